Source: an optimization exercise on an open RTL-to-GDS flow (aim: small area). Production flows keep margins and buffers that such runs may drop.
At most, simulation tests tie the RTL to the original design; equivalence was not proved.
Runs are listed by start time; runs that overlapped did not see each other's results, and the first one shown may already differ from the original design.
The series may have gaps, and a smaller design here may also do less where the tests do not look.
No functional check of the RTL was part of runs 3 and 4.
The clock cells of run 19 come from the design's own scripts or RTL, not from TritonCTS.
No driver is modelled on the clock port, so clock power and skew are understated where the tree is cut down; a real chip needs a root buffer or a tree.
Power is estimated from default activity; no workload was simulated.

File: flow/config.mk
export PLATFORM = sky130hd
export DESIGN_NAME = psum_collector
export DESIGN_NICKNAME = psum_collector
export VERILOG_FILES = /design/flow/design.v
export SDC_FILE = /design/flow/constraint.sdc
export NUM_CORES = 4
export LEC_CHECK = 0
export CAP_MARGIN = 20
export CORE_MARGIN = 2
export CORE_UTILIZATION = 40
export SLEW_MARGIN = 20
File: flow/constraint.sdc
create_clock -name core_clock -period 5.0 [get_ports {clk}]
set_input_delay 1.0000 -clock core_clock [delete_from_list [all_inputs] [get_ports {clk}]]
set_output_delay 1.0000 -clock core_clock [all_outputs]
set_load 0.01 [all_outputs]
File: flow/design.v
module psum_collector #(
    parameter int DATA_WIDTH = 16,
    parameter int X_dim      = 5,
    parameter int NUM_ITER   = 5
) (
    input  logic                          clk,
    input  logic                          reset,
    input  logic [X_dim*DATA_WIDTH-1:0]   pe_out_flat,
    input  logic                          compute_done,
    output logic [DATA_WIDTH-1:0]         out_data,
    output logic                          out_valid,
    input  logic                          out_ready,
    output logic                          out_last,
    output logic [$clog2(NUM_ITER+1)-1:0] iter_count,
    output logic                          overflow
);
    localparam int DEPTH = X_dim * NUM_ITER;
    localparam int PW    = (DEPTH > 1) ? $clog2(DEPTH) : 1;
    localparam int IW    = $clog2(NUM_ITER + 1);
    localparam logic [IW-1:0] LAST_ITER = IW'(NUM_ITER - 1);
    localparam logic [PW-1:0] LAST_PTR  = PW'(DEPTH - 1);
    localparam logic [PW-1:0] STRIDE    = PW'(X_dim);
    typedef enum logic {
        COLLECT = 1'b0,
        DRAIN   = 1'b1
    } state_t;
    logic [DATA_WIDTH-1:0] pe_out [X_dim-1:0];
    for (genvar g = 0; g < X_dim; g++) begin : g_unpack
        assign pe_out[g] = pe_out_flat[g*DATA_WIDTH +: DATA_WIDTH];
    end
    state_t                state;
    logic                  done_q;
    logic                  cap;
    logic [PW-1:0]         rd_ptr;
    logic [PW-1:0]         rd_next;
    logic [PW-1:0]         wr_base;
    logic [DATA_WIDTH-1:0] mem [DEPTH];
    assign cap     = compute_done & ~done_q;
    assign rd_next = rd_ptr + 1'b1;
    always_ff @(posedge clk) begin
        if (reset && state == COLLECT && cap) begin
            for (int i = 0; i < X_dim; i++) begin
                mem[wr_base + PW'(i)] <= pe_out[X_dim-1-i];
            end
        end
    end
    always_ff @(posedge clk) begin
        if (!reset) begin
            state      <= COLLECT;
            done_q     <= 1'b0;
            iter_count <= '0;
            rd_ptr     <= '0;
            wr_base    <= '0;
            out_valid  <= 1'b0;
            out_last   <= 1'b0;
            out_data   <= '0;
            overflow   <= 1'b0;
        end else begin
            done_q <= compute_done;
            case (state)
                COLLECT: begin
                    if (cap) begin
                        iter_count <= iter_count + 1'b1;
                        if (iter_count == LAST_ITER) begin
                            state     <= DRAIN;
                            rd_ptr    <= '0;
                            wr_base   <= '0;
                            out_valid <= 1'b1;
                            out_last  <= (DEPTH == 1);
                            out_data  <= (NUM_ITER == 1) ? pe_out[X_dim-1] : mem[0];
                        end else begin
                            wr_base <= wr_base + STRIDE;
                        end
                    end
                end
                DRAIN: begin
                    if (cap) begin
                        overflow <= 1'b1;
                    end
                    if (out_ready) begin
                        if (out_last) begin
                            state      <= COLLECT;
                            iter_count <= '0;
                            rd_ptr     <= '0;
                            out_valid  <= 1'b0;
                            out_last   <= 1'b0;
                        end else begin
                            rd_ptr   <= rd_next;
                            out_data <= mem[rd_next];
                            out_last <= (rd_next == LAST_PTR);
                        end
                    end
                end
            endcase
        end
    end
endmodule
File: flow/run.sh
#!/bin/bash
# synth_recipe.tcl (not shown) runs the flow's synth.tcl, then flattens the netlist and writes it again
# the make line also repeats each setting of config.mk as NAME=value (left out here)
make -C /OpenROAD-flow-scripts/flow DESIGN_CONFIG=/design/flow/config.mk WORK_HOME=/design/flow/orfs CLKGATE_MAP_FILE= SYNTH_SCRIPT=/design/flow/synth_recipe.tcl finish
==> impl_results.md, run 1 <==
- Status: timing/DRC/antenna clean
- FFs w/ async S/R, synth: 0%
- Minimum clock period: 4.06 ns
- Fin. Hold Viols: 0
- CTS Buffer Depth: 3
- HPWL Detailed: 108000 um
- CTS sink count: 434
- Clk network pwr share: a little over two fifths
- Clock Skews: around 0.043 ns
- Fmax: 246 MHz
- Combinational Power Share: 15.8%
- Initial Util: 40.5%
- Final Wtd Congestion: 1.03
- Syn Area/Cell: 9.23 sq um
- Top Ports: 106
- Layout cell share with drive strength beyond 1: 13.9%
- CP max FO: 23
- Synth Cell Area: 34600 sq um
- Tightest Pin Transition: 1.37 ns
- Min-delay worst type: reg2reg
- Synth top area cells: edfxtp_1 35%, mux2i_1 11%, a221o_1 7.4%
- CTS Hold Buffers Added: 0
- Nets: 3724
- Clk Latency, worst-skew pair: 0.64 ns
- Synth warn: 2
- First-pass GRT wire length: 237000 um
- IO buf count: 105
- Endpoints failing setup: 0
- Relative slew slack: between 8 and 9%
- Sw Share: 28.9%
- Seq cells post-synth: 434
- Setup bufs post-CTS: 0
- Post-synth EDFFs: 400
- Sw Pwr: 2.79 mW
- Die footprint: 88900 sq um
- Yosys top cell area share: 34.7%
- Maximum vdd ir drop: 0.241 mV
- Routed length per instance: 34.9 um
- CTS tree: built
- Via Count: between 30k and 40k
- Placed Area: roughly 37000 sq um
- Post-synth net total: 3849
- Congestion Overflow GR: 0
- Fill cell count: 8250
- Setup ws final: approximately 0.94 ns
- Crit end category: register
- DR pass1 iterations: 7
- Violation count after the first detailed-route iteration: ~5.7k
- Largest net degree at the start of global routing: 66
- Finished Cell Area: between 30000 and 40000 sq um
- Reg clk slew, reported paths: 0.06 ns
- Die Y: 298 um
- Core area: 85400 sq um
- Die width: 298 um
- Clock root cell: clkbuf_16
- Worst Path Arrival: between 4 and 5 ns
- Unrepaired setup endpoints after global routing: false
- Worst Path Required: 5.12 ns
- Int Pwr: 6.87 mW
- Pleak: 14.7 nW
- Yosys top cell by area: edfxtp_1
- Tot Pwr: 9.65 mW
- PostCTS Resize Cnt: 0
- H-tree depth: 2
- R2R Setup Slk: 0.94 ns
- Slew Limit Fails: 0
- Setup WS pre-CTS: approximately 0.74 ns
- DRC violations left: 0
- CP startpoint kind: register
- Sequential area share after synthesis: 36.7%
- Syn-to-layout area delta: 11.5%
- Detail-routed via count per cell: 7.04
- Yosys cell types: 82
- Sequential Power Share: between 40% and 50%
- Most frequently used flop master after synthesis: edfxtp_1
- Pwr per Cell Area: 250 nW/um^2
- Initial antenna violation count: 9
- Final ANT Viol Nets: 0
- Final WL: 168000 um
- Sum Neg Setup Slack: 0 ns
- Vias in the first global route: 31.4k
- Period Utilization, post-route: 81.3%
- Max-cap viol count: 0
- Cells after Synth: 3749
- CP Class: reg2reg
- Total global-route track usage: 36.6%
- Total CTS buffers: 54
- Rows: 107
[power by group through the flow]
stage / Combinational (mW) / Clock [mW] / Sequential [mW]
2_1_floorplan: 0.846 / 0 / 4.17
3_3_place_gp: 1.42 / 0 / 4.18
3_5_place_dp: 1.44 / 0 / 4.18
4_1_cts: 1.44 / 4.00 / 4.11
5_1_grt: 1.56 / 4.13 / 4.11
6_report: 1.53 / 4.02 / 4.11
[routing by layer]
metal	global-route usage (%)	vias up	part of all wire, %
met3	11.8	625	15
li1	-	14100	-
met5	0	-	0.045
met2	51.4	2895	40
met1	48.5	16200	37
met4	22.9	12	7.7
[cells in the mapped netlist (all sizes together) (69+ instances only)]
master,n
a211oi,165
and3,154
nor2,530
clkbuf,345
a21oi,189
buf,188
mux2i,380
o21ai,69
nand2,253
nand3,157
edfxtp,400
a221o,256
[registers in the layout, indices dropped and copies added (netlist names)]
name / cells
done_q: 1
rd_ptr: 5
iter_count: 3
state: 1
out_valid: 1
wr_base: 5
overflow: 1
mem: 400
out_data: 16
out_last: 1
[logic make-up (layout without fill, tap and decap cells)]
kind of cell,count (synthesis),in the layout,synth area share (%)
xor+xnor,14,14,0.506
buf+inv,558,476,7.11
mux,462,462,15.7
compound gates,1036,1036,23.3
flops,434,434,36.7
other cells,0,1,0
fa+ha+maj,16,16,0.578
simple gates,1229,1229,16.1
[critical path: stages, from the launching register on]
cell	delay, ns
dfxtp_1	0.57
buf_4	0.34
inv_1	0.10
ha_1	0.45
nand2b_1	0.21
or2_2	0.29
a21boi_0	0.88
o2111ai_2	0.70
[cells in the final DEF, fill, tap and decap left out, types with 17 or more instances in the layout]
master	n
mux2_2	18
a211oi_1	146
nand3_1	156
nor2_1	517
inv_1	25
nor3_1	34
o22ai_1	48
nor2b_1	33
o21ai_1	17
mux2i_1	380
mux4_2	64
a21oi_1	188
o211ai_1	63
and3_1	154
nand2_1	251
clkbuf_16	55
a221o_1	256
o21ai_0	48
dfxtp_1	33
clkdlybuf4s50_1	95
a22oi_1	31
edfxtp_1	400
a211o_1	62
buf_4	245
[area by class of cell]
class | count | area, sq um | area share (%)
Antenna cell | 1 | 2.50 | 0.00649
Clock buffer | 71 | 1500 | 3.89
Clock inverter | 28 | 240 | 0.623
Inverter | 25 | 93.8 | 0.243
Multi-Input combinational cell | 2757 | 19700 | 51.2
Sequential cell | 434 | 12700 | 32.9
Tap cell | 1144 | 1430 | 3.71
Timing Repair Buffer | 352 | 2880 | 7.47
[worst paths after layout]
kind | from | end | depth (start not counted)
worst max-delay path | wr_base[2] | mem[9][1] | 7
worst min-delay path | overflow | overflow | 1
worst max register to register | wr_base[2] | mem[9][1] | 7
worst min register to register | overflow | overflow | 1
[stage by stage]
step | hold WS, ns | instances | util, %
2_1_floorplan | 0.505 | 3749 | -
3_3_place_gp | 0.448 | 4711 | 43.1
4_1_cts | 0.470 | 4810 | 45.1
3_5_place_dp | 0.456 | 4711 | 43.1
5_1_grt | 0.497 | 4811 | 45.2
6_report | 0.468 | 4812 | 45.2
==> run 2: changes to the inputs <==
==> flow/design.v (replaced) <==
module psum_collector #(
    parameter int DATA_WIDTH = 16,
    parameter int X_dim      = 5,
    parameter int NUM_ITER   = 5
) (
    input  logic                          clk,
    input  logic                          reset,
    input  logic [X_dim*DATA_WIDTH-1:0]   pe_out_flat,
    input  logic                          compute_done,
    output logic [DATA_WIDTH-1:0]         out_data,
    output logic                          out_valid,
    input  logic                          out_ready,
    output logic                          out_last,
    output logic [$clog2(NUM_ITER+1)-1:0] iter_count,
    output logic                          overflow
);
    localparam int IW = $clog2(NUM_ITER + 1);
    localparam int CW = (X_dim > 1) ? $clog2(X_dim) : 1;
    localparam int RW = (NUM_ITER > 1) ? $clog2(NUM_ITER) : 1;
    localparam logic [CW-1:0] LAST_COL = CW'(X_dim - 1);
    localparam logic [RW-1:0] LAST_ROW = RW'(NUM_ITER - 1);
    logic [DATA_WIDTH-1:0] pe_out [X_dim];
    for (genvar g = 0; g < X_dim; g++) begin : g_unpack
        assign pe_out[g] = pe_out_flat[g*DATA_WIDTH +: DATA_WIDTH];
    end
    logic                  done_q;
    logic                  cap;
    logic                  valid;
    logic                  ovf;
    logic [RW-1:0]         cnt;
    logic [CW-1:0]         col;
    logic                  take;
    logic                  col_wrap;
    logic                  cnt_wrap;
    logic                  shift;
    logic [DATA_WIDTH-1:0] rows [NUM_ITER][X_dim];
    assign cap      = compute_done & ~done_q;
    assign take     = valid & out_ready;
    assign col_wrap = (col == LAST_COL);
    assign cnt_wrap = (cnt == LAST_ROW);
    assign shift    = valid ? (out_ready & col_wrap) : cap;
    always_ff @(posedge clk) begin
        if (shift) begin
            for (int r = 0; r < NUM_ITER - 1; r++)
                for (int c = 0; c < X_dim; c++) rows[r][c] <= rows[r+1][c];
            for (int c = 0; c < X_dim; c++) rows[NUM_ITER-1][c] <= pe_out[X_dim-1-c];
        end
    end
    always_ff @(posedge clk) begin
        if (!reset) begin
            done_q <= 1'b0;
            valid  <= 1'b0;
            ovf    <= 1'b0;
            cnt    <= '0;
            col    <= '0;
        end else begin
            done_q <= compute_done;
            if (shift) begin
                cnt <= cnt_wrap ? '0 : cnt + 1'b1;
                if (cnt_wrap) valid <= ~valid;
            end
            if (take) col <= col_wrap ? '0 : col + 1'b1;
            if (valid && cap) ovf <= 1'b1;
        end
    end
    assign out_valid  = valid;
    assign out_last   = valid & cnt_wrap & col_wrap;
    assign iter_count = valid ? IW'(NUM_ITER) : IW'(cnt);
    assign overflow   = ovf;
    assign out_data   = rows[0][col];
endmodule
==> run 2 against run 1 <==
Still clean. Utilization is 4.5 points higher. Global-route usage down 25 points. Synthesized cell count is 85% lower. Wire length decreased by 88%. Clock skew down 0.021 ns. Synthesized area fell by 61%. Non-clock buffer count is 232 lower. Setup slack lost 0.76 ns. Power fell by 23%. Critical path type is now reg2out.
==> impl_results.md, run 2 <==
- Status: timing/DRC/antenna clean
- CTS sink count: 409 (-5.8%)
- Max reg flops: 400 (unchanged)
- Placed Area: 15100 sq um (-59%)
- CP Class: reg2out
- Synth warn: 3 (+1)
- Final Wtd Congestion: 0.755 (-27%)
- Via Count: 5736 (-83%)
- Tot Pwr: 7.39 mW (-23%)
- Vias in the first global route: 5947 (-81%)
- Detail-routed via count per cell: 4.77 (-32%)
- HPWL Detailed: 12700 um (-88%)
- Most common cell after layout, fill and taps aside: edfxtp_1
- Relative slew slack: 44.0% (+35 points)
- Worst Path Arrival: 3.83 ns (-0.36 ns)
- Congestion Overflow GR: 0 (unchanged)
- Syn Area/Cell: 23.3 sq um (+150%)
- Total CTS buffers: 42 (-22%)
- Worst Path Required: 4.00 ns (-1.12 ns)
- Yosys top cell by area: edfxtp_1
- Fin. Hold Viols: 0 (unchanged)
- First-pass GRT wire length: 32600 um (-86%)
- Placed Instances: 1125 (-76%)
- Clock Skews: 0.0222 ns (-0.0207 ns)
- Slew Limit Fails: 0 (unchanged)
- Initial antenna violation count: 0 (-9)
- Commonest cells after routing, fill and taps aside: 400 x edfxtp_1, 105 x clkdlybuf4s50_1, 43 x clkbuf_16
- Sequential area share after synthesis: 90.8% (+54 points)
- Final WL: 21000 um (-88%)
- Min-delay worst type: reg2reg
- Maximum vdd ir drop: 0.290 mV (+20%)
- Clk Latency, worst-skew pair: 0.55 ns (-0.09 ns)
- Rows: 67 (-37%)
- Violation count after the first detailed-route iteration: 458 (-92%)
- Pwr per Cell Area: 447 nW/um^2 (+79%)
- Crit end category: output port
- Top Ports: 106 (unchanged)
- Yosys top cell area share: 89.5% (+55 points)
- Setup ws final: 0.173 ns (-0.763 ns)
- Die width: 187 um (-37%)
- Yosys cell types: 33 (-60%)
- Synth top area cells: edfxtp_1 89%, a221o_1 1.6%, dfxtp_1 1.3%
- Synth cell count leaders: 400 x edfxtp_1, 22 x a221o_1, 18 x a22o_1
- FFs w/ async S/R, synth: 0% (unchanged)
- Setup bufs post-CTS: 0 (unchanged)
- Finished Cell Area: 16500 sq um (-57%)
- Setup WS pre-CTS: 0.722 ns (-0.0146 ns)
- Tightest Pin Transition: 0.839 ns (-0.528 ns)
- Endpoints failing setup: 0 (unchanged)
- Post-synth EDFFs: 400 (unchanged)
- Largest regs: rows (400), cnt (3), col (3)
- Final ANT Viol Nets: 0 (unchanged)
- Layout cell share with drive strength beyond 1: 12.6% (-1.3 points)
- Most frequently used flop master after synthesis: edfxtp_1
- Max-cap viol count: 0 (unchanged)
- CTS tree: built
- R2R Setup Slk: 1.87 ns (+0.93 ns)
- Seq cells post-synth: 409 (-5.8%)
- PostCTS Resize Cnt: 0 (unchanged)
- H-tree depth: 2 (unchanged)
- DRC violations left: 0 (unchanged)
- Core area: 33300 sq um (-61%)
- Die footprint: 35000 sq um (-61%)
- Total global-route track usage: 12.1% (-25 points)
- Syn-to-layout area delta: 23.2%
- Unrepaired setup endpoints after global routing: false
- Cells after Synth: 577 (-85%)
- Post-synth net total: 669 (-83%)
- Minimum clock period: 4.83 ns (+0.763 ns)
- CP max FO: 19 (-17%)
- Pleak: 5.48 nW (-63%)
- Fmax: 207 MHz (-16%)
- CTS Hold Buffers Added: 0 (unchanged)
- IO buf count: 105 (unchanged)
- Largest net degree at the start of global routing: 107 (+62%)
- Clock root cell: clkbuf_16
- Synth Cell Area: 13400 sq um (-61%)
- CP startpoint kind: register
- Nets: 813 (-78%)
- Sum Neg Setup Slack: 0 ns (unchanged)
- Top reg by flops: rows
- Util after Layout: 49.7% (+4.5 points)
- Non-filler cells, final: 1202 (-75%)
- DR pass1 iterations: 5 (-2)
- Worst hold slack: 0.411 ns (-0.0571 ns)
- Die Y: 187 um (-37%)
- Reg clk slew, reported paths: 0.06 ns (about the same)
- Routed length per instance: 17.5 um (-50%)
- Period Utilization, post-route: 96.5% (+15 points)
- CTS Buffer Depth: 3 (unchanged)
- Initial Util: 40.3% (-0.18 points)
- Most common cell in the netlist: edfxtp_1
## run 2: final timing paths
check,start,to,depth (start not counted)
worst max register to register,col[0],rows[2][8],5
worst min register to register,rows[8][15],rows[3][15],0
worst max-delay path,col[2],out_data[7],7
worst min-delay path,rows[8][15],rows[3][15],0
## run 2: cell type report
type,count,area [sq um]
multi-input cells,140,1130
diodes,1,2.50
clock inverters,25,309
clock buffers,51,1110
inverters,8,30.0
flip-flops and latches,409,12200
fillers,2684,16700
well taps,448,561
repair buffers,120,1210
## run 2: kinds of logic after synthesis
logic type	count (synthesis)	share of synthesized area, %
adders and majority gates	8	0.746
muxes	14	1.17
DFF	409	90.8
and+or+nand+nor	38	1.52
buffers and inverters	28	0.923
AOI/OAI and AO/OA	80	4.84
## run 2: worst max-delay path, cell delays in order, from the launching register on
cell and delay, ns:
dfxtp_1 0.33, buf_4 0.24, inv_1 0.20, ha_1 0.26, or4_4 0.64, or2_0 0.54, a31oi_1 0.45, clkdlybuf4s50_1 0.62
## run 2: report_power, final
| part | switching (mW) | leakage, nW | total, mW | internal (mW) |
|---|---|---|---|---|
| registers | 0.0590 | 3.91 | 4.06 | 4.00 |
| clock network | 1.23 | 0.682 | 3.12 | 1.90 |
| logic | 0.113 | 0.896 | 0.213 | 0.100 |
| total | 1.40 | 5.48 | 7.39 | 5.99 |
## run 2: per-layer routing
| metal | global-route usage [%] | routed length, um | vias to the layer above |
|---|---|---|---|
| li1 | - | - | 2669 |
| met1 | 14.9 | 8900 | 2867 |
| met2 | 20.2 | 10400 | 156 |
| met3 | 2.98 | 1060 | 44 |
| met4 | 5.62 | 653 | 0 |
| met5 | 0 | 0 | - |
==> run 3: changes to the inputs <==
--- a/flow/design.v
+++ b/flow/design.v
@@ -29,4 +29,6 @@
     logic                  ovf;
-    logic [RW-1:0]         cnt;
-    logic [CW-1:0]         col;
+    logic [2:0]            cnt;
+    logic [2:0]            cnt_inc;
+    logic [2:0]            col;
+    logic [4:0]            sel;
     logic                  take;
@@ -36,7 +38,21 @@
     logic [DATA_WIDTH-1:0] rows [NUM_ITER][X_dim];
+    assign sel[0]   = ~col[0] & ~col[1];
+    assign sel[1]   =  col[0] & ~col[1];
+    assign sel[2]   =  col[1] & ~col[2];
+    assign sel[3]   =  col[0] &  col[2];
+    assign sel[4]   = ~col[0] &  col[1];
     assign cap      = compute_done & ~done_q;
     assign take     = valid & out_ready;
-    assign col_wrap = (col == LAST_COL);
-    assign cnt_wrap = (cnt == LAST_ROW);
+    assign col_wrap = sel[4];
+    assign cnt_wrap = cnt[2];
     assign shift    = valid ? (out_ready & col_wrap) : cap;
+    always_comb begin
+        case (cnt)
+            3'd0:    cnt_inc = 3'd1;
+            3'd1:    cnt_inc = 3'd2;
+            3'd2:    cnt_inc = 3'd3;
+            3'd3:    cnt_inc = 3'd4;
+            default: cnt_inc = 3'd0;
+        endcase
+    end
     always_ff @(posedge clk) begin
@@ -58,6 +74,6 @@
             if (shift) begin
-                cnt <= cnt_wrap ? '0 : cnt + 1'b1;
+                cnt <= cnt_inc;
                 if (cnt_wrap) valid <= ~valid;
             end
-            if (take) col <= col_wrap ? '0 : col + 1'b1;
+            if (take) col <= {col[1] & col[0], col[0], ~(col[2] & col[1])};
             if (valid && cap) ovf <= 1'b1;
@@ -65,7 +81,10 @@
     end
+    always_comb begin
+        out_data = '0;
+        for (int c = 0; c < X_dim; c++) out_data |= {DATA_WIDTH{sel[c]}} & rows[0][c];
+    end
     assign out_valid  = valid;
     assign out_last   = valid & cnt_wrap & col_wrap;
-    assign iter_count = valid ? IW'(NUM_ITER) : IW'(cnt);
+    assign iter_count = valid ? 3'd5 : cnt;
     assign overflow   = ovf;
-    assign out_data   = rows[0][col];
 endmodule
--- a/flow/config.mk
+++ b/flow/config.mk
@@ -9,3 +9,4 @@
 export CORE_MARGIN = 2
-export CORE_UTILIZATION = 40
+export CORE_UTILIZATION = 70
+export CTS_BUF_LIST = sky130_fd_sc_hd__clkbuf_4
 export SLEW_MARGIN = 20
==> run 3 against run 2 <==
Still clean. Cell count fell by 12%. Design area fell by 5.4%. Critical endpoint unchanged. Die area fell by 44%. Setup slack improved by 0.84 ns.
==> impl_results.md, run 3 <==
- Yosys top cell area share: 91.9% (+2.4 points)
- Routed length per instance: 17.6 um (+0.70%)
- Sequential area share after synthesis: 93.2% (+2.4 points)
- Initial antenna violation count: 1 (+1)
- Detail-routed via count per cell: 5.28 (+11%)
- H-tree depth: 3 (+1)
- Nets: 841 (+3.4%)
- Hold Path Depth: 0 (unchanged)
- Period Utilization, post-route: 79.8% (-17 points)
- IO buf count: 105 (unchanged)
- Core area: 18100 sq um (-45%)
- CP max FO: 19 (unchanged)
- HPWL Detailed: 10800 um (-15%)
- Crit end category: output port
- Most frequently used flop master after synthesis: edfxtp_1
- Congestion Overflow GR: 0 (unchanged)
- Maximum vdd ir drop: 0.355 mV (+23%)
- Status: timing/DRC/antenna clean
- CP Class: reg2out
- Clock Skews: 0.0290 ns (+0.00679 ns)
- Clk network pwr share: 36.7% (-5.6 points)
- Synth cell count leaders: 400 x edfxtp_1, 23 x nand2_1, 19 x inv_1, 19 x nor2_1, 18 x o21ai_0
- Clk Latency, worst-skew pair: 0.70 ns (+0.15 ns)
- Top Ports: 106 (unchanged)
- DRC violations left: 0 (unchanged)
- Post-synth net total: 645 (-3.6%)
- Rows: 49 (-27%)
- Final WL: 18600 um (-11%)
- Fill cell count: 767 (-71%)
- Via Count: 5588 (-2.6%)
- FFs w/ async S/R, synth: 0% (unchanged)
- Cells after Synth: 561 (-2.8%)
- Relative slew slack: 46.9% (+2.9 points)
- Fmax: 251 MHz (+21%)
- Sw Pwr: 1.35 mW (-3.4%)
- Int Pwr: 5.38 mW (-10%)
- Top reg by flops: rows
- Worst Path Required: 4.00 ns (about the same)
- Layout cell share with drive strength beyond 1: 19.4% (+6.8 points)
- Seq cells post-synth: 409 (unchanged)
- Reg clk slew, reported paths: 0.07 ns (about the same)
- Combinational Power Share: 3.1% (+0.2 points)
- Clock root cell: clkbuf_4
- Endpoints failing setup: 0 (unchanged)
- CTS Hold Buffers Added: 0 (unchanged)
- Die footprint: 19800 sq um (-44%)
- Most common cell in the netlist: edfxtp_1
- Max reg flops: 400 (unchanged)
- Die Y: 141 um (-25%)
- DR pass1 iterations: 5 (unchanged)
- Total global-route track usage: 19.7% (+7.6 points)
- Commonest cells after routing, fill and taps aside: 400 x edfxtp_1, 140 x clkbuf_4, 105 x clkdlybuf4s50_1
- Largest net degree at the start of global routing: 85 (-21%)
- Pleak: 5.37 nW (-2.1%)
- Yosys cell types: 28 (-15%)
- CTS Buffer Depth: 3 (unchanged)
- R2R Setup Slk: 2.13 ns (+0.26 ns)
- Final Wtd Congestion: 0.745 (-1.3%)
- CP startpoint kind: register
- Min-delay worst type: reg2reg
- Total CTS buffers: 94 (+120%)
- Unrepaired setup endpoints after global routing: false
- Placed Instances: 890 (-21%)
- Non-filler cells, final: 1059 (-12%)
- Pwr per Cell Area: 430 nW/um^2 (-3.9%)
- Post-synth EDFFs: 400 (unchanged)
- First-pass GRT wire length: 29100 um (-11%)
- Syn Area/Cell: 23.3 sq um (+0.17%)
- Die width: 141 um (-25%)
- Initial Util: 72.1% (+32 points)
- Violation count after the first detailed-route iteration: 506 (+10%)
- Vias in the first global route: 5739 (-3.5%)
- Reg2reg path depth: 4 (-1)
- Synth Cell Area: 13100 sq um (-2.6%)
- Final ANT Viol Nets: 0 (unchanged)
- Largest regs: rows (400), cnt (3), col (3)
- Worst Path Arrival: 2.99 ns (-0.84 ns)
- Sw Share: 20.1% (+1.2 points)
- CTS sink count: 409 (unchanged)
- Minimum clock period: 3.99 ns (-0.837 ns)
- CTS tree: built
- Max-cap viol count: 0 (unchanged)
- Slew Limit Fails: 0 (unchanged)
- Yosys top cell by area: edfxtp_1
- Setup bufs post-CTS: 0 (unchanged)
- Sequential Power Share: 60.2% (+5.3 points)
- Fin. Hold Viols: 0 (unchanged)
- Most common cell after layout, fill and taps aside: edfxtp_1
- Synth top area cells: edfxtp_1 92%, dfxtp_1 1.4%, a221o_1 1.2%
- Tightest Pin Transition: 0.796 ns (-0.0439 ns)
- Synth warn: 3 (unchanged)
- Sum Neg Setup Slack: 0 ns (unchanged)
- Syn-to-layout area delta: 19.7%
- PostCTS Resize Cnt: 0 (unchanged)
[run 3: power groups by stage]
stage / clock network (mW) / registers, mW / logic, mW
2_1_floorplan: 0 / 4.12 / 0.0884
3_3_place_gp: 0 / 4.11 / 0.205
3_5_place_dp: 0 / 4.12 / 0.213
4_1_cts: 2.55 / 4.05 / 0.214
5_1_grt: 2.72 / 4.06 / 0.230
6_report: 2.47 / 4.05 / 0.211
[run 3: critical path: stages (launching register included)]
cell             delay, ns
dfxtp_1               0.84
nor2b_1               0.27
buf_4                 0.28
a221o_1               0.40
clkdlybuf4s50_1       0.50
[run 3: worst paths after layout]
check                    start           end
setup / recovery        col[2]   out_data[7]
setup reg to reg        col[1]   rows[20][7]
hold reg to reg   rows[22][14]  rows[17][14]
hold / removal    rows[22][14]  rows[17][14]
[run 3: area by class of cell]
type / instances / area (sq um) / area share [%]
clock buffer: 140 / 1050 / 6.71
sequential: 409 / 12200 / 77.9
antenna: 1 / 2.50 / 0.0160
clock inverter: 28 / 129 / 0.823
timing repair buffer: 114 / 1160 / 7.38
inverter: 19 / 71.3 / 0.456
tap: 229 / 287 / 1.83
multi-input combinational: 119 / 766 / 4.89
[run 3: logic make-up (layout without fill, tap and decap cells)]
kind of cell / after synthesis / count (layout) / synth area share, %
buffers and inverters: 33 / 301 / 1.03
other: 0 / 1 / 0
and+or+nand+nor: 59 / 59 / 2.09
AOI/OAI and AO/OA: 44 / 44 / 2.42
muxes: 16 / 16 / 1.22
DFF: 409 / 409 / 93.2
[run 3: per-layer routing]
metal,up-vias,GRT usage (%),routed length [um]
met5,-,0,0
met4,0,8.21,246
met3,24,6.39,1190
met2,182,30.4,9280
met1,2708,26.7,7910
li1,2674,-,-
[run 3: through the flow]
step	util (%)	hold WS, ns	total power [mW]	instance area [sq um]	worst slack (ns)
2_1_floorplan	-	0.400	4.21	13100	0.371
3_3_place_gp	79.8	0.400	4.31	14500	1.66
3_5_place_dp	79.8	0.405	4.34	14500	1.53
4_1_cts	86.3	0.389	6.82	15700	0.941
5_1_grt	86.3	0.405	7.02	15700	0.809
6_report	86.3	0.391	6.73	15700	1.01
==> run 4: changes to the inputs <==
--- a/flow/config.mk
+++ b/flow/config.mk
@@ -10,3 +10,4 @@
 export CORE_UTILIZATION = 70
-export CTS_BUF_LIST = sky130_fd_sc_hd__clkbuf_4
+export CTS_BUF_LIST = sky130_fd_sc_hd__clkbuf_8
+export CTS_CLUSTER_SIZE = 30
 export SLEW_MARGIN = 20
==> run 4 against run 3 <==
Global-route usage is 1.4 points lower. First-iteration DRC count is 3.8% lower. Critical path type unchanged. Largest power group unchanged. Non-clock buffer count stayed put. Critical path depth stayed put.
==> impl_results.md, run 4 <==
- Nets: 806 (-4.2%)
- Sequential Power Share: 62.0% (+1.8 points)
- Yosys cell types: 28 (unchanged)
- Largest net degree at the start of global routing: 85 (unchanged)
- Slew Limit Fails: 0 (unchanged)
- Most common cell in the netlist: edfxtp_1
- Fmax: 259 MHz (+3.3%)
- Clk network pwr share: 34.8% (-1.9 points)
- Clk Latency, worst-skew pair: 0.57 ns (-0.13 ns)
- RR Endpoint: rows[15][7]
- Synth top area cells: edfxtp_1 92%, dfxtp_1 1.4%, a221o_1 1.2%
- Max-cap viol count: 0 (unchanged)
- Worst stage delay on the critical path: 0.83 ns (about the same)
- Crit end category: output port
- Post-synth net total: 645 (unchanged)
- CTS Hold Buffers Added: 0 (unchanged)
- Post-synth EDFFs: 400 (unchanged)
- Tot Pwr: 6.54 mW (-2.8%)
- Maximum vdd ir drop: 0.309 mV (-13%)
- Detail-routed via count per cell: 5.38 (+2.0%)
- Rows: 49 (unchanged)
- Syn Area/Cell: 23.3 sq um (unchanged)
- Combinational Power Share: 3.2% (about the same)
- Min-delay worst type: reg2reg
- Worst Path Buf+Inv: 2 (unchanged)
- Critical R2R Launch: col[1]
- WP depth: 4 (unchanged)
- Final ANT Viol Nets: 0 (unchanged)
- CTS sink count: 409 (unchanged)
- Synth warn: 3 (unchanged)
- H-tree depth: 2 (-1)
- Crit path max-delay family: flip-flops
- Final Wtd Congestion: 0.745 (unchanged)
- Die footprint: 19800 sq um (unchanged)
- Die Y: 141 um (unchanged)
- Setup bufs post-CTS: 0 (unchanged)
- Top Ports: 106 (unchanged)
- Reg clk slew, reported paths: 0.06 ns (about the same)
- Util after Layout: 85.5% (-0.74 points)
- Core area: 18100 sq um (unchanged)
- Layout cell share with drive strength beyond 1: 11.4% (-8.0 points)
- Final WL: 17900 um (-4.1%)
- Violation count after the first detailed-route iteration: 487 (-3.8%)
- Sw Pwr: 1.29 mW (-4.3%)
- Slowest CP cell: dfxtp_1
- CP max FO: 19 (unchanged)
- DR pass1 iterations: 5 (unchanged)
- Setup crit end: out_data[7]
- Endpoints failing setup: 0 (unchanged)
- Worst Path Required: 4.00 ns (about the same)
- FFs w/ async S/R, synth: 0% (unchanged)
- Initial Util: 72.1% (unchanged)
- Total CTS buffers: 59 (-37%)
- Most frequently used flop master after synthesis: edfxtp_1
- CP Class: reg2out
- Unrepaired setup endpoints after global routing: false
- R2R Setup Slk: 2.14 ns (about the same)
- Status: timing/DRC/antenna clean
- Syn-to-layout area delta: 18.7%
- Worst hold slack: 0.413 ns (+0.0217 ns)
- Minimum clock period: 3.86 ns (-0.127 ns)
- DRC violations left: 0 (unchanged)
- Sw Share: 19.8% (-0.32 points)
- Clock Skews: 0.0155 ns (-0.0135 ns)
- Relative slew slack: 47.1% (+0.26 points)
- First-pass GRT wire length: 27300 um (-6.2%)
- Pwr per Cell Area: 421 nW/um^2 (-1.9%)
- Yosys top cell by area: edfxtp_1
- Largest regs: rows (400), cnt (3), col (3)
- Period Utilization, post-route: 77.3% (-2.5 points)
- Total global-route track usage: 18.3% (-1.4 points)
- Initial antenna violation count: 0 (-1)
- Commonest cells after routing, fill and taps aside: 400 x edfxtp_1, 105 x clkdlybuf4s50_1, 59 x clkbuf_8
- Vias in the first global route: 5334 (-7.1%)
- Sequential area share after synthesis: 93.2% (unchanged)
- Fill cell count: 751 (-2.1%)
- Sum Neg Setup Slack: 0 ns (unchanged)
- Synth Cell Area: 13100 sq um (unchanged)
- CP Launch Point: col[2]
- Yosys top cell area share: 91.9% (unchanged)
- Seq cells post-synth: 409 (unchanged)
- CTS Buffer Depth: 3 (unchanged)
- Max reg flops: 400 (unchanged)
- CP startpoint kind: register
- Die width: 141 um (unchanged)
- PostCTS Resize Cnt: 0 (unchanged)
- Cells after Synth: 561 (unchanged)
- Most common cell after layout, fill and taps aside: edfxtp_1
- Routed length per instance: 17.9 um (+1.8%)
- HPWL Detailed: 10800 um (unchanged)
- Clock root cell: clkbuf_8
- Pleak: 5.28 nW (-1.8%)
- Cells along the critical path: nor2b_1 > buf_4 > a221o_1 > clkdlybuf4s50_1
- Tightest Pin Transition: 0.792 ns (-0.00395 ns)
- Via Count: 5373 (-3.8%)
- Reg2reg path depth: 4 (unchanged)
- Int Pwr: 5.25 mW (-2.4%)
- # diodes: 0 (-1)
- CTS tree: built
- IO buf count: 105 (unchanged)
- Synth cell count leaders: 400 x edfxtp_1, 23 x nand2_1, 19 x inv_1, 19 x nor2_1, 18 x o21ai_0
- Min-delay src: rows[15][2]
- Worst Path Arrival: 2.86 ns (-0.13 ns)
- Top reg by flops: rows
- Congestion Overflow GR: 0 (unchanged)
- Fin. Hold Viols: 0 (unchanged)
-- run 4: area by class of cell --
cell class	count	area, sq um	share of cell area (%)
Clock buffer	59	812	5.23
Clock inverter	49	235	1.52
Inverter	19	71.3	0.460
Multi-Input combinational cell	119	766	4.93
Sequential cell	409	12200	78.6
Tap cell	229	287	1.85
Timing Repair Buffer	114	1160	7.45
-- run 4: per-stage QoR --
stage | instances | setup slack, ns | cell area [sq um]
2_1_floorplan | 561 | 0.371 | 13100
3_3_place_gp | 890 | 1.66 | 14500
3_5_place_dp | 890 | 1.53 | 14500
4_1_cts | 998 | 1.08 | 15500
5_1_grt | 998 | 0.986 | 15500
6_report | 998 | 1.14 | 15500
-- run 4: logic make-up (layout without fill, tap and decap cells) --
| family | Yosys count | count (layout) | synth area share [%] |
|---|---|---|---|
| mux | 16 | 16 | 1.22 |
| simple gates | 59 | 59 | 2.09 |
| compound gates | 44 | 44 | 2.42 |
| flops | 409 | 409 | 93.2 |
| buf+inv | 33 | 241 | 1.03 |
-- run 4: power groups by stage --
| stage | sequential [mW] | combinational (mW) | clock, mW |
|---|---|---|---|
| after global placement | 4.11 | 0.205 | 0 |
| after floorplan | 4.12 | 0.0884 | 0 |
| after CTS | 4.05 | 0.213 | 2.34 |
| after detailed placement | 4.12 | 0.213 | 0 |
| final | 4.05 | 0.211 | 2.28 |
| after global routing | 4.07 | 0.229 | 2.49 |
-- run 4: per-layer routing --
layer	GRT usage, %	up-vias	wire, um
met5	0	-	0
met3	4.65	33	1030
met1	25.9	2612	7880
li1	-	2550	-
met4	6.79	0	320
met2	28.5	178	8640
-- run 4: worst min-delay path by stage --
stage	endpoint	slack [ns]	cells past startpoint
CTS	rows[1][14]	0.41	0
global placement	rows[4][3]	0.40	0
finish	rows[10][2]	0.41	0
global route	rows[13][15]	0.42	0
detailed placement	rows[0][9]	0.40	0
floorplan	rows[0][0]	0.40	0
==> run 5: changes to the inputs <==
--- a/flow/design.v
+++ b/flow/design.v
@@ -31,4 +31,3 @@
     logic [2:0]            cnt_inc;
-    logic [2:0]            col;
-    logic [4:0]            sel;
+    logic [X_dim-1:0]      col;
     logic                  take;
@@ -38,10 +37,5 @@
     logic [DATA_WIDTH-1:0] rows [NUM_ITER][X_dim];
-    assign sel[0]   = ~col[0] & ~col[1];
-    assign sel[1]   =  col[0] & ~col[1];
-    assign sel[2]   =  col[1] & ~col[2];
-    assign sel[3]   =  col[0] &  col[2];
-    assign sel[4]   = ~col[0] &  col[1];
     assign cap      = compute_done & ~done_q;
     assign take     = valid & out_ready;
-    assign col_wrap = sel[4];
+    assign col_wrap = col[X_dim-1];
     assign cnt_wrap = cnt[2];
@@ -70,3 +64,3 @@
             cnt    <= '0;
-            col    <= '0;
+            col    <= X_dim'(1);
         end else begin
@@ -77,3 +71,3 @@
             end
-            if (take) col <= {col[1] & col[0], col[0], ~(col[2] & col[1])};
+            if (take) col <= {col[X_dim-2:0], col[X_dim-1]};
             if (valid && cap) ovf <= 1'b1;
@@ -83,3 +77,3 @@
         out_data = '0;
-        for (int c = 0; c < X_dim; c++) out_data |= {DATA_WIDTH{sel[c]}} & rows[0][c];
+        for (int c = 0; c < X_dim; c++) out_data |= {DATA_WIDTH{col[c]}} & rows[0][c];
     end
==> flow/flow/run.sh (new file) <==
#!/bin/bash
# Standard layout with smaller port buffers and a clock tree with fewer, larger clusters.
set -euo pipefail
bash standard.sh "BUFFER_PORTS_ARGS=-buffer_cell sky130_fd_sc_hd__buf_1" "CTS_ARGS=-sink_clustering_enable -repair_clock_nets -buf_list sky130_fd_sc_hd__clkbuf_16 -sink_clustering_size 30 -sink_clustering_max_diameter 100 -sink_buffer_max_cap_derate 1.0" finish > standard.log 2>&1
==> flow/standard.sh (new file) <==
#!/bin/bash
# synth_recipe.tcl (not shown) runs the flow's synth.tcl, then flattens the netlist and writes it again
# the make line also repeats each setting of config.mk as NAME=value (left out here)
make -C /OpenROAD-flow-scripts/flow DESIGN_CONFIG=/design/flow/config.mk WORK_HOME=/design/flow/orfs CLKGATE_MAP_FILE= SYNTH_SCRIPT=/design/flow/synth_recipe.tcl "${@:-finish}"
--- a/flow/config.mk
+++ b/flow/config.mk
@@ -10,4 +10,2 @@
 export CORE_UTILIZATION = 70
-export CTS_BUF_LIST = sky130_fd_sc_hd__clkbuf_8
-export CTS_CLUSTER_SIZE = 30
 export SLEW_MARGIN = 20
removed: flow/run.sh
==> run 5 against run 4 <==
Global-route usage fell by 0.89 points. Cell count shrank 13%. Highest routed layer unchanged. Non-clock buffer count is 1 lower.
==> impl_results.md, run 5 <==
- Finished Cell Area: 14100 sq um (-9.2%)
- Fill cell count: 938 (+25%)
- Top Ports: 106 (unchanged)
- Most common cell after layout, fill and taps aside: edfxtp_1
- CP max FO: 18 (-1)
- HPWL Detailed: 9590 um (-11%)
- Detail-routed via count per cell: 5.60 (+4.1%)
- Worst Path Arrival: 2.09 ns (-0.77 ns)
- Util after Layout: 78.2% (-7.3 points)
- PostCTS Resize Cnt: 0 (unchanged)
- Setup WS pre-CTS: 1.68 ns (+0.153 ns)
- Setup crit end: out_data[4]
- Max-cap viol count: 0 (unchanged)
- Relative slew slack: 31.4% (-16 points)
- CTS tree: built
- Critical R2R Launch: valid
- Clock root cell: clkbuf_16
- Period Utilization, post-route: 61.8% (-15 points)
- Die footprint: 19500 sq um (-1.5%)
- Die Y: 140 um (-0.76%)
- Synth Cell Area: 12900 sq um (-1.6%)
- Sequential cell area: 12200 sq um (+0.32%)
- First-pass GRT wire length: 25800 um (-5.4%)
- Cells after Synth: 513 (-8.6%)
- DR pass1 iterations: 5 (unchanged)
- DRC violations left: 0 (unchanged)
- Commonest cells after routing, fill and taps aside: 400 x edfxtp_1, 105 x buf_1, 23 x nand2_1
- Top reg by flops: rows
- Reg2reg path depth: 3 (-1)
- CTS sink count: 411 (+0.49%)
- Vias in the first global route: 4915 (-7.9%)
- IO buf count: 105 (unchanged)
- Worst stage delay on the critical path: 1.01 ns (+0.18 ns)
- Most frequently used flop master after synthesis: edfxtp_1
- Die width: 140 um (-0.76%)
- Synth warn: 3 (unchanged)
- RR Endpoint: rows[8][12]
- Yosys cell types: 24 (-14%)
- Fin. Hold Viols: 0 (unchanged)
- R2R Setup Slk: 2.27 ns (+0.13 ns)
- Reg clk slew, reported paths: 0.10 ns (+0.04 ns)
- Slowest CP cell: dfxtp_1
- Slew Limit Fails: 0 (unchanged)
- Area of the multi-input gates: 589 sq um (-23%)
- H-tree depth: 1 (-1)
- Syn Area/Cell: 25.1 sq um (+7.7%)
- Post-synth EDFFs: 400 (unchanged)
- # diodes: 0 (unchanged)
- CTS Hold Buffers Added: 0 (unchanged)
- Rows: 49 (unchanged)
- Crit end category: output port
- Core area: 18000 sq um (-0.68%)
- Unrepaired setup endpoints after global routing: false
- CP startpoint kind: register
- CTS Buffer Depth: 3 (unchanged)
- Min-delay worst type: reg2reg
- Post-synth net total: 597 (-7.4%)
- Syn-to-layout area delta: 9.47%
- Minimum clock period: 3.09 ns (-0.771 ns)
- Most common cell in the netlist: edfxtp_1
- Yosys top cell area share: 93.3% (+1.4 points)
- Final WL: 16500 um (-7.9%)
- Largest net degree at the start of global routing: 109 (+28%)
- Pwr per Cell Area: 406 nW/um^2 (-3.7%)
- Placed Area: 13600 sq um (-5.9%)
- CP Class: reg2out
- Congestion Overflow GR: 0 (unchanged)
- Nets: 717 (-11%)
- Clock Skews: 0.0122 ns (-0.00326 ns)
- Pleak: 4.57 nW (-13%)
- Final Wtd Congestion: 0.734 (-1.6%)
- Sequential area share after synthesis: 95.0% (+1.8 points)
- Worst Path Required: 4.00 ns (about the same)
- Initial Util: 71.4% (-0.63 points)
- Via Count: 4887 (-9.0%)
- Endpoints failing setup: 0 (unchanged)
- FFs w/ async S/R, synth: 0% (unchanged)
- Fmax: 323 MHz (+25%)
- Seq cells post-synth: 411 (+0.49%)
- Final ANT Viol Nets: 0 (unchanged)
- Initial antenna violation count: 0 (unchanged)
- Clk Latency, worst-skew pair: 0.50 ns (-0.07 ns)
- Violation count after the first detailed-route iteration: 407 (-16%)
- Max reg flops: 400 (unchanged)
- Tightest Pin Transition: 1.03 ns (+0.236 ns)
- Setup ws final: 1.91 ns (+0.771 ns)
- Largest regs: rows (400), col (5), cnt (3)
- Sum Neg Setup Slack: 0 ns (unchanged)
- Maximum vdd ir drop: 0.378 mV (+22%)
- Synth top area cells: edfxtp_1 93%, dfxtp_1 1.7%, a222oi_1 1.2%
- Layout cell share with drive strength beyond 1: 4.67% (-6.8 points)
- Cells along the critical path: a22oi_1 > nand2_1 > buf_1
- Synth cell count leaders: 400 x edfxtp_1, 24 x nand2_1, 16 x a222oi_1, 16 x a22oi_1, 11 x dfxtp_1
- Total CTS buffers: 17 (-71%)
- Status: timing/DRC/antenna clean
- Routed length per instance: 18.9 um (+5.4%)
- Total global-route track usage: 17.4% (-0.89 points)
- CP Launch Point: col[2]
- Yosys top cell by area: edfxtp_1
- Setup bufs post-CTS: 0 (unchanged)
## run 5: worst min path at each step
stage	endpoint	cells past startpoint	startpoint
floorplan	rows[0][0]	0	rows[5][0]
global placement	rows[9][12]	0	rows[14][12]
detailed placement	rows[0][8]	0	rows[5][8]
CTS	rows[1][13]	0	rows[6][13]
global route	rows[1][15]	0	rows[6][15]
finish	rows[7][1]	0	rows[12][1]
## run 5: report_power, final
group          switching [mW]  total, mW  internal, mW  leakage [nW]
clock                   0.882       1.52         0.633         0.274
sequential             0.0539       4.06          4.00          3.92
combinational           0.106      0.144        0.0387         0.369
## run 5: area by class of cell
class / count / area share, %
Timing Repair Buffer: 113 / 3.49
Clock inverter: 12 / 0.373
Clock buffer: 17 / 3.02
Sequential cell: 411 / 86.8
Inverter: 4 / 0.107
Multi-Input combinational cell: 86 / 4.18
Tap cell: 229 / 2.03
## run 5: stage by stage
step,hold WS [ns],instances,power (mW)
after floorplan,0.400,513,4.22
after global routing,0.426,872,5.92
after detailed placement,0.405,843,4.29
final,0.418,872,5.72
after global placement,0.400,843,4.26
after CTS,0.423,872,5.78
## run 5: worst max-delay path, delay by kind of cell (launching register included)
kind,cells,cell delay [ns]
flops,1,1.01
compound gates,1,0.26
buf+inv,1,0.16
simple gates,1,0.15
## run 5: routing by layer
metal  vias to the layer above  global-route usage, %  share of wire (%)
met3                        28                   2.58                5.6
li1                       2310                      -                  -
met1                      2373                   24.2                 41
met2                       176                   29.1                 51
met4                         0                   6.21                2.4
met5                         -                      0                  0
## run 5: cell families after synthesis
logic type	share of synthesized area, %
buffers and inverters	0.535
flip-flops	95.0
AND/OR/NAND/NOR	1.45
AO/OA/AOI/OAI	3.00
==> run 6: changes to the inputs <==
==> flow/run.sh (new file) <==
#!/bin/bash
# synth_recipe.tcl (not shown) runs the flow's synth.tcl, then flattens the netlist and writes it again
# the make line also repeats each setting of config.mk as NAME=value (left out here)
make -C /OpenROAD-flow-scripts/flow DESIGN_CONFIG=/design/flow/config.mk WORK_HOME=/design/flow/orfs CLKGATE_MAP_FILE= SYNTH_SCRIPT=/design/flow/synth_recipe.tcl finish
--- a/flow/config.mk
+++ b/flow/config.mk
@@ -10,2 +10,3 @@
 export CORE_UTILIZATION = 70
+export CTS_BUF_LIST = sky130_fd_sc_hd__clkbuf_8
 export SLEW_MARGIN = 20
removed: flow/flow/run.sh
removed: flow/standard.sh
==> run 6 against run 5 <==
Still clean on timing, DRC and antenna. Cell count rose by 8.4%. First-iteration DRC count rose by 15%. Setup slack got worse by 0.42 ns. Synthesized cell count did not move. Combinational power rose by 38%. Utilization rose by 6.6 points. Die area did not move. Maximum frequency fell by 12%. Sequential power barely moved. Synthesized area did not move. Non-clock buffer count fell by 2. Design area rose by 8.5%. Critical path type unchanged. Critical endpoint is now out_data[12].
==> impl_results.md, run 6 <==
- Status: timing/DRC/antenna clean
- CTS tree: built
- Via Count: 5120 (+4.8%)
- Max reg flops: 400 (unchanged)
- R2R Setup Slk: 1.73 ns (-0.54 ns)
- Die footprint: 19500 sq um (unchanged)
- Violation count after the first detailed-route iteration: 468 (+15%)
- FFs w/ async S/R, synth: 0% (unchanged)
- Max-cap viol count: 0 (unchanged)
- Synth cell count leaders: 400 x edfxtp_1, 24 x nand2_1, 16 x a222oi_1, 16 x a22oi_1, 11 x dfxtp_1
- IO buf count: 105 (unchanged)
- Die Y: 140 um (unchanged)
- Worst Path Arrival: 2.51 ns (+0.42 ns)
- Yosys cell types: 24 (unchanged)
- Post-synth net total: 597 (unchanged)
- Synth warn: 3 (unchanged)
- Relative slew slack: 33.2% (+1.8 points)
- Clock root cell: clkbuf_8
- Syn-to-layout area delta: 18.7%
- First-pass GRT wire length: 26800 um (+3.9%)
- DR pass1 iterations: 5 (unchanged)
- Nets: 756 (+5.4%)
- Sum Neg Setup Slack: 0 ns (unchanged)
- Initial Util: 71.4% (unchanged)
- Largest net degree at the start of global routing: 104 (-4.6%)
- H-tree depth: 2 (+1)
- Seq cells post-synth: 411 (unchanged)
- Layout cell share with drive strength beyond 1: 10.6% (+5.9 points)
- Pleak: 5.15 nW (+13%)
- Yosys top cell by area: edfxtp_1
- DRC violations left: 0 (unchanged)
- Top Ports: 106 (unchanged)
- Slew Limit Fails: 0 (unchanged)
- Tightest Pin Transition: 1.00 ns (-0.0272 ns)
- Synth Cell Area: 12900 sq um (unchanged)
- Worst Path Required: 4.00 ns (about the same)
- CTS Hold Buffers Added: 0 (unchanged)
- Total CTS buffers: 58 (+41)
- CTS sink count: 411 (unchanged)
- Most common cell in the netlist: edfxtp_1
- Final ANT Viol Nets: 0 (unchanged)
- Syn Area/Cell: 25.1 sq um (unchanged)
- Sequential area share after synthesis: 95.0% (unchanged)
- Minimum clock period: 3.51 ns (+0.420 ns)
- Vias in the first global route: 5206 (+5.9%)
- Min-delay worst type: reg2reg
- Fin. Hold Viols: 0 (unchanged)
- HPWL Detailed: 9700 um (+1.2%)
- Clk Latency, worst-skew pair: 0.58 ns (+0.08 ns)
- Detail-routed via count per cell: 5.42 (-3.3%)
- Top reg by flops: rows
- Most frequently used flop master after synthesis: edfxtp_1
- Setup bufs post-CTS: 0 (unchanged)
- Rows: 49 (unchanged)
- CP max FO: 18 (unchanged)
- # diodes: 0 (unchanged)
- Setup WS pre-CTS: 1.34 ns (-0.343 ns)
- Commonest cells after routing, fill and taps aside: 400 x edfxtp_1, 105 x clkdlybuf4s50_1, 59 x clkbuf_8
- Final Wtd Congestion: 0.754 (+2.7%)
- CP Class: reg2out
- Total global-route track usage: 18.3% (+0.96 points)
- Util after Layout: 84.8% (+6.6 points)
- Largest regs: rows (400), col (5), cnt (3)
- Cells after Synth: 513 (unchanged)
- Final WL: 17300 um (+5.1%)
- Pwr per Cell Area: 426 nW/um^2 (+5.0%)
- Period Utilization, post-route: 70.2% (+8.4 points)
- Post-synth EDFFs: 400 (unchanged)
- Reg clk slew, reported paths: 0.06 ns (-0.04 ns)
- Most common cell after layout, fill and taps aside: edfxtp_1
- Unrepaired setup endpoints after global routing: false
- PostCTS Resize Cnt: 0 (unchanged)
- Endpoints failing setup: 0 (unchanged)
- Yosys top cell area share: 93.3% (unchanged)
- Initial antenna violation count: 0 (unchanged)
- Routed length per instance: 18.3 um (-3.1%)
- Clock Skews: 0.0269 ns (+0.0147 ns)
- Synth top area cells: edfxtp_1 93%, dfxtp_1 1.7%, a222oi_1 1.2%
- Fmax: 285 MHz (-12%)
- Die width: 140 um (unchanged)
- Maximum vdd ir drop: 0.416 mV (+9.9%)
- Core area: 18000 sq um (unchanged)
- Setup ws final: 1.49 ns (-0.420 ns)
- CP startpoint kind: register
- Crit end category: output port
- Congestion Overflow GR: 0 (unchanged)
- CTS Buffer Depth: 3 (unchanged)
-- run 6: cell counts after synthesis --
Identical to the previous run, type by type.
-- run 6: worst paths after layout --
path | from | endpoint | cells past startpoint
max | col[0] | out_data[12] | 3
min | rows[21][6] | rows[16][6] | 0
max reg2reg | col[4] | rows[20][10] | 3
min reg2reg | rows[21][6] | rows[16][6] | 0
-- run 6: logic make-up after synthesis --
kind of cell / after synthesis / share of synthesized area (%)
compound gates: 45 / 3.00
flops: 411 / 95.0
simple gates: 41 / 1.45
buf+inv: 16 / 0.535
-- run 6: final cells by class --
| type | count | area (sq um) |
|---|---|---|
| well taps | 229 | 287 |
| clock buffers | 59 | 812 |
| flip-flops and latches | 411 | 12200 |
| clock inverters | 45 | 205 |
| repair buffers | 111 | 1150 |
| fillers | 751 | 2740 |
| multi-input cells | 86 | 589 |
| inverters | 4 | 15.0 |
-- run 6: worst max-delay path, cell delays in order (launching register included) --
cell             delay [ns]
dfxtp_1                0.96
a222oi_1               0.24
nand2_1                0.18
clkdlybuf4s50_1        0.56
-- run 6: metrics by stage --
step	area [sq um]	cells	hold slack, ns	total power [mW]
6_report	15300	945	0.403	6.51
5_1_grt	15300	945	0.416	6.76
4_1_cts	15300	945	0.413	6.58
3_5_place_dp	14300	841	0.405	4.34
3_3_place_gp	14300	841	0.400	4.32
2_1_floorplan	12900	513	0.400	4.22
-- run 6: report_power, final --
part	internal, mW	switching, mW	leakage (nW)
Sequential	4.01	0.0536	3.92
Clock	1.14	1.11	0.582
Combinational	0.0924	0.106	0.647
-- run 6: metal layers --
metal | up-vias | global-route usage, % | wire [um]
met5 | - | 0 | 0
met4 | 0 | 7.47 | 340
met3 | 32 | 4.89 | 954
met2 | 170 | 29.4 | 8860
met1 | 2489 | 24.8 | 7130
li1 | 2429 | - | -
==> run 7: changes to the inputs <==
==> flow/flow/run.sh (new file) <==
#!/bin/bash
# Standard layout with smaller port buffers and a clock tree with fewer, larger clusters.
set -euo pipefail
bash standard.sh "BUFFER_PORTS_ARGS=-buffer_cell sky130_fd_sc_hd__buf_1" "CTS_ARGS=-sink_clustering_enable -repair_clock_nets -buf_list sky130_fd_sc_hd__clkbuf_8 -sink_clustering_size 20 -sink_clustering_max_diameter 80 -sink_buffer_max_cap_derate 1.0" finish > standard.log 2>&1
==> flow/standard.sh (new file) <==
#!/bin/bash
# synth_recipe.tcl (not shown) runs the flow's synth.tcl, then flattens the netlist and writes it again
# the make line also repeats each setting of config.mk as NAME=value (left out here)
make -C /OpenROAD-flow-scripts/flow DESIGN_CONFIG=/design/flow/config.mk WORK_HOME=/design/flow/orfs CLKGATE_MAP_FILE= SYNTH_SCRIPT=/design/flow/synth_recipe.tcl "${@:-finish}"
--- a/flow/config.mk
+++ b/flow/config.mk
@@ -10,3 +10,2 @@
 export CORE_UTILIZATION = 70
-export CTS_BUF_LIST = sky130_fd_sc_hd__clkbuf_8
 export SLEW_MARGIN = 20
removed: flow/run.sh
==> run 7 against run 6 <==
Combinational power fell by 28%. Die area did not move. First-iteration DRC count rose by 4.1%. Non-clock buffer count rose by 2. Still clean on timing, DRC and antenna. Worst hold slack improved by 0.011 ns. Synthesized cell count did not move. Synthesized area did not move. Critical path depth did not move. Cell count fell by 6.1%.
==> impl_results.md, run 7 <==
- Clk Latency, worst-skew pair: 0.55 ns (-0.03 ns)
- Top reg by flops: rows
- Relative slew slack: 30.1% (-3.1 points)
- DRC violations left: 0 (unchanged)
- Most frequently used flop master after synthesis: edfxtp_1
- Congestion Overflow GR: 0 (unchanged)
- FFs w/ async S/R, synth: 0% (unchanged)
- Clock root cell: clkbuf_8
- # diodes: 0 (unchanged)
- Non-filler cells, final: 887 (-6.1%)
- Slew Limit Fails: 0 (unchanged)
- Final Wtd Congestion: 0.734 (-2.6%)
- Post-synth EDFFs: 400 (unchanged)
- CTS tree: built
- Unrepaired setup endpoints after global routing: false
- Seq cells post-synth: 411 (unchanged)
- CP Class: reg2out
- Setup ws final: 1.83 ns (+0.342 ns)
- Fill cell count: 948 (+26%)
- Sequential area share after synthesis: 95.0% (unchanged)
- Setup WS pre-CTS: 1.68 ns (+0.343 ns)
- Clock Skews: 0.0165 ns (-0.0105 ns)
- CP startpoint kind: register
- Violation count after the first detailed-route iteration: 487 (+4.1%)
- Via Count: 4910 (-4.1%)
- Pleak: 4.57 nW (-11%)
- Fmax: 315 MHz (+11%)
- Vias in the first global route: 4911 (-5.7%)
- CTS Hold Buffers Added: 0 (unchanged)
- Maximum vdd ir drop: 0.254 mV (-39%)
- Min-delay worst type: reg2reg
- Fin. Hold Viols: 0 (unchanged)
- CTS Buffer Depth: 3 (unchanged)
- Worst Path Arrival: 2.17 ns (-0.34 ns)
- CP max FO: 18 (unchanged)
- Post-synth net total: 597 (unchanged)
- Nets: 724 (-4.2%)
- Commonest cells after routing, fill and taps aside: 400 x edfxtp_1, 105 x buf_1, 25 x clkbuf_8
- Minimum clock period: 3.17 ns (-0.342 ns)
- Sum Neg Setup Slack: 0 ns (unchanged)
- Top Ports: 106 (unchanged)
- Yosys cell types: 24 (unchanged)
- Detail-routed via count per cell: 5.54 (+2.2%)
- Layout cell share with drive strength beyond 1: 5.78% (-4.8 points)
- Syn-to-layout area delta: 9.04%
- PostCTS Resize Cnt: 0 (unchanged)
- Cells along the critical path: a222oi_1 > nand2_1 > buf_1
- DR pass1 iterations: 6 (+1)
- Synth warn: 3 (unchanged)
- H-tree depth: 1 (-1)
- XOR/XNOR share of the synthesized area: 0% (unchanged)
- Core area: 18000 sq um (unchanged)
- Endpoints failing setup: 0 (unchanged)
- Die Y: 140 um (unchanged)
- Adder-cell share of the synthesized area: 0% (unchanged)
- Multiplexer share of the synthesized area: 0% (unchanged)
- Synth Cell Area: 12900 sq um (unchanged)
- HPWL Detailed: 9590 um (-1.2%)
- Total CTS buffers: 24 (-59%)
- Status: timing/DRC/antenna clean
- Total global-route track usage: 17.3% (-1.1 points)
- Placed Instances: 843 (+0.24%)
- IO buf count: 105 (unchanged)
- Most common cell in the netlist: edfxtp_1
- Routed length per instance: 18.6 um (+1.5%)
- Yosys top cell area share: 93.3% (unchanged)
- Simple-Gate Fraction of Synth Area: 1.45% (unchanged)
- Max-cap viol count: 0 (unchanged)
- Synth cell count leaders: 400 x edfxtp_1, 24 x nand2_1, 16 x a222oi_1, 16 x a22oi_1, 11 x dfxtp_1
- Rows: 49 (unchanged)
- Reg clk slew, reported paths: 0.11 ns (+0.05 ns)
- Worst Path Required: 4.00 ns (about the same)
- First-pass GRT wire length: 25800 um (-3.7%)
- Largest net degree at the start of global routing: 109 (+4.8%)
- Tightest Pin Transition: 1.05 ns (+0.0465 ns)
- Cells after Synth: 513 (unchanged)
- Die footprint: 19500 sq um (unchanged)
- Die width: 140 um (unchanged)
- Final ANT Viol Nets: 0 (unchanged)
- R2R Setup Slk: 2.25 ns (+0.52 ns)
- Worst stage delay on the critical path: 1.01 ns (+0.05 ns)
- Synth top area cells: edfxtp_1 93%, dfxtp_1 1.7%, a222oi_1 1.2%
- Period Utilization, post-route: 63.4% (-6.8 points)
- Yosys top cell by area: edfxtp_1
- Syn Area/Cell: 25.1 sq um (unchanged)
- Compound-Gate Fraction of Synth Area: 3.00% (unchanged)
- CTS sink count: 411 (unchanged)
- Most common cell after layout, fill and taps aside: edfxtp_1
- Crit end category: output port
- Max reg flops: 400 (unchanged)
- Final WL: 16500 um (-4.7%)
- Initial Util: 71.4% (unchanged)
- Largest regs: rows (400), col (5), cnt (3)
- Setup bufs post-CTS: 0 (unchanged)
- Pwr per Cell Area: 397 nW/um^2 (-6.9%)
- Initial antenna violation count: 0 (unchanged)
- Slowest CP cell: dfxtp_1
- Main combinational cell family by area after synthesis: compound AO/OA/AOI/OAI gates
[run 7: cell counts after synthesis]
Identical to the previous run, type by type.
[run 7: worst paths after layout]
path | from | endpoint | cells past startpoint
worst min-delay path | rows[11][7] | rows[6][7] | 0
worst max-delay path | col[0] | out_data[0] | 3
worst min register to register | rows[11][7] | rows[6][7] | 0
worst max register to register | valid | rows[7][14] | 3
[run 7: metal layers]
layer  global-route usage [%]  part of all wire, %  vias to the layer above
met4                     4.84                  1.9                        0
li1                         -                    -                     2335
met1                     24.9                   41                     2384
met5                        0                    0                        -
met3                     3.37                  6.1                       26
met2                     28.3                   51                      165
[run 7: logic make-up (layout without fill, tap and decap cells)]
family / after synthesis / count (layout)
buf+inv: 16 / 161
flops: 411 / 411
compound gates: 45 / 45
simple gates: 41 / 41
[run 7: report_power, final]
group | switching [mW] | internal [mW] | total, mW
clock network | 0.891 | 0.475 | 1.37
registers | 0.0527 | 4.00 | 4.06
logic | 0.105 | 0.0387 | 0.144
[run 7: area by class of cell]
| type | instances | area [sq um] | share of cell area (%) |
|---|---|---|---|
| multi-input cells | 86 | 589 | 4.20 |
| inverters | 4 | 15.0 | 0.107 |
| repair buffers | 113 | 492 | 3.50 |
| flip-flops and latches | 411 | 12200 | 87.1 |
| well taps | 229 | 287 | 2.04 |
| clock inverters | 19 | 78.8 | 0.562 |
| clock buffers | 25 | 344 | 2.45 |
[run 7: critical path: cells and delay by family (launching register included)]
family | cells | cell delay (ns)
simple gates | 1 | 0.16
flops | 1 | 1.01
compound gates | 1 | 0.29
buf+inv | 1 | 0.17
[run 7: per-stage QoR]
| step | utilization (%) | hold WS [ns] | total power [mW] | instance area, sq um |
|---|---|---|---|---|
| after floorplan | - | 0.400 | 4.22 | 12900 |
| after global placement | 75.5 | 0.400 | 4.26 | 13600 |
| after detailed placement | 75.5 | 0.405 | 4.29 | 13600 |
| after CTS | 77.9 | 0.416 | 5.63 | 14000 |
| after global routing | 77.9 | 0.418 | 5.78 | 14000 |
| final | 77.9 | 0.413 | 5.57 | 14000 |
==> run 8: changes to the inputs <==
--- a/flow/config.mk
+++ b/flow/config.mk
@@ -9,3 +9,3 @@
 export CORE_MARGIN = 2
-export CORE_UTILIZATION = 70
+export CORE_UTILIZATION = 85
 export SLEW_MARGIN = 20
==> run 8 against run 7 <==
The run now fails in detailed placement. Synthesized cell count unchanged. Synthesized area unchanged.
==> impl_results.md, run 8 <==
- HPWL Detailed: 16900 um (+77%)
- Yosys cell types: 24 (unchanged)
- Cells after Synth: 513 (unchanged)
- Top Ports: 106 (unchanged)
- Initial Util: 87.9% (+16 points)
- Post-synth net total: 597 (unchanged)
- Multiplexer share of the synthesized area: 0% (unchanged)
- FFs w/ async S/R, synth: 0% (unchanged)
- Final Wtd Congestion: 0.808 (+10%)
- Syn Area/Cell: 25.1 sq um (unchanged)
- Die Y: 127 um (-9.0%)
- IO buf count: 105 (unchanged)
- Status: did not finish
- Synth top area cells: edfxtp_1 93%, dfxtp_1 1.7%, a222oi_1 1.2%
- Adder-cell share of the synthesized area: 0% (unchanged)
- Synth warn: 3 (unchanged)
- Main combinational cell family by area after synthesis: compound AO/OA/AOI/OAI gates
- Error msg: [ERROR DPL-0033] detailed placement checks failed during check placement.
- Yosys top cell area share: 93.3% (unchanged)
- Sequential area share after synthesis: 95.0% (unchanged)
- Synth Cell Area: 12900 sq um (unchanged)
- Failed at: detailed placement
- Seq cells post-synth: 411 (unchanged)
- Post-synth EDFFs: 400 (unchanged)
- Die width: 127 um (-9.0%)
- Synth cell count leaders: 400 x edfxtp_1, 24 x nand2_1, 16 x a222oi_1, 16 x a22oi_1, 11 x dfxtp_1
- Most frequently used flop master after synthesis: edfxtp_1
- Yosys top cell by area: edfxtp_1
- Rows: 44 (-10%)
- Most common cell in the netlist: edfxtp_1
- XOR/XNOR share of the synthesized area: 0% (unchanged)
- Compound-Gate Fraction of Synth Area: 3.00% (unchanged)
- Simple-Gate Fraction of Synth Area: 1.45% (unchanged)
[run 8: cell counts after synthesis]
No cell type changed its count.
[run 8: cell families after synthesis]
group,count (synthesis)
flops,411
compound gates,45
simple gates,41
buf+inv,16
[run 8: how the worst max path moves through the flow]
stage,startpoint,endpoint,slack [ns],depth (start not counted)
2_1_floorplan,compute_done,rows[0][0],0.34,3
3_3_place_gp,out_ready,rows[24][7],1.87,4
[run 8: per-stage QoR]
step | power, mW | setup slack [ns] | instance area [sq um] | cells
after floorplan | 4.22 | 0.337 | 12900 | 513
after global placement | 4.26 | 1.87 | 13500 | 795
[run 8: power by group through the flow]
stage	clock, mW	combinational [mW]	sequential [mW]
global placement	0	0.137	4.12
floorplan	0	0.0819	4.14
==> run 9: changes to the inputs <==
==> flow/flow/run.sh (replaced) <==
#!/bin/bash
# Standard layout with smaller port buffers and a clock tree with fewer, larger clusters.
set -euo pipefail
bash standard.sh "BUFFER_PORTS_ARGS=-buffer_cell sky130_fd_sc_hd__buf_1" "CTS_ARGS=-sink_clustering_enable -repair_clock_nets -buf_list sky130_fd_sc_hd__clkbuf_4 -sink_clustering_size 10 -sink_clustering_max_diameter 60 -sink_buffer_max_cap_derate 1.0" finish > standard.log 2>&1
==> run 9 against run 8 <==
The flow again stops in detailed placement. Synthesized area stayed put. Synthesized cell count stayed put.
==> impl_results.md, run 9 <==
- Post-synth EDFFs: 400 (unchanged)
- Yosys cell types: 24 (unchanged)
- Die Y: 127 um (unchanged)
- Failed at: detailed placement
- Initial Util: 87.9% (unchanged)
- Post-synth net total: 597 (unchanged)
- Yosys top cell area share: 93.3% (unchanged)
- Seq cells post-synth: 411 (unchanged)
- Synth top area cells: edfxtp_1 93%, dfxtp_1 1.7%, a222oi_1 1.2%
- Yosys top cell by area: edfxtp_1
- Most frequently used flop master after synthesis: edfxtp_1
- Most common cell in the netlist: edfxtp_1
- Die width: 127 um (unchanged)
- Synth Cell Area: 12900 sq um (unchanged)
- Synth warn: 3 (unchanged)
- FFs w/ async S/R, synth: 0% (unchanged)
- IO buf count: 105 (unchanged)
- Status: did not finish
- Sequential area share after synthesis: 95.0% (unchanged)
- Top Ports: 106 (unchanged)
- Error msg: [ERROR DPL-0033] detailed placement checks failed during check placement.
- Syn Area/Cell: 25.1 sq um (unchanged)
- Rows: 44 (unchanged)
- Final Wtd Congestion: 0.808 (unchanged)
- Cells after Synth: 513 (unchanged)
- Synth cell count leaders: 400 x edfxtp_1, 24 x nand2_1, 16 x a222oi_1, 16 x a22oi_1, 11 x dfxtp_1
- HPWL Detailed: 16900 um (unchanged)
run 9: cell counts after synthesis:
Identical to the previous run, type by type.
run 9: kinds of logic after synthesis:
kind of cell	Yosys count	synth area share, %
AND/OR/NAND/NOR	41	1.45
buffers and inverters	16	0.535
flip-flops	411	95.0
AO/OA/AOI/OAI	45	3.00
run 9: how the worst max path moves through the flow:
stage / startpoint / to / slack, ns
after global placement: out_ready / rows[24][7] / 1.87
after floorplan: compute_done / rows[0][0] / 0.34
run 9: per-stage QoR:
stage | hold slack [ns] | instance area [sq um] | cells | power [mW] | setup WS, ns
floorplan | 0.400 | 12900 | 513 | 4.22 | 0.337
global placement | 0.400 | 13500 | 795 | 4.26 | 1.87
run 9: power groups by stage:
stage             combinational, mW  sequential, mW  clock [mW]
global placement              0.137            4.12           0
floorplan                    0.0819            4.14           0
==> run 10: changes to the inputs <==
==> flow/flow/run.sh (replaced) <==
#!/bin/bash
# Standard layout with smaller port buffers and a clock tree with fewer, larger clusters.
set -euo pipefail
bash standard.sh "BUFFER_PORTS_ARGS=-buffer_cell sky130_fd_sc_hd__buf_1" "CTS_ARGS=-sink_clustering_enable -repair_clock_nets -buf_list sky130_fd_sc_hd__clkbuf_8 -sink_clustering_size 20 -sink_clustering_max_diameter 80 -sink_buffer_max_cap_derate 1.0" finish > standard.log 2>&1
--- a/flow/config.mk
+++ b/flow/config.mk
@@ -10,2 +10,3 @@
 export CORE_UTILIZATION = 85
+export PLACE_DENSITY = 0.92
 export SLEW_MARGIN = 20
==> run 10 against run 9 <==
The run again fails in detailed placement. Synthesized area unchanged. Synthesized cell count unchanged.
==> impl_results.md, run 10 <==
- Synth cell count leaders: 400 x edfxtp_1, 24 x nand2_1, 16 x a222oi_1, 16 x a22oi_1, 11 x dfxtp_1
- IO buf count: 105 (unchanged)
- Post-synth net total: 597 (unchanged)
- Rows: 44 (unchanged)
- Synth warn: 3 (unchanged)
- Die Y: 127 um (unchanged)
- Seq cells post-synth: 411 (unchanged)
- Syn Area/Cell: 25.1 sq um (unchanged)
- Post-synth EDFFs: 400 (unchanged)
- Final Wtd Congestion: 0.817 (+1.1%)
- Yosys top cell area share: 93.3% (unchanged)
- Yosys top cell by area: edfxtp_1
- Status: did not finish
- Error msg: [ERROR DPL-0033] detailed placement checks failed during check placement.
- Most common cell in the netlist: edfxtp_1
- FFs w/ async S/R, synth: 0% (unchanged)
- HPWL Detailed: 16100 um (-5.1%)
- Synth top area cells: edfxtp_1 93%, dfxtp_1 1.7%, a222oi_1 1.2%
- Most frequently used flop master after synthesis: edfxtp_1
- Top Ports: 106 (unchanged)
- Sequential area share after synthesis: 95.0% (unchanged)
- Synth Cell Area: 12900 sq um (unchanged)
- Initial Util: 87.9% (unchanged)
- Die width: 127 um (unchanged)
- Failed at: detailed placement
- Cells after Synth: 513 (unchanged)
- Yosys cell types: 24 (unchanged)
run 10: cell counts after synthesis:
No cell type changed its count.
run 10: stage by stage:
| stage | setup slack (ns) | area (sq um) | instances | total power, mW | hold slack [ns] |
|---|---|---|---|---|---|
| floorplan | 0.337 | 12900 | 513 | 4.22 | 0.400 |
| global placement | 1.84 | 13500 | 796 | 4.25 | 0.400 |
run 10: worst max-delay path by stage:
stage	startpoint	to	depth (start not counted)
after floorplan	compute_done	rows[0][0]	3
after global placement	out_ready	rows[24][2]	4
run 10: cells by family after synthesis:
group           after synthesis  synth area share (%)
compound gates               45                  3.00
buf+inv                      16                 0.535
flops                       411                  95.0
simple gates                 41                  1.45
run 10: power by group through the flow:
stage / clock, mW / combinational, mW / sequential (mW)
2_1_floorplan: 0 / 0.0819 / 4.14
3_3_place_gp: 0 / 0.133 / 4.12
==> run 11: changes to the inputs <==
==> flow/flow/run.sh (replaced) <==
#!/bin/bash
# Standard layout with smaller port buffers and a clock tree with fewer, larger clusters.
set -euo pipefail
bash standard.sh "BUFFER_PORTS_ARGS=-buffer_cell sky130_fd_sc_hd__buf_1" "CTS_ARGS=-sink_clustering_enable -repair_clock_nets -buf_list sky130_fd_sc_hd__buf_12 -sink_clustering_size 24 -sink_clustering_max_diameter 80 -sink_buffer_max_cap_derate 1.0" finish > standard.log 2>&1
--- a/flow/config.mk
+++ b/flow/config.mk
@@ -9,4 +9,3 @@
 export CORE_MARGIN = 2
-export CORE_UTILIZATION = 85
-export PLACE_DENSITY = 0.92
+export CORE_UTILIZATION = 75
 export SLEW_MARGIN = 20
==> run 11 against run 10 <==
Synthesized area is the same. Synthesized cell count is the same. Now clean on timing, DRC and antenna.
==> impl_results.md, run 11 <==
- Crit end category: register
- Clk Latency, worst-skew pair: roughly 0.47 ns
- Synth Cell Area: 12900 sq um (unchanged)
- Synth cell count leaders: 400 x edfxtp_1, 24 x nand2_1, 16 x a222oi_1, 16 x a22oi_1, 11 x dfxtp_1
- FFs w/ async S/R, synth: 0% (unchanged)
- CTS Hold Buffers Added: 0
- Total CTS buffers: 21
- Worst Path Arrival: 3.46 ns
- Via Count: 5299
- Seq cells post-synth: 411 (unchanged)
- Post-synth EDFFs: 400 (unchanged)
- Worst stage delay on the critical path: 0.91 ns
- Minimum clock period: around 3.3 ns
- H-tree depth: 1
- Endpoints failing setup: 0
- Die footprint: ~18000 sq um
- Largest regs: rows (400), col (5), cnt (3)
- DR pass1 iterations: 5
- Setup bufs post-CTS: 0
- Commonest cells after routing, fill and taps aside: 400 x edfxtp_1, 105 x buf_1, 24 x buf_12
- CP Class: reg2reg
- Finished Cell Area: 14100 sq um
- # diodes: 0
- HPWL Detailed: 10300 um (-36%)
- PostCTS Resize Cnt: 0
- Sequential area share after synthesis: 95.0% (unchanged)
- Top reg by flops: rows
- Core area: 16700 sq um
- Die Y: 135 um (+6.3%)
- CP startpoint kind: register
- Yosys top cell area share: 93.3% (unchanged)
- Synth warn: 3 (unchanged)
- Min-delay worst type: reg2reg
- Setup ws final: roughly 1.7 ns
- Final ANT Viol Nets: 0
- Synth top area cells: edfxtp_1 93%, dfxtp_1 1.7%, a222oi_1 1.2%
- Vias in the first global route: 5236
- Setup WS pre-CTS: 1.62 ns
- Reg clk slew, reported paths: 0.09 ns
- Total global-route track usage: 24.1%
- IO buf count: 105 (unchanged)
- Yosys top cell by area: edfxtp_1
- Relative slew slack: 32.8%
- CTS sink count: 411
- Fin. Hold Viols: 0
- Pwr per Cell Area: 421 nW/um^2
- CTS tree: built
- Period Utilization, post-route: 66.7%
- Worst Path Required: 5.12 ns
- Rows: 47 (+6.8%)
- Detail-routed via count per cell: roughly 6.1
- Cells after Synth: 513 (unchanged)
- Worst hold slack: 0.411 ns
- Worst Path Buf+Inv: 1
- Routed length per instance: 23.9 um
- Status: timing/DRC/antenna clean
- Clock root cell: buf_12
- Post-synth net total: 597 (unchanged)
- Placed Area: 13600 sq um
- Max-cap viol count: 0
- First-pass GRT wire length: 31200 um
- Layout cell share with drive strength beyond 1: 5.08%
- Slew Limit Fails: 0
- Unrepaired setup endpoints after global routing: false
- Syn Area/Cell: 25.1 sq um (unchanged)
- Cells along the critical path: nand3_1 > nand2_8 > buf_12
- Slowest CP cell: dfxtp_1
- Yosys cell types: 24 (unchanged)
- Sum Neg Setup Slack: 0 ns
- Util after Layout: 84.5%
- Most frequently used flop master after synthesis: edfxtp_1
- Initial antenna violation count: 0
- Nets: between 700 and 800
- Final WL: 20800 um
- Initial Util: 77.1% (-11 points)
- Fmax: around 300 MHz
- Most common cell after layout, fill and taps aside: edfxtp_1
- DRC violations left: 0
- Most common cell in the netlist: edfxtp_1
- Syn-to-layout area delta: 9.57%
- Congestion Overflow GR: 0
- Final Wtd Congestion: 0.757 (-7.3%)
- Largest net degree at the start of global routing: about 110
- Die width: 135 um (+6.3%)
- CTS Buffer Depth: 3
- Crit path max-delay family: simple AND/OR/NAND/NOR gates
- Top Ports: 106 (unchanged)
- Maximum vdd ir drop: between 0.3 and 0.4 mV
- CP max FO: 104
- Max reg flops: 400
- Violation count after the first detailed-route iteration: 612
- Clock Skews: 0.0176 ns
- Tightest Pin Transition: 1.01 ns
- Pleak: 4.58 nW
==> run 11: cell counts after synthesis <==
No cell type changed its count.
==> run 11: layer usage <==
layer / wire [um] / up-vias / GRT usage [%] / share of wire, %
met1: 7680 / 2636 / 32.7 / 37
met4: 501 / 0 / 7.12 / 2.4
li1: - / 2330 / - / -
met3: 1350 / 35 / 3.38 / 6.5
met2: 11300 / 298 / 42.1 / 54
met5: 0 / - / 0 / 0
==> run 11: worst reg2reg max path, cell delays in order (launching register included) <==
cell and delay [ns]:
dfxtp_1 0.91, nand3_1 0.65, nand2_8 0.81, buf_12 0.55
==> run 11: cells by family after synthesis <==
| logic type | after synthesis | synth area share (%) |
|---|---|---|
| AND/OR/NAND/NOR | 41 | 1.45 |
| buffers and inverters | 16 | 0.535 |
| AO/OA/AOI/OAI | 45 | 3.00 |
| flip-flops | 411 | 95.0 |
==> run 11: per-stage QoR <==
| stage | power (mW) | cells |
|---|---|---|
| finish | 5.94 | 870 |
| floorplan | 4.22 | 513 |
| detailed placement | 4.29 | 832 |
| CTS | 5.98 | 870 |
| global placement | 4.26 | 832 |
| global route | 6.10 | 870 |
==> run 11: final cells by class <==
| cell class | count | area, sq um |
|---|---|---|
| Multi-Input combinational cell | 86 | 589 |
| Sequential cell | 411 | 12200 |
| Fill cell | 641 | 2590 |
| Inverter | 4 | 15.0 |
| Tap cell | 220 | 275 |
| Clock buffer | 21 | 420 |
| Clock inverter | 17 | 97.6 |
| Timing Repair Buffer | 111 | 477 |
==> run 11: power breakdown <==
part	leakage (nW)	internal, mW	switching (mW)
Sequential	3.92	4.01	0.0701
Clock	0.295	0.690	1.02
Combinational	0.359	0.0380	0.112
==> run 11: worst paths after layout <==
| path | startpoint | endpoint | slack, ns | cells past startpoint |
|---|---|---|---|---|
| setup / recovery | col[4] | rows[8][7] | 1.66 | 3 |
| hold / removal | rows[10][14] | rows[5][14] | 0.41 | 0 |
| setup reg to reg | col[4] | rows[8][7] | 1.66 | 3 |
| hold reg to reg | rows[10][14] | rows[5][14] | 0.41 | 0 |
==> run 12: changes to the inputs <==
==> flow/flow/run.sh (replaced) <==
#!/bin/bash
# Standard layout with smaller port buffers and a clock tree with fewer, larger clusters.
set -euo pipefail
bash standard.sh "BUFFER_PORTS_ARGS=-buffer_cell sky130_fd_sc_hd__buf_1" "CTS_ARGS=-sink_clustering_enable -repair_clock_nets -buf_list sky130_fd_sc_hd__buf_6 -sink_clustering_size 14 -sink_clustering_max_diameter 60 -sink_buffer_max_cap_derate 1.0" finish > standard.log 2>&1
==> run 12 against run 11 <==
First-iteration DRC count fell by 30%. Power fell by 3.3%. Critical path type unchanged. Clock skew fell by 0.0053 ns. Largest cell class unchanged. Highest routed layer unchanged. Wire length fell by 18%.
==> impl_results.md, run 12 <==
- Status: timing/DRC/antenna clean
- Worst Path Required: 5.15 ns (+0.03 ns)
- Rows: 47 (unchanged)
- Crit path max-delay family: simple AND/OR/NAND/NOR gates
- Die Y: 135 um (unchanged)
- Slowest CP cell: dfxtp_1
- Unrepaired setup endpoints after global routing: false
- Setup ws final: 1.79 ns (+0.129 ns)
- Max reg flops: 400 (unchanged)
- Vias in the first global route: 4932 (-5.8%)
- Yosys top cell area share: 93.3% (unchanged)
- Violation count after the first detailed-route iteration: 426 (-30%)
- Layout cell share with drive strength beyond 1: 7.40% (+2.3 points)
- Routed length per instance: 19.2 um (-19%)
- CTS Buffer Depth: 3 (unchanged)
- Worst Path Buf+Inv: 1 (unchanged)
- Post-synth EDFFs: 400 (unchanged)
- DRC violations left: 0 (unchanged)
- First-pass GRT wire length: 25800 um (-17%)
- PostCTS Resize Cnt: 0 (unchanged)
- CP Launch Point: col[4]
- RR Endpoint: rows[18][10]
- CTS sink count: 411 (unchanged)
- CTS tree: built
- Total global-route track usage: 19.5% (-4.6 points)
- Fmax: 312 MHz (+4.0%)
- R2R Setup Slk: 1.79 ns (+0.13 ns)
- Endpoints failing setup: 0 (unchanged)
- WP depth: 3 (unchanged)
- Setup WS pre-CTS: 1.62 ns (unchanged)
- CP Class: reg2reg
- Clk Latency, worst-skew pair: 0.48 ns (about the same)
- Detail-routed via count per cell: 5.77 (-5.2%)
- Reg2reg path depth: 3 (unchanged)
- Top Ports: 106 (unchanged)
- Nets: 733 (+1.9%)
- Tot Pwr: 5.74 mW (-3.3%)
- Die width: 135 um (unchanged)
- Min-delay worst type: reg2reg
- Clock Skews: 0.0123 ns (-0.00533 ns)
- Post-synth net total: 597 (unchanged)
- Setup bufs post-CTS: 0 (unchanged)
- Synth Cell Area: 12900 sq um (unchanged)
- Fin. Hold Viols: 0 (unchanged)
- Via Count: 5093 (-3.9%)
- Yosys top cell by area: edfxtp_1
- Relative slew slack: 32.6% (-0.23 points)
- Slew Limit Fails: 0 (unchanged)
- Most common cell in the netlist: edfxtp_1
- Sequential area share after synthesis: 95.0% (unchanged)
- Synth cell count leaders: 400 x edfxtp_1, 24 x nand2_1, 16 x a222oi_1, 16 x a22oi_1, 11 x dfxtp_1
- Pwr per Cell Area: 409 nW/um^2 (-2.9%)
- Minimum clock period: 3.21 ns (-0.129 ns)
- Worst Path Arrival: 3.35 ns (-0.11 ns)
- Largest net degree at the start of global routing: 105 (unchanged)
- Initial Util: 77.1% (unchanged)
- Sum Neg Setup Slack: 0 ns (unchanged)
- Commonest cells after routing, fill and taps aside: 400 x edfxtp_1, 105 x buf_1, 36 x buf_6
- # diodes: 0 (unchanged)
- Die footprint: 18200 sq um (unchanged)
- Total CTS buffers: 35 (+67%)
- FFs w/ async S/R, synth: 0% (unchanged)
- Max-cap viol count: 0 (unchanged)
- Most frequently used flop master after synthesis: edfxtp_1
- Worst stage delay on the critical path: 0.90 ns (about the same)
- Seq cells post-synth: 411 (unchanged)
- Final ANT Viol Nets: 0 (unchanged)
- Largest regs: rows (400), col (5), cnt (3)
- Setup crit end: rows[18][10]
- CP startpoint kind: register
- CTS Hold Buffers Added: 0 (unchanged)
- Synth warn: 3 (unchanged)
- Reg clk slew, reported paths: 0.09 ns (about the same)
- Final WL: 17000 um (-18%)
- Pleak: 4.57 nW (about the same)
- Maximum vdd ir drop: 0.321 mV (-13%)
- Final Wtd Congestion: 0.757 (unchanged)
- Crit end category: register
- Congestion Overflow GR: 0 (unchanged)
- Yosys cell types: 24 (unchanged)
- CP max FO: 104 (unchanged)
- Fill cell count: 715 (+12%)
- Synth top area cells: edfxtp_1 93%, dfxtp_1 1.7%, a222oi_1 1.2%
- Initial antenna violation count: 0 (unchanged)
- Top reg by flops: rows
- Syn-to-layout area delta: 9.22%
- H-tree depth: 2 (+1)
- Clock root cell: buf_6
- Core area: 16700 sq um (unchanged)
- Cells after Synth: 513 (unchanged)
- DR pass1 iterations: 5 (unchanged)
- HPWL Detailed: 10300 um (unchanged)
- Most common cell after layout, fill and taps aside: edfxtp_1
- Period Utilization, post-route: 64.2% (-2.6 points)
- IO buf count: 105 (unchanged)
- Critical R2R Launch: col[4]
- Cells along the critical path: nand3_1 > nand2_8 > buf_4
- Syn Area/Cell: 25.1 sq um (unchanged)
- Tightest Pin Transition: 1.01 ns (+0.00342 ns)
[run 12: cell types whose count changed in the layout (fill, tap and decap cells not counted), sizes merged]
cell	delta
inv	-2
buf	+15
clkinv	-1
[run 12: logic make-up after synthesis]
kind of cell	share of synthesized area [%]
buffers and inverters	0.535
AO/OA/AOI/OAI	3.00
flip-flops	95.0
AND/OR/NAND/NOR	1.45
[run 12: per-stage QoR]
step	utilization, %	cell area [sq um]	cells	hold slack [ns]
4_1_cts	84.2	14100	882	0.419
6_report	84.2	14100	882	0.415
2_1_floorplan	-	12900	513	0.400
3_5_place_dp	81.4	13600	832	0.405
3_3_place_gp	81.4	13600	832	0.401
5_1_grt	84.2	14100	882	0.424
[run 12: layout make-up]
cell class | instances | area [sq um] | share of cell area, %
Tap cell | 220 | 275 | 1.96
Inverter | 4 | 15.0 | 0.107
Sequential cell | 411 | 12200 | 87.0
Multi-Input combinational cell | 86 | 589 | 4.19
Timing Repair Buffer | 111 | 477 | 3.39
Clock inverter | 14 | 67.6 | 0.481
Clock buffer | 36 | 405 | 2.88
[run 12: worst min-delay path by stage]
stage                            start  slack, ns  cells past startpoint            to
after floorplan             rows[5][0]       0.40                      0    rows[0][0]
after global placement     rows[13][4]       0.40                      0    rows[8][4]
after detailed placement   rows[17][0]       0.40                      0   rows[12][0]
after CTS                  rows[17][7]       0.42                      0   rows[12][7]
after global routing      rows[22][10]       0.42                      0  rows[17][10]
final                      rows[11][9]       0.42                      0    rows[6][9]
[run 12: where the power goes]
part	total, mW	leakage, nW	internal (mW)	switching [mW]
Sequential	4.07	3.92	4.01	0.0567
Combinational	0.145	0.359	0.0380	0.107
Clock	1.53	0.291	0.579	0.952
Total	5.74	4.57	4.63	1.12
[run 12: routing by layer]
metal	global-route usage, %	part of all wire (%)
met1	27.2	41
met2	30.2	50
met3	4.35	6.5
met4	9.72	3.1
met5	0	0
[run 12: worst register-to-register path, stage by stage (launching register included)]
cell,delay (ns)
dfxtp_1,0.90
nand3_1,0.62
nand2_8,0.75
buf_4,0.60
==> run 13: changes to the inputs <==
==> flow/flow/run.sh (replaced) <==
#!/bin/bash
# Standard layout with smaller port buffers and a clock tree with fewer, larger clusters.
set -euo pipefail
bash standard.sh "BUFFER_PORTS_ARGS=-buffer_cell sky130_fd_sc_hd__buf_1" "CTS_ARGS=-sink_clustering_enable -repair_clock_nets -dont_use_dummy_load -buf_list sky130_fd_sc_hd__clkbuf_8 -sink_clustering_size 20 -sink_clustering_max_diameter 80 -sink_buffer_max_cap_derate 1.0" finish > standard.log 2>&1
==> run 13 against run 12 <==
Non-clock buffer count unchanged. Maximum frequency decreased by 0.72%. Sequential power about the same. Via count down 2.5%. Combinational power barely moved. Flip-flop and latch count stayed put. Utilization down 0.85 points. Design area is 1.0% lower. Critical path depth stayed put. Synthesized area unchanged. Power fell by 4.6%. Clock skew rose by 0.027 ns.
==> impl_results.md, run 13 <==
- Commonest cells after routing, fill and taps aside: 400 x edfxtp_1, 105 x buf_1, 24 x clkbuf_8
- CP startpoint kind: register
- Die width: 135 um (unchanged)
- Post-synth net total: 597 (unchanged)
- CTS tree: built
- Min-delay worst type: reg2reg
- Sequential area share after synthesis: 95.0% (unchanged)
- Fmax: 309 MHz (-0.72%)
- Yosys top cell area share: 93.3% (unchanged)
- Most frequently used flop master after synthesis: edfxtp_1
- Clock root cell: clkbuf_8
- Sw Pwr: 0.999 mW (-10%)
- Die Y: 135 um (unchanged)
- Slew Limit Fails: 0 (unchanged)
- Reg2reg path depth: 3 (unchanged)
- Min-delay src: rows[18][12]
- CTS Buffer Depth: 3 (unchanged)
- Top reg by flops: rows
- PostCTS Resize Cnt: 0 (unchanged)
- Sw Share: 18.2% (-1.2 points)
- Hold Path End: rows[13][12]
- CP Launch Point: col[4]
- Slowest CP cell: dfxtp_1
- Clk network pwr share: 23.2% (-3.5 points)
- CP Class: reg2reg
- Nets: 722 (-1.5%)
- Layout cell share with drive strength beyond 1: 5.35% (-2.1 points)
- Via Count: 4966 (-2.5%)
- Violation count after the first detailed-route iteration: 365 (-14%)
- Setup bufs post-CTS: 0 (unchanged)
- Crit end category: register
- Unrepaired setup endpoints after global routing: false
- Tot Pwr: 5.48 mW (-4.6%)
- DRC violations left: 0 (unchanged)
- Reg clk slew, reported paths: 0.11 ns (+0.02 ns)
- Total CTS buffers: 24 (-31%)
- Top Ports: 106 (unchanged)
- Syn Area/Cell: 25.1 sq um (unchanged)
- HPWL Detailed: 10300 um (unchanged)
- Synth warn: 3 (unchanged)
- Hold Path Depth: 0 (unchanged)
- Period Utilization, post-route: 64.6% (+0.47 points)
- IO buf count: 105 (unchanged)
- Cells along the critical path: nand3_1 > nand2_8 > buf_4
- Int Pwr: 4.48 mW (-3.2%)
- Fin. Hold Viols: 0 (unchanged)
- Most common cell in the netlist: edfxtp_1
- CTS sink count: 411 (unchanged)
- # diodes: 0 (unchanged)
- Status: timing/DRC/antenna clean
- Worst stage delay on the critical path: 0.91 ns (about the same)
- Die footprint: 18200 sq um (unchanged)
- Pwr per Cell Area: 394 nW/um^2 (-3.7%)
- Sum Neg Setup Slack: 0 ns (unchanged)
- Synth top area cells: edfxtp_1 93%, dfxtp_1 1.7%, a222oi_1 1.2%
- R2R Setup Slk: 1.77 ns (-0.02 ns)
- Minimum clock period: 3.23 ns (+0.0234 ns)
- Syn-to-layout area delta: 8.12%
- First-pass GRT wire length: 25500 um (-1.0%)
- Relative slew slack: 35.6% (+3.1 points)
- Max reg flops: 400 (unchanged)
- Synth cell count leaders: 400 x edfxtp_1, 24 x nand2_1, 16 x a222oi_1, 16 x a22oi_1, 11 x dfxtp_1
- CTS Hold Buffers Added: 0 (unchanged)
- Worst hold slack: 0.397 ns (-0.0185 ns)
- Max-cap viol count: 0 (unchanged)
- Final Wtd Congestion: 0.757 (unchanged)
- H-tree depth: 1 (-1)
- Rows: 47 (unchanged)
- CP max FO: 104 (unchanged)
- Endpoints failing setup: 0 (unchanged)
- Worst Path Required: 5.22 ns (+0.07 ns)
- Area of the multi-input gates: 589 sq um (unchanged)
- Sequential cell area: 12200 sq um (unchanged)
- Final WL: 16800 um (-0.90%)
- Most common cell after layout, fill and taps aside: edfxtp_1
- Largest net degree at the start of global routing: 105 (unchanged)
- Yosys cell types: 24 (unchanged)
- Core area: 16700 sq um (unchanged)
- Critical R2R Launch: col[4]
- Seq cells post-synth: 411 (unchanged)
- Congestion Overflow GR: 0 (unchanged)
- Detail-routed via count per cell: 5.80 (+0.47%)
- Clock Skews: 0.0393 ns (+0.0271 ns)
- Worst Path Arrival: 3.45 ns (+0.10 ns)
- Maximum vdd ir drop: 0.435 mV (+36%)
- Post-synth EDFFs: 400 (unchanged)
- Synth Cell Area: 12900 sq um (unchanged)
- Vias in the first global route: 4810 (-2.5%)
- Total global-route track usage: 19.0% (-0.42 points)
- RR Endpoint: rows[24][10]
- Initial Util: 77.1% (unchanged)
- Clk Latency, worst-skew pair: 0.55 ns (+0.07 ns)
- Pleak: 4.45 nW (-2.6%)
- Cells after Synth: 513 (unchanged)
- Combinational Power Share: 2.6% (about the same)
- Fill cell count: 729 (+2.0%)
- DR pass1 iterations: 4 (-1)
- Tightest Pin Transition: 0.964 ns (-0.0461 ns)
- Yosys top cell by area: edfxtp_1
- Largest regs: rows (400), col (5), cnt (3)
- Initial antenna violation count: 0 (unchanged)
- Sequential Power Share: 74.2% (+3.4 points)
- FFs w/ async S/R, synth: 0% (unchanged)
- Routed length per instance: 19.7 um (+2.1%)
- Final ANT Viol Nets: 0 (unchanged)
==> run 13: cell counts after synthesis <==
No cell type changed its count.
==> run 13: how the worst max path moves through the flow <==
stage                     slack, ns      endpoint
after detailed placement       1.62   rows[23][5]
after floorplan                0.34    rows[0][0]
final                          1.77  rows[24][10]
after global routing           1.50   rows[9][15]
after global placement         1.80   rows[24][3]
after CTS                      1.79   rows[24][3]
==> run 13: logic make-up (layout without fill, tap and decap cells) <==
| family | count (synthesis) | count (layout) | share of synthesized area [%] |
|---|---|---|---|
| simple gates | 41 | 41 | 1.45 |
| flops | 411 | 411 | 95.0 |
| compound gates | 45 | 45 | 3.00 |
| buf+inv | 16 | 139 | 0.535 |
==> run 13: cell type report <==
cell class	count	share of cell area, %
Sequential cell	411	87.9
Multi-Input combinational cell	86	4.23
Timing Repair Buffer	111	3.43
Clock buffer	24	2.37
Tap cell	220	1.98
Inverter	4	0.108
==> run 13: per-stage QoR <==
step | instance area, sq um | worst slack (ns) | std cells | util, %
after floorplan | 12900 | 0.337 | 513 | -
after global placement | 13600 | 1.80 | 832 | 81.4
after detailed placement | 13600 | 1.62 | 832 | 81.4
after CTS | 13900 | 1.79 | 856 | 83.3
after global routing | 13900 | 1.50 | 856 | 83.3
final | 13900 | 1.77 | 856 | 83.3
==> run 13: per-layer routing <==
layer	part of all wire (%)	GRT usage, %
met1	41	26.8
met2	50	31.0
met3	5.7	3.64
met4	3.2	6.94
met5	0	0
==> run 13: critical path: cells and delay by family, from the launching register on <==
kind          cells  cell delay, ns
simple gates      2            1.39
flops             1            0.91
buf+inv           1            0.49
==> run 13: power by group through the flow <==
stage	Clock, mW	Combinational [mW]	Sequential (mW)
2_1_floorplan	0	0.0819	4.14
3_3_place_gp	0	0.139	4.12
3_5_place_dp	0	0.147	4.14
4_1_cts	1.32	0.148	4.07
5_1_grt	1.41	0.163	4.08
6_report	1.27	0.145	4.06
==> run 14: changes to the inputs <==
--- a/flow/config.mk
+++ b/flow/config.mk
@@ -9,3 +9,3 @@
 export CORE_MARGIN = 2
-export CORE_UTILIZATION = 75
+export CORE_UTILIZATION = 80
 export SLEW_MARGIN = 20
==> run 14 against run 13 <==
Still clean. Via count increased by 1.8%. Worst hold slack got worse by 0.0085 ns. Highest routed layer unchanged. Combinational power hardly changed. Non-clock buffer count decreased by 3. Critical endpoint is now rows[7][0]. Utilization grew 4.4 points.
==> impl_results.md, run 14 <==
- Status: timing/DRC/antenna clean
- Setup bufs post-CTS: 0 (unchanged)
- Sequential area share after synthesis: 95.0% (unchanged)
- Post-synth EDFFs: 400 (unchanged)
- Routed length per instance: 20.8 um (+5.9%)
- Hold Path Depth: 0 (unchanged)
- Final WL: 17700 um (+5.0%)
- Max-cap viol count: 0 (unchanged)
- Met1 Use GR: 27.3% (+0.46 points)
- Total global-route track usage: 21.1% (+2.1 points)
- # diodes: 0 (unchanged)
- Synth top area cells: edfxtp_1 93%, dfxtp_1 1.7%, a222oi_1 1.2%
- Synth cell count leaders: 400 x edfxtp_1, 24 x nand2_1, 16 x a222oi_1, 16 x a22oi_1, 11 x dfxtp_1
- Tot Pwr: 5.48 mW (about the same)
- Cells after Synth: 513 (unchanged)
- Unrepaired setup endpoints after global routing: false
- Met2 usage: 36.8% (+5.8 points)
- Tightest Pin Transition: 1.04 ns (+0.0731 ns)
- Most common cell after layout, fill and taps aside: edfxtp_1
- Crit end category: register
- CP Class: reg2reg
- Worst Path Arrival: 3.59 ns (+0.14 ns)
- Initial Util: 81.3% (+4.3 points)
- CTS Hold Buffers Added: 0 (unchanged)
- Reg clk slew, reported paths: 0.11 ns (about the same)
- Fill cell count: 528 (-28%)
- Fmax: 293 MHz (-5.3%)
- Worst Path Buf+Inv: 1 (unchanged)
- Layout cell share with drive strength beyond 1: 4.90% (-0.45 points)
- Vias in the first global route: 4973 (+3.4%)
- Slowest CP cell: dfxtp_1
- Fin. Hold Viols: 0 (unchanged)
- DR pass1 iterations: 6 (+2)
- Violation count after the first detailed-route iteration: 522 (+43%)
- Die width: 131 um (-3.1%)
- Crit path max-delay family: simple AND/OR/NAND/NOR gates
- CTS tree: built
- Min-delay worst type: reg2reg
- Reg2reg path depth: 3 (unchanged)
- Core area: 15800 sq um (-5.2%)
- Most Crowded Layer GR: met2
- Congestion Overflow GR: 0 (unchanged)
- FFs w/ async S/R, synth: 0% (unchanged)
- Initial antenna violation count: 0 (unchanged)
- Post-synth net total: 597 (unchanged)
- Hold Path End: rows[2][9]
- Met3 usage: 3.99% (+0.35 points)
- Most frequently used flop master after synthesis: edfxtp_1
- H-tree depth: 1 (unchanged)
- Die footprint: 17100 sq um (-6.1%)
- Seq cells post-synth: 411 (unchanged)
- Syn-to-layout area delta: 7.90%
- Worst stage delay on the critical path: 1.01 ns (+0.10 ns)
- DRC violations left: 0 (unchanged)
- Synth warn: 3 (unchanged)
- Most common cell in the netlist: edfxtp_1
- Cells along the critical path: nand3_1 > nand2_8 > buf_12
- CTS Buffer Depth: 3 (unchanged)
- Yosys top cell area share: 93.3% (unchanged)
- Largest net degree at the start of global routing: 111 (+5.7%)
- Via Count: 5056 (+1.8%)
- Yosys cell types: 24 (unchanged)
- CP max FO: 103 (-0.96%)
- CTS sink count: 411 (unchanged)
- Final Wtd Congestion: 0.751 (-0.78%)
- RR Endpoint: rows[7][0]
- Maximum vdd ir drop: 0.308 mV (-29%)
- Top reg by flops: rows
- Synth Cell Area: 12900 sq um (unchanged)
- Die Y: 131 um (-3.1%)
- Pwr per Cell Area: 395 nW/um^2 (+0.28%)
- PostCTS Resize Cnt: 0 (unchanged)
- R2R Setup Slk: 1.59 ns (-0.18 ns)
- Yosys top cell by area: edfxtp_1
- Critical R2R Launch: col[4]
- Relative slew slack: 30.8% (-4.9 points)
- Max reg flops: 400 (unchanged)
- Area of the multi-input gates: 589 sq um (unchanged)
- Sequential cell area: 12200 sq um (unchanged)
- Final ANT Viol Nets: 0 (unchanged)
- Nets: 719 (-0.42%)
- Endpoints failing setup: 0 (unchanged)
- Rows: 46 (-2.1%)
- Largest regs: rows (400), col (5), cnt (3)
- First-pass GRT wire length: 26100 um (+2.1%)
- HPWL Detailed: 10800 um (+5.0%)
- Clk Latency, worst-skew pair: 0.54 ns (about the same)
- Clock Skews: 0.0337 ns (-0.00561 ns)
- IO buf count: 105 (unchanged)
- Period Utilization, post-route: 68.2% (+3.6 points)
- CP startpoint kind: register
- Worst Path Required: 5.18 ns (-0.04 ns)
- Min-delay src: rows[7][9]
- Syn Area/Cell: 25.1 sq um (unchanged)
- Top Ports: 106 (unchanged)
- Total CTS buffers: 24 (unchanged)
- Clock root cell: clkbuf_8
- Sum Neg Setup Slack: 0 ns (unchanged)
- Detail-routed via count per cell: 5.96 (+2.7%)
- Pleak: 4.44 nW (-0.33%)
- Commonest cells after routing, fill and taps aside: 400 x edfxtp_1, 105 x buf_1, 24 x clkbuf_8
- Slew Limit Fails: 0 (unchanged)
- Minimum clock period: 3.41 ns (+0.179 ns)
-- run 14: cell counts after synthesis --
Identical to the previous run, type by type.
-- run 14: where the power goes --
part           total [mW]  switching, mW  internal (mW)
sequential           4.07         0.0604           4.01
combinational       0.143          0.107         0.0360
clock                1.27          0.838          0.434
total                5.48           1.01           4.48
-- run 14: layer usage --
layer	vias to the layer above	part of all wire, %
met5	-	0
met4	0	2.6
met3	41	6.3
met2	214	54
met1	2498	37
li1	2303	-
-- run 14: layout make-up --
type	instances	area share [%]
clock buffers	24	2.38
inverters	4	0.108
flip-flops and latches	411	88.1
repair buffers	108	3.27
multi-input cells	86	4.24
well taps	216	1.95
-- run 14: per-stage QoR --
step	util [%]	setup WS [ns]	cell area, sq um	cells	hold WS [ns]
4_1_cts	87.8	1.72	13900	849	0.385
3_5_place_dp	85.7	1.67	13600	825	0.405
2_1_floorplan	-	0.337	12900	513	0.400
5_1_grt	87.8	1.44	13900	849	0.393
3_3_place_gp	85.7	1.85	13600	825	0.400
6_report	87.8	1.59	13900	849	0.388
-- run 14: logic make-up (layout without fill, tap and decap cells) --
group / after synthesis / after routing / share of synthesized area [%]
AO/OA/AOI/OAI: 45 / 45 / 3.00
buffers and inverters: 16 / 136 / 0.535
flip-flops: 411 / 411 / 95.0
AND/OR/NAND/NOR: 41 / 41 / 1.45
-- run 14: how the worst max path moves through the flow --
stage / start / to / slack, ns / cells past startpoint
after detailed placement: out_ready / rows[22][9] / 1.67 / 4
after global placement: out_ready / rows[21][9] / 1.85 / 4
final: col[4] / rows[7][0] / 1.59 / 3
after CTS: col[4] / rows[22][9] / 1.72 / 3
after global routing: col[4] / rows[12][9] / 1.44 / 3
after floorplan: compute_done / rows[0][0] / 0.34 / 3
-- run 14: worst reg2reg max path, cell delays in order (launching register included) --
cell and delay (ns):
dfxtp_1 1.01, nand3_1 0.70, nand2_8 0.73, buf_12 0.53
==> run 15: changes to the inputs <==
--- a/flow/config.mk
+++ b/flow/config.mk
@@ -7,5 +7,5 @@
 export LEC_CHECK = 0
-export CAP_MARGIN = 20
+export CAP_MARGIN = 5
 export CORE_MARGIN = 2
 export CORE_UTILIZATION = 80
-export SLEW_MARGIN = 20
+export SLEW_MARGIN = 5
==> run 15 against run 14 <==
Via count unchanged. Combinational power barely moved. Global-route usage stayed put. Still clean. Critical path depth unchanged. Clock-buffer cell count stayed put. Wire length did not move. Sequential power is essentially flat. Clock power about the same. Highest routed layer unchanged.
==> impl_results.md, run 15 <==
- Util after Layout: 87.8% (unchanged)
- Unrepaired setup endpoints after global routing: false
- Clk Latency, worst-skew pair: 0.54 ns (about the same)
- Fmax: 293 MHz (unchanged)
- CP Class: reg2reg
- DRC violations left: 0 (unchanged)
- DR pass1 iterations: 6 (unchanged)
- Die width: 131 um (unchanged)
- CTS sink count: 411 (unchanged)
- Sw Pwr: 1.01 mW (unchanged)
- Yosys top cell by area: edfxtp_1
- Hold Path Depth: 0 (unchanged)
- Worst Path Required: 5.18 ns (about the same)
- R2R Setup Slk: 1.59 ns (about the same)
- Endpoints failing setup: 0 (unchanged)
- RR Endpoint: rows[7][0]
- Synth cell count leaders: 400 x edfxtp_1, 24 x nand2_1, 16 x a222oi_1, 16 x a22oi_1, 11 x dfxtp_1
- Nets: 719 (unchanged)
- Sequential area share after synthesis: 95.0% (unchanged)
- Clock root cell: clkbuf_8
- Top Ports: 106 (unchanged)
- CP startpoint kind: register
- Status: timing/DRC/antenna clean
- CTS tree: built
- # diodes: 0 (unchanged)
- Max-cap viol count: 0 (unchanged)
- Sw Share: 18.3% (unchanged)
- Post-synth EDFFs: 400 (unchanged)
- Period Utilization, post-route: 68.2% (unchanged)
- CTS Buffer Depth: 3 (unchanged)
- Initial antenna violation count: 0 (unchanged)
- Synth top area cells: edfxtp_1 93%, dfxtp_1 1.7%, a222oi_1 1.2%
- Syn Area/Cell: 25.1 sq um (unchanged)
- Die footprint: 17100 sq um (unchanged)
- Final WL: 17700 um (unchanged)
- Placed Area: 13600 sq um (unchanged)
- Critical R2R Launch: col[4]
- Most common cell in the netlist: edfxtp_1
- Reg clk slew, reported paths: 0.11 ns (about the same)
- Reg2reg path depth: 3 (unchanged)
- Relative slew slack: 30.8% (unchanged)
- Synth Cell Area: 12900 sq um (unchanged)
- Clock Skews: 0.0337 ns (unchanged)
- Sequential Power Share: 74.2% (about the same)
- Rows: 46 (unchanged)
- Commonest cells after routing, fill and taps aside: 400 x edfxtp_1, 105 x buf_1, 24 x clkbuf_8
- Crit end category: register
- Total global-route track usage: 21.1% (unchanged)
- Syn-to-layout area delta: 7.90% (unchanged)
- Yosys top cell area share: 93.3% (unchanged)
- Synth warn: 3 (unchanged)
- Slew Limit Fails: 0 (unchanged)
- Pwr per Cell Area: 395 nW/um^2 (unchanged)
- FFs w/ async S/R, synth: 0% (unchanged)
- Int Pwr: 4.48 mW (unchanged)
- Initial Util: 81.3% (unchanged)
- PostCTS Resize Cnt: 0 (unchanged)
- Combinational Power Share: 2.6% (about the same)
- First-pass GRT wire length: 26100 um (unchanged)
- Clk network pwr share: 23.2% (about the same)
- Most common cell after layout, fill and taps aside: edfxtp_1
- Max reg flops: 400 (unchanged)
- Sum Neg Setup Slack: 0 ns (unchanged)
- Final Wtd Congestion: 0.751 (unchanged)
- Top reg by flops: rows
- Layout cell share with drive strength beyond 1: 4.90% (unchanged)
- IO buf count: 105 (unchanged)
- Min-delay worst type: reg2reg
- Tightest Pin Transition: 1.04 ns (unchanged)
- Via Count: 5056 (unchanged)
- Core area: 15800 sq um (unchanged)
- Cells after Synth: 513 (unchanged)
- Detail-routed via count per cell: 5.96 (unchanged)
- Finished Cell Area: 13900 sq um (unchanged)
- Violation count after the first detailed-route iteration: 522 (unchanged)
- Pleak: 4.44 nW (unchanged)
- Routed length per instance: 20.8 um (unchanged)
- Most frequently used flop master after synthesis: edfxtp_1
- Min-delay src: rows[7][9]
- H-tree depth: 1 (unchanged)
- Minimum clock period: 3.41 ns (unchanged)
- Total CTS buffers: 24 (unchanged)
- HPWL Detailed: 10800 um (unchanged)
- Die Y: 131 um (unchanged)
- Setup bufs post-CTS: 0 (unchanged)
- Largest net degree at the start of global routing: 111 (unchanged)
- Final ANT Viol Nets: 0 (unchanged)
- Fin. Hold Viols: 0 (unchanged)
- Vias in the first global route: 4973 (unchanged)
- Hold Path End: rows[2][9]
- Seq cells post-synth: 411 (unchanged)
- Maximum vdd ir drop: 0.308 mV (unchanged)
- Fill cell count: 528 (unchanged)
- Congestion Overflow GR: 0 (unchanged)
- CTS Hold Buffers Added: 0 (unchanged)
- CP max FO: 103 (unchanged)
- Worst Path Arrival: 3.59 ns (about the same)
- Yosys cell types: 24 (unchanged)
- Largest regs: rows (400), col (5), cnt (3)
- Post-synth net total: 597 (unchanged)
[run 15: cell counts after synthesis]
No cell type changed its count.
[run 15: critical path, cell delays in order (launching register included)]
cell     delay [ns]
dfxtp_1        1.01
nand3_1        0.69
nand2_8        0.73
buf_12         0.47
[run 15: worst max-delay path by stage]
stage / slack, ns / endpoint / from
after floorplan: 0.34 / rows[0][0] / compute_done
after detailed placement: 1.67 / rows[22][9] / out_ready
after global routing: 1.44 / rows[12][9] / col[4]
after CTS: 1.72 / rows[22][9] / col[4]
after global placement: 1.85 / rows[21][9] / out_ready
final: 1.59 / rows[7][0] / col[4]
[run 15: routing by layer]
metal  share of wire [%]  track usage [%]
met5                   0                0
met2                  54             36.8
met3                 6.3             3.99
met4                 2.6             8.01
met1                  37             27.3
[run 15: logic make-up after synthesis]
kind of cell / share of synthesized area, %
AOI/OAI and AO/OA: 3.00
buffers and inverters: 0.535
DFF: 95.0
and+or+nand+nor: 1.45
[run 15: layout make-up]
cell class | instances | area, sq um | share of cell area, %
clock buffer | 24 | 330 | 2.38
inverter | 4 | 15.0 | 0.108
timing repair buffer | 108 | 454 | 3.27
sequential | 411 | 12200 | 88.1
tap | 216 | 270 | 1.95
multi-input combinational | 86 | 589 | 4.24
[run 15: power by group through the flow]
stage / clock [mW] / sequential [mW] / combinational [mW]
2_1_floorplan: 0 / 4.14 / 0.0819
3_3_place_gp: 0 / 4.12 / 0.135
3_5_place_dp: 0 / 4.15 / 0.144
4_1_cts: 1.31 / 4.07 / 0.144
5_1_grt: 1.42 / 4.08 / 0.159
6_report: 1.27 / 4.07 / 0.143
[run 15: through the flow]
step | setup slack, ns | total power [mW] | cells | hold slack [ns]
floorplan | 0.337 | 4.22 | 513 | 0.400
global placement | 1.85 | 4.26 | 825 | 0.400
detailed placement | 1.67 | 4.29 | 825 | 0.405
CTS | 1.72 | 5.53 | 849 | 0.385
global route | 1.44 | 5.67 | 849 | 0.393
finish | 1.59 | 5.48 | 849 | 0.388
==> run 16: changes to the inputs <==
==> flow/flow/run.sh (replaced) <==
#!/bin/bash
# Standard layout with smaller port buffers and a clock tree with fewer, larger clusters.
set -euo pipefail
bash standard.sh "BUFFER_PORTS_ARGS=-buffer_cell sky130_fd_sc_hd__buf_1" "CTS_ARGS=-sink_clustering_enable -repair_clock_nets -dont_use_dummy_load -buf_list sky130_fd_sc_hd__buf_12 -sink_clustering_size 30 -sink_clustering_max_diameter 100 -sink_buffer_max_cap_derate 1.0" finish > standard.log 2>&1
--- a/flow/config.mk
+++ b/flow/config.mk
@@ -7,5 +7,5 @@
 export LEC_CHECK = 0
-export CAP_MARGIN = 5
+export CAP_MARGIN = 20
 export CORE_MARGIN = 2
 export CORE_UTILIZATION = 80
-export SLEW_MARGIN = 5
+export SLEW_MARGIN = 20
==> run 16 against run 15 <==
The flow now stops in clock tree synthesis. Synthesized area did not move. Synthesized cell count did not move.
==> impl_results.md, run 16 <==
- Yosys cell types: 24 (unchanged)
- Die width: 131 um (unchanged)
- Rows: 46 (unchanged)
- IO buf count: 105 (unchanged)
- Most common cell in the netlist: edfxtp_1
- Final Wtd Congestion: 0.751 (unchanged)
- Placed Instances: 825 (unchanged)
- Synth cell count leaders: 400 x edfxtp_1, 24 x nand2_1, 16 x a222oi_1, 16 x a22oi_1, 11 x dfxtp_1
- Synth top area cells: edfxtp_1 93%, dfxtp_1 1.7%, a222oi_1 1.2%
- Cells after Synth: 513 (unchanged)
- Total CTS buffers: 17 (-29%)
- Clock root cell: buf_12
- Synth warn: 3 (unchanged)
- Post-synth net total: 597 (unchanged)
- Initial Util: 81.3% (unchanged)
- Yosys top cell area share: 93.3% (unchanged)
- HPWL Detailed: 10800 um (unchanged)
- Failed at: clock tree synthesis
- Yosys top cell by area: edfxtp_1
- Syn Area/Cell: 25.1 sq um (unchanged)
- CTS Buffer Depth: 3 (unchanged)
- CTS sink count: 411 (unchanged)
- Die Y: 131 um (unchanged)
- CTS Hold Buffers Added: 0 (unchanged)
- Synth Cell Area: 12900 sq um (unchanged)
- Most frequently used flop master after synthesis: edfxtp_1
- FFs w/ async S/R, synth: 0% (unchanged)
- H-tree depth: 1 (unchanged)
- PostCTS Resize Cnt: 0 (unchanged)
- Post-synth EDFFs: 400 (unchanged)
- Top Ports: 106 (unchanged)
- Error msg: [ERROR DPL-0033] detailed placement checks failed during check placement.
- Sequential area share after synthesis: 95.0% (unchanged)
- Seq cells post-synth: 411 (unchanged)
- Setup bufs post-CTS: 0 (unchanged)
- Status: did not finish
==> run 16: cell counts after synthesis <==
No cell type changed its count.
==> run 16: logic make-up after synthesis <==
group,share of synthesized area [%]
and+or+nand+nor,1.45
AOI/OAI and AO/OA,3.00
buffers and inverters,0.535
DFF,95.0
==> run 16: worst max path at each step <==
stage,startpoint,endpoint,slack [ns]
global placement,out_ready,rows[21][9],1.85
floorplan,compute_done,rows[0][0],0.34
detailed placement,out_ready,rows[22][9],1.67
==> run 16: power by group through the flow <==
stage	sequential, mW	combinational (mW)	clock, mW
global placement	4.12	0.135	0
detailed placement	4.15	0.144	0
floorplan	4.14	0.0819	0
==> run 16: stage by stage <==
| stage | power [mW] | hold WS (ns) | worst slack (ns) | utilization, % | instance area (sq um) |
|---|---|---|---|---|---|
| detailed placement | 4.29 | 0.405 | 1.67 | 85.7 | 13600 |
| global placement | 4.26 | 0.400 | 1.85 | 85.7 | 13600 |
| floorplan | 4.22 | 0.400 | 0.337 | - | 12900 |
==> run 17: changes to the inputs <==
==> flow/flow/run.sh (replaced) <==
#!/bin/bash
# Standard layout with smaller port buffers and a clock tree with fewer, larger clusters.
set -euo pipefail
bash standard.sh "BUFFER_PORTS_ARGS=-buffer_cell sky130_fd_sc_hd__buf_1" "CTS_ARGS=-sink_clustering_enable -repair_clock_nets -dont_use_dummy_load -buf_list sky130_fd_sc_hd__clkbuf_8 -sink_clustering_size 22 -sink_clustering_max_diameter 50 -sink_buffer_max_cap_derate 1.0" finish > standard.log 2>&1
==> run 17 against run 16 <==
The run now finishes clean. Synthesized area is the same. Synthesized cell count is the same.
==> impl_results.md, run 17 <==
- Period Utilization, post-route: 66.5%
- Clock Skews: about 0.055 ns
- Synth top area cells: edfxtp_1 93%, dfxtp_1 1.7%, a222oi_1 1.2%
- Synth cell count leaders: 400 x edfxtp_1, 24 x nand2_1, 16 x a222oi_1, 16 x a22oi_1, 11 x dfxtp_1
- Synth Cell Area: 12900 sq um (unchanged)
- Min-delay worst type: reg2reg
- Violation count after the first detailed-route iteration: 454
- CTS tree: built
- Max-cap viol count: 0
- Yosys cell types: 24 (unchanged)
- Syn-to-layout area delta: 8.54%
- Most frequently used flop master after synthesis: edfxtp_1
- Placed Instances: 825 (unchanged)
- CTS Buffer Depth: 3 (unchanged)
- CP Class: reg2reg
- Cells after Synth: 513 (unchanged)
- Seq cells post-synth: 411 (unchanged)
- Final ANT Viol Nets: 0
- Clock root cell: clkbuf_8
- Syn Area/Cell: 25.1 sq um (unchanged)
- Most Crowded Layer GR: met2
- FFs w/ async S/R, synth: 0% (unchanged)
- Max reg flops: 400
- Final Wtd Congestion: 0.751 (unchanged)
- Largest regs: rows (400), col (5), cnt (3)
- Worst stage delay on the critical path: between 0.9 and 1 ns
- Largest net degree at the start of global routing: 111
- Fmax: 301 MHz
- Via Count: between 5k and 6k
- Met2 usage: a little under two fifths
- Worst Path Required: 5.13 ns
- Reg clk slew, reported paths: 0.09 ns
- Top Ports: 106 (unchanged)
- Met3 usage: slightly below 4%
- Yosys top cell by area: edfxtp_1
- Initial Util: 81.3% (unchanged)
- Slowest CP cell: dfxtp_1
- Most common cell in the netlist: edfxtp_1
- HPWL Detailed: 10800 um (unchanged)
- Top reg by flops: rows
- Rows: 46 (unchanged)
- Maximum vdd ir drop: 0.298 mV
- PostCTS Resize Cnt: 0 (unchanged)
- DRC violations left: 0
- Status: timing/DRC/antenna clean
- Yosys top cell area share: 93.3% (unchanged)
- Endpoints failing setup: 0
- Post-synth EDFFs: 400 (unchanged)
- IO buf count: 105 (unchanged)
- Most common cell after layout, fill and taps aside: edfxtp_1
- Initial antenna violation count: 0
- Nets: 725
- Core area: 15800 sq um
- Setup bufs post-CTS: 0 (unchanged)
- H-tree depth: 1 (unchanged)
- Layout cell share with drive strength beyond 1: 5.79%
- Cells along the critical path: nand3_1 > nand2_8 > buf_12
- Vias in the first global route: 4978
- CP startpoint kind: register
- Die footprint: 17100 sq um
- Final WL: 17600 um
- Met1 Use GR: between 20% and 30%
- Minimum clock period: 3.32 ns
- Total CTS buffers: 30 (+13)
- CTS Hold Buffers Added: 0 (unchanged)
- Sequential area share after synthesis: 95.0% (unchanged)
- Post-synth net total: 597 (unchanged)
- Non-filler cells, final: between 800 and 900
- Unrepaired setup endpoints after global routing: false
- Die Y: 131 um (unchanged)
- Congestion Overflow GR: 0
- Synth warn: 3 (unchanged)
- Relative slew slack: between 20 and 30%
- Detail-routed via count per cell: 5.93
- First-pass GRT wire length: 25900 um
- Worst Path Arrival: 3.46 ns
- Fin. Hold Viols: 0
- DR pass1 iterations: 5
- Pwr per Cell Area: 401 nW/um^2
- # diodes: 0
- Die width: 131 um (unchanged)
- Commonest cells after routing, fill and taps aside: 400 x edfxtp_1, 105 x buf_1, 30 x clkbuf_8
- Crit end category: register
- Reg2reg path depth: 3
- Clk Latency, worst-skew pair: 0.56 ns
- Pleak: 4.48 nW
- Total global-route track usage: 21.0%
- Hold Path Depth: 0
- CP max FO: 110
- Sum Neg Setup Slack: 0 ns
- Slew Limit Fails: 0
- CTS sink count: 411 (unchanged)
- Routed length per instance: a little over 20 um
- Tot Pwr: 5.60 mW
- Tightest Pin Transition: 1.07 ns
-- run 17: critical path: cells and delay by family, from the launching register on --
kind / cells / cell delay (ns)
AND/OR/NAND/NOR: 2 / 1.37
buffers and inverters: 1 / 0.51
flip-flops: 1 / 0.95
-- run 17: cell type report --
type / count / area (sq um)
Multi-Input combinational cell: 86 / 589
Clock buffer: 30 / 413
Sequential cell: 411 / 12200
Timing Repair Buffer: 108 / 454
Tap cell: 216 / 270
Fill cell: 515 / 1850
Inverter: 4 / 15.0
-- run 17: where the power goes --
part	switching [mW]	internal, mW	total [mW]	leakage, nW
combinational	0.107	0.0360	0.143	0.344
clock	0.850	0.536	1.39	0.216
sequential	0.0600	4.01	4.07	3.92
total	1.02	4.58	5.60	4.48
-- run 17: kinds of logic after synthesis --
| kind of cell | after synthesis | synth area share (%) |
|---|---|---|
| AO/OA/AOI/OAI | 45 | 3.00 |
| buffers and inverters | 16 | 0.535 |
| flip-flops | 411 | 95.0 |
| AND/OR/NAND/NOR | 41 | 1.45 |
-- run 17: path summary, 6_finish.rpt --
| kind | from | to | slack (ns) |
|---|---|---|---|
| worst max-delay path | col[4] | rows[14][11] | 1.68 |
| worst min-delay path | rows[11][12] | rows[6][12] | 0.36 |
| worst max register to register | col[4] | rows[14][11] | 1.68 |
| worst min register to register | rows[11][12] | rows[6][12] | 0.36 |
-- run 17: through the flow --
stage                     util [%]  cell area [sq um]  setup slack (ns)  hold WS (ns)
final                         88.3              14000              1.68         0.357
after detailed placement      85.7              13600              1.67         0.405
after global placement        85.7              13600              1.85         0.400
after CTS                     88.3              14000              1.77         0.360
after floorplan                  -              12900             0.337         0.400
after global routing          88.3              14000              1.51         0.362
-- run 17: metal layers --
layer | routed length (um) | part of all wire [%]
met1 | 6630 | 38
met2 | 9610 | 54
met3 | 997 | 5.7
met4 | 393 | 2.2
met5 | 0 | 0
==> run 18: changes to the inputs <==
==> flow/flow/run.sh (replaced) <==
#!/bin/bash
# Standard layout with the smallest port buffers and a two-level inverter clock tree
# (flow/cts_tree.tcl) in place of TritonCTS.
set -euo pipefail
here=$(pwd)
bash standard.sh "BUFFER_PORTS_ARGS=-buffer_cell sky130_fd_sc_hd__buf_1" "PRE_CTS_TCL=$here/flow/cts_tree.tcl" finish > standard.log 2>&1
==> flow/flow/cts_tree.tcl (new file) <==
# Sourced by ORFS's cts.tcl as PRE_CTS_TCL. Builds a two-level inverter clock tree in place of
# TritonCTS: the clock port drives NROOT root inverters, each root drives the leaf inverters of
# its region, and each leaf drives a compact cluster of at most MAX_SINKS flip-flop clock pins.
# Two inversions on every path keep the clock's polarity; every register is two cells deep.
set NROOT 4
set MAX_SINKS 28
set ROOT_CELL sky130_fd_sc_hd__inv_8
set LEAF_CELL sky130_fd_sc_hd__inv_12

set block [ord::get_db_block]
set db [ord::get_db]
set clk_net [$block findNet clk]

set sinks {}
foreach it [$clk_net getITerms] {
  set inst [$it getInst]
  set box [$inst getBBox]
  set x [expr {([$box xMin] + [$box xMax]) / 2}]
  set y [expr {([$box yMin] + [$box yMax]) / 2}]
  lappend sinks [list $x $y $it]
}
puts "cts_tree: [llength $sinks] clock sinks"

# Split a list of {x y ...} items into two halves along the longer side of their bounding box.
proc bisect {items} {
  set xs [lmap i $items {lindex $i 0}]
  set ys [lmap i $items {lindex $i 1}]
  set w [expr {[tcl::mathfunc::max {*}$xs] - [tcl::mathfunc::min {*}$xs]}]
  set h [expr {[tcl::mathfunc::max {*}$ys] - [tcl::mathfunc::min {*}$ys]}]
  set k [expr {$w >= $h ? 0 : 1}]
  set sorted [lsort -integer -index $k $items]
  set half [expr {[llength $sorted] / 2}]
  return [list [lrange $sorted 0 [expr {$half - 1}]] [lrange $sorted $half end]]
}

proc split_to_size {items max} {
  if {[llength $items] <= $max} { return [list $items] }
  lassign [bisect $items] a b
  return [concat [split_to_size $a $max] [split_to_size $b $max]]
}

proc split_to_count {items n} {
  if {$n <= 1} { return [list $items] }
  lassign [bisect $items] a b
  set na [expr {$n / 2}]
  return [concat [split_to_count $a $na] [split_to_count $b [expr {$n - $na}]]]
}

proc centroid {items} {
  set sx 0; set sy 0
  foreach i $items { set sx [expr {$sx + [lindex $i 0]}]; set sy [expr {$sy + [lindex $i 1]}] }
  set n [llength $items]
  return [list [expr {$sx / $n}] [expr {$sy / $n}]]
}

proc add_cell {block master name x y} {
  set inst [odb::dbInst_create $block $master $name]
  set w [$master getWidth]
  set h [$master getHeight]
  $inst setLocation [expr {$x - $w / 2}] [expr {$y - $h / 2}]
  $inst setPlacementStatus PLACED
  return $inst
}

set root_master [$db findMaster $ROOT_CELL]
set leaf_master [$db findMaster $LEAF_CELL]
set nleaf 0
set r 0
foreach region [split_to_count $sinks $NROOT] {
  lassign [centroid $region] rx ry
  set root [add_cell $block $root_master "clktree_root_$r" $rx $ry]
  set root_net [odb::dbNet_create $block "clknet_root_$r"]
  $root_net setSigType CLOCK
  [$root findITerm A] connect $clk_net
  [$root findITerm Y] connect $root_net
  foreach cluster [split_to_size $region $MAX_SINKS] {
    lassign [centroid $cluster] lx ly
    set leaf [add_cell $block $leaf_master "clktree_leaf_$nleaf" $lx $ly]
    set leaf_net [odb::dbNet_create $block "clknet_leaf_$nleaf"]
    $leaf_net setSigType CLOCK
    [$leaf findITerm A] connect $root_net
    [$leaf findITerm Y] connect $leaf_net
    foreach s $cluster {
      set it [lindex $s 2]
      $it disconnect
      $it connect $leaf_net
    }
    incr nleaf
  }
  incr r
}
$clk_net setSigType CLOCK
puts "cts_tree: $r root and $nleaf leaf inverters"
global_connect

set_propagated_clock [all_clocks]

# The tree above replaces TritonCTS; the rest of cts.tcl (legalisation, timing repair) still runs.
rename clock_tree_synthesis tritoncts_clock_tree_synthesis
proc clock_tree_synthesis {args} {
  puts "cts_tree: clock tree already built, skipping clock_tree_synthesis $args"
}
==> run 18 against run 17 <==
The flow now stops in clock tree synthesis. Synthesized cell count unchanged. Synthesized area unchanged.
==> impl_results.md, run 18 <==
- Synth Cell Area: 12900 sq um (unchanged)
- Yosys cell types: 24 (unchanged)
- Syn Area/Cell: 25.1 sq um (unchanged)
- Placed Area: 13600 sq um (unchanged)
- Failed at: clock tree synthesis
- Yosys top cell by area: edfxtp_1
- Sequential area share after synthesis: 95.0% (unchanged)
- Synth top area cells: edfxtp_1 93%, dfxtp_1 1.7%, a222oi_1 1.2%
- Yosys top cell area share: 93.3% (unchanged)
- Top Ports: 106 (unchanged)
- Die width: 131 um (unchanged)
- Error msg: [ERROR DPL-0038] Utilization greater than 100%, impossible to legalize
- Synth warn: 3 (unchanged)
- Cells after Synth: 513 (unchanged)
- Initial Util: 81.3% (unchanged)
- Synth cell count leaders: 400 x edfxtp_1, 24 x nand2_1, 16 x a222oi_1, 16 x a22oi_1, 11 x dfxtp_1
- Die Y: 131 um (unchanged)
- Status: did not finish
- Final Wtd Congestion: 0.751 (unchanged)
- FFs w/ async S/R, synth: 0% (unchanged)
- Most frequently used flop master after synthesis: edfxtp_1
- IO buf count: 105 (unchanged)
- Most common cell in the netlist: edfxtp_1
- Rows: 46 (unchanged)
- HPWL Detailed: 10800 um (unchanged)
- Post-synth EDFFs: 400 (unchanged)
- Post-synth net total: 597 (unchanged)
- Seq cells post-synth: 411 (unchanged)
-- run 18: worst min path at each step --
| stage | endpoint | slack (ns) |
|---|---|---|
| after floorplan | rows[0][0] | 0.40 |
| after detailed placement | rows[12][6] | 0.40 |
| after global placement | rows[4][14] | 0.40 |
-- run 18: through the flow --
stage | utilization [%] | power (mW) | instances | hold WS [ns] | worst slack, ns
floorplan | - | 4.22 | 513 | 0.400 | 0.337
global placement | 85.7 | 4.26 | 825 | 0.400 | 1.85
detailed placement | 85.7 | 4.29 | 825 | 0.405 | 1.67
-- run 18: power groups by stage --
| stage | clock, mW | combinational, mW | sequential [mW] |
|---|---|---|---|
| after floorplan | 0 | 0.0819 | 4.14 |
| after global placement | 0 | 0.135 | 4.12 |
| after detailed placement | 0 | 0.144 | 4.15 |
-- run 18: cell families after synthesis --
family | share of synthesized area (%)
flops | 95.0
buf+inv | 0.535
simple gates | 1.45
compound gates | 3.00
==> run 19: changes to the inputs <==
--- a/flow/design.v
+++ b/flow/design.v
@@ -64,3 +64,2 @@
             cnt    <= '0;
-            col    <= X_dim'(1);
         end else begin
@@ -71,5 +70,8 @@
             end
-            if (take) col <= {col[X_dim-2:0], col[X_dim-1]};
             if (valid && cap) ovf <= 1'b1;
         end
+    end
+    always_ff @(posedge clk) begin
+        if (!valid) col <= X_dim'(1);
+        else if (out_ready) col <= {col[X_dim-2:0], col[X_dim-1]};
     end
--- a/flow/flow/cts_tree.tcl
+++ b/flow/flow/cts_tree.tcl
@@ -5,4 +5,4 @@
 set NROOT 4
-set MAX_SINKS 28
-set ROOT_CELL sky130_fd_sc_hd__inv_8
+set MAX_SINKS 36
+set ROOT_CELL sky130_fd_sc_hd__inv_4
 set LEAF_CELL sky130_fd_sc_hd__inv_12
@@ -21,6 +21,8 @@
 }
-puts "cts_tree: [llength $sinks] clock sinks"
+puts "cts_tree: [llength $sinks] clock sinks; $NROOT x $ROOT_CELL, leaves $LEAF_CELL of at most $MAX_SINKS sinks"
 
-# Split a list of {x y ...} items into two halves along the longer side of their bounding box.
-proc bisect {items} {
+# Split a list of {x y ...} items into n groups of near-equal size by recursive bisection,
+# each cut across the longer side of the items' bounding box.
+proc split_to_count {items n} {
+  if {$n <= 1} { return [list $items] }
   set xs [lmap i $items {lindex $i 0}]
@@ -31,4 +33,6 @@
   set sorted [lsort -integer -index $k $items]
-  set half [expr {[llength $sorted] / 2}]
-  return [list [lrange $sorted 0 [expr {$half - 1}]] [lrange $sorted $half end]]
+  set na [expr {$n / 2}]
+  set cut [expr {int(round(double([llength $sorted]) * $na / $n))}]
+  return [concat [split_to_count [lrange $sorted 0 [expr {$cut - 1}]] $na] \
+                 [split_to_count [lrange $sorted $cut end] [expr {$n - $na}]]]
 }
@@ -36,12 +40,3 @@
 proc split_to_size {items max} {
-  if {[llength $items] <= $max} { return [list $items] }
-  lassign [bisect $items] a b
-  return [concat [split_to_size $a $max] [split_to_size $b $max]]
-}
-
-proc split_to_count {items n} {
-  if {$n <= 1} { return [list $items] }
-  lassign [bisect $items] a b
-  set na [expr {$n / 2}]
-  return [concat [split_to_count $a $na] [split_to_count $b [expr {$n - $na}]]]
+  return [split_to_count $items [expr {([llength $items] + $max - 1) / $max}]]
 }
@@ -98,2 +93,4 @@
 # The tree above replaces TritonCTS; the rest of cts.tcl (legalisation, timing repair) still runs.
+# repair_clock_inverters would clone the leaf inverters next to every register, so it is
+# skipped too.
 rename clock_tree_synthesis tritoncts_clock_tree_synthesis
@@ -102 +99,5 @@
 }
+rename repair_clock_inverters orfs_repair_clock_inverters
+proc repair_clock_inverters {args} {
+  puts "cts_tree: keeping the leaf inverters, skipping repair_clock_inverters $args"
+}
--- a/flow/config.mk
+++ b/flow/config.mk
@@ -9,3 +9,3 @@
 export CORE_MARGIN = 2
-export CORE_UTILIZATION = 80
+export CORE_UTILIZATION = 75
 export SLEW_MARGIN = 20
==> run 19 against run 18 <==
Now clean on timing, DRC and antenna. Synthesized area is essentially flat. Synthesized cell count decreased by 0.78%.
==> impl_results.md, run 19 <==
- Detail-routed via count per cell: 5.76
- CP Class: in2reg
- Non-filler cells, final: around 840
- Post-synth net total: 593 (-0.67%)
- Util after Layout: 82.6%
- Worst Path Required: between 4 and 5 ns
- Synth cell count leaders: 400 x edfxtp_1, 19 x nand2_1, 16 x a222oi_1, 16 x a22oi_1, 11 x dfxtp_1
- Die footprint: between 15000 and 20000 sq um
- HPWL Detailed: 9890 um (-8.7%)
- Critical R2R Launch: col[4]
- FFs w/ async S/R, synth: 0% (unchanged)
- Synth Cell Area: 12900 sq um (about the same)
- Maximum vdd ir drop: 0.313 mV
- Cells after Synth: 509 (-0.78%)
- RR Endpoint: rows[16][2]
- Top reg by flops: rows
- Violation count after the first detailed-route iteration: 430
- Layout cell share with drive strength beyond 1: 3.70%
- Commonest cells after routing, fill and taps aside: 400 x edfxtp_1, 105 x buf_1, 18 x nand2_1
- Die width: 135 um (+3.1%)
- Initial antenna violation count: 0
- Slew Limit Fails: 0
- Pwr per Cell Area: about 380 nW/um^2
- Setup WS pre-CTS: 1.62 ns (-0.0540 ns)
- DR pass1 iterations: 8
- Largest net degree at the start of global routing: 127
- Worst Path Arrival: about 3.1 ns
- Pleak: 4.39 nW
- Min-delay src: rows[9][10]
- Synth top area cells: edfxtp_1 93%, dfxtp_1 1.7%, a222oi_1 1.2%
- Initial Util: 77.0% (-4.3 points)
- # diodes: 0
- Max reg flops: 400
- Most frequently used flop master after synthesis: edfxtp_1
- Final WL: about 17000 um
- Crit end category: register
- Most common cell after layout, fill and taps aside: edfxtp_1
- Routed length per instance: 19.7 um
- Total global-route track usage: a little under a fifth
- IO buf count: 105 (unchanged)
- CP startpoint kind: input pin
- Fill cell count: 735
- Unrepaired setup endpoints after global routing: false
- Die Y: 135 um (+3.1%)
- Syn-to-layout area delta: 7.26%
- Post-synth EDFFs: 400 (unchanged)
- Core area: 16700 sq um
- Most common cell in the netlist: edfxtp_1
- Syn Area/Cell: 25.3 sq um (+0.72%)
- Vias in the first global route: 4605
- Congestion Overflow GR: 0
- Reg2reg path depth: 3
- Fin. Hold Viols: 0
- Hold Path End: rows[4][10]
- Yosys top cell by area: edfxtp_1
- Sum Neg Setup Slack: 0 ns
- R2R Setup Slk: 1.86 ns
- First-pass GRT wire length: 24700 um
- Setup bufs post-CTS: 0
- Relative slew slack: 36.6%
- Synth warn: 3 (unchanged)
- Final ANT Viol Nets: 0
- Min-delay worst type: reg2reg
- Reg clk slew, reported paths: 0.11 ns
- Clk Latency, worst-skew pair: around 0.22 ns
- Final Wtd Congestion: 0.755 (+0.57%)
- Minimum clock period: 3.22 ns
- Yosys top cell area share: 93.4% (about the same)
- CP max FO: about 130
- Fmax: 311 MHz
- Setup ws final: 1.78 ns
- Endpoints failing setup: 0
- PostCTS Resize Cnt: 0
- Rows: 47 (+2.2%)
- Yosys cell types: 25 (+4.2%)
- Hold Path Depth: 0
- Via Count: 4841
- Placed Instances: 825 (unchanged)
- Clock Skews: 0.0103 ns
- Nets: 707
- CTS Hold Buffers Added: 0
- Tightest Pin Transition: 0.950 ns
- Max-cap viol count: 0
- Status: timing/DRC/antenna clean
- Top Ports: 106 (unchanged)
- Sequential area share after synthesis: 95.1% (about the same)
- Period Utilization, post-route: 64.4%
- Seq cells post-synth: 411 (unchanged)
- Largest regs: rows (400), col (5), cnt (3)
- DRC violations left: 0
==> run 19: metrics by stage <==
| step | instance area, sq um | hold WS [ns] | power (mW) |
|---|---|---|---|
| after floorplan | 12900 | 0.400 | 4.21 |
| after global placement | 13600 | 0.400 | 4.25 |
| after detailed placement | 13600 | 0.405 | 4.28 |
| after CTS | 13800 | 0.429 | 5.33 |
| after global routing | 13800 | 0.432 | 5.45 |
| final | 13800 | 0.425 | 5.29 |
==> run 19: kinds of logic (layout without fill, tap and decap cells) <==
logic type / after synthesis / in the layout / share of synthesized area, %
AOI/OAI and AO/OA: 43 / 43 / 2.78
buffers and inverters: 15 / 127 / 0.467
DFF: 411 / 411 / 95.1
muxes: 4 / 4 / 0.311
and+or+nand+nor: 36 / 36 / 1.36
==> run 19: worst max-delay path by stage <==
| stage | from | end | depth (start not counted) |
|---|---|---|---|
| final | out_ready | rows[16][2] | 4 |
| after global routing | out_ready | rows[16][12] | 4 |
| after CTS | out_ready | rows[22][1] | 4 |
| after detailed placement | out_ready | rows[24][12] | 4 |
| after global placement | out_ready | rows[2][12] | 4 |
| after floorplan | out_ready | rows[0][0] | 3 |
==> run 19: area by class of cell <==
type	instances	area, sq um	share of cell area, %
Tap cell	220	275	1.99
Sequential cell	411	12200	88.6
Multi-Input combinational cell	83	589	4.27
Inverter	18	228	1.65
Timing Repair Buffer	109	474	3.44
==> run 19: power by group <==
group	leakage, nW	internal, mW	total [mW]	switching, mW
clock network	0.105	0.140	1.09	0.952
registers	3.92	4.00	4.05	0.0545
logic	0.364	0.0378	0.141	0.103
==> run 19: worst max-delay path, cell delays in order <==
cell,delay (ns)
buf_1,0.34
nand3_1,0.42
nand2_8,0.82
buf_12,0.40
==> run 19: metal layers <==
layer / global-route usage, % / share of wire (%)
met5: 0 / 0
met4: 3.82 / 2.0
met3: 1.50 / 4.6
met2: 32.3 / 53
met1: 25.4 / 40

==> port drivers added, routing unchanged <==
No port has a modelled driver above. Below, the same layouts with a new extraction and two added sets of constraints.
Step 1, drivers: a clkbuf_16 drives clk and a buf_2 each remaining input, both assumed.
Step 2, shift: input delay + t, output delay - t, t = (earliest + latest rising clock arrival at the registers) / 2. This alone moves slack from input paths to output paths.
Three values: ideal ports, drivers, drivers and shift; two values: the first two.
| run | shift t [ns] | setup slack, ns | latest minus earliest clock arrival (ns) | pins driven straight from the clock port |
|---|---|---|---|---|
| run 1 | 0.682 | 0.936 / 0.936 / 0.629 | 0.043 / 0.043 | 1 |
| run 2 | 0.581 | 0.173 / 0.126 / 0.707 | 0.025 / 0.025 | 1 |
| run 3 | 0.728 | 1.011 / 0.971 / 1.480 | 0.034 / 0.034 | 1 |
| run 4 | 0.605 | 1.137 / 1.096 / 1.491 | 0.017 / 0.017 | 1 |
| run 5 | 0.538 | 1.908 / 1.864 / 1.693 | 0.015 / 0.015 | 1 |
| run 6 | 0.607 | 1.488 / 1.445 / 1.284 | 0.027 / 0.027 | 1 |
| run 7 | 0.583 | 1.830 / 1.790 / 1.692 | 0.021 / 0.020 | 1 |
| run 11 | 0.510 | 1.663 / 1.663 / 1.528 | 0.020 / 0.020 | 1 |
| run 12 | 0.520 | 1.792 / 1.792 / 1.643 | 0.015 / 0.015 | 1 |
| run 13 | 0.566 | 1.768 / 1.768 / 1.648 | 0.040 / 0.040 | 1 |
| run 14 | 0.561 | 1.589 / 1.589 / 1.585 | 0.034 / 0.034 | 1 |
| run 15 | 0.561 | 1.589 / 1.589 / 1.585 | 0.034 / 0.034 | 1 |
| run 17 | 0.571 | 1.676 / 1.676 / 1.561 | 0.074 / 0.074 | 1 |
| run 19 | 0.316 | 1.782 / 1.851 / 1.536 | 0.015 / 0.015 | 4 |
After both steps every run listed still meets setup and hold. The setup slack of run 1, which loses most, moves by 0.000 ns with the drivers and by -0.307 ns with both steps.
